From an optimization exercise on the open Yosys and OpenROAD flow, aimed at small area; shortcuts taken in it are not production practice. At most, simulation tests tie the RTL to the original design; equivalence was not proved. The runs stand in the order in which they began. Some may have run side by side, so a run need not build on the results above it, and the first need not be the original design. Not every run is shown, and edits may drop behaviour that the tests do not exercise. No functional check of the RTL was part of run 3. Power and IR drop assume default switching activity.

## flow/run.sh

```bash
#!/bin/bash
# synth_recipe.tcl (not shown) runs the flow's synth.tcl, then flattens the netlist and writes it again
# the make line also repeats each setting of config.mk as NAME=value (left out here)
make -C /OpenROAD-flow-scripts/flow DESIGN_CONFIG=/design/flow/config.mk WORK_HOME=/design/flow/orfs CLKGATE_MAP_FILE= SYNTH_SCRIPT=/design/flow/synth_recipe.tcl finish
```

## flow/config.mk

```make
export PLATFORM = sky130hd
export DESIGN_NAME = rv_decode_issue
export DESIGN_NICKNAME = rv_decode_issue
export VERILOG_FILES = /design/flow/design.v
export SDC_FILE = /design/flow/constraint.sdc
export NUM_CORES = 4
export LEC_CHECK = 0
export CAP_MARGIN = 20
export CORE_MARGIN = 2
export CORE_UTILIZATION = 40
export SLEW_MARGIN = 20
```

## flow/constraint.sdc

```tcl
create_clock -name core_clock -period 5.0 [get_ports {clk}]
set_input_delay 1.0000 -clock core_clock [delete_from_list [all_inputs] [get_ports {clk}]]
set_output_delay 1.0000 -clock core_clock [all_outputs]
set_load 0.01 [all_outputs]
```

## flow/design.v

```verilog
package rv_pkg;
    localparam logic [6:0] OP_RTYPE = 7'b0110011;
    localparam logic [6:0] F7_BASE  = 7'b0000000;
    localparam logic [6:0] F7_ALT   = 7'b0100000;
    localparam logic [2:0] F3_ADD   = 3'b000;
    localparam logic [2:0] F3_AND   = 3'b111;
    localparam logic [2:0] F3_OR    = 3'b110;
    localparam logic [2:0] F3_XOR   = 3'b100;
    localparam int OPC_LSB = 0;
    localparam int RD_LSB  = 7;
    localparam int F3_LSB  = 12;
    localparam int RS1_LSB = 15;
    localparam int RS2_LSB = 20;
    localparam int F7_LSB  = 25;
    typedef enum logic [2:0] {
        ALU_ADD,
        ALU_SUB,
        ALU_AND,
        ALU_OR,
        ALU_XOR,
        ALU_ILLEGAL
    } alu_op_t;
    function automatic rv_pkg::alu_op_t decode_op(input logic [31:0] w);
        logic [9:0] key;
        rv_pkg::alu_op_t    op;
        key = {w[rv_pkg::F7_LSB +: 7], w[rv_pkg::F3_LSB +: 3]};
        op  = rv_pkg::ALU_ILLEGAL;
        if (w[rv_pkg::OPC_LSB +: 7] == rv_pkg::OP_RTYPE) begin
            case (key)
                {rv_pkg::F7_BASE, rv_pkg::F3_ADD}: op = rv_pkg::ALU_ADD;
                {rv_pkg::F7_ALT,  rv_pkg::F3_ADD}: op = rv_pkg::ALU_SUB;
                {rv_pkg::F7_BASE, rv_pkg::F3_AND}: op = rv_pkg::ALU_AND;
                {rv_pkg::F7_BASE, rv_pkg::F3_OR }: op = rv_pkg::ALU_OR;
                {rv_pkg::F7_BASE, rv_pkg::F3_XOR}: op = rv_pkg::ALU_XOR;
                default:           op = rv_pkg::ALU_ILLEGAL;
            endcase
        end
        decode_op = op;
    endfunction
endpackage
module rv_regfile #(
    parameter int XLEN = 32
) (
    input  logic            clk,
    input  logic            we,
    input  logic [4:0]      waddr,
    input  logic [XLEN-1:0] wdata,
    input  logic [4:0]      raddr1,
    input  logic [4:0]      raddr2,
    output logic [XLEN-1:0] rdata1,
    output logic [XLEN-1:0] rdata2
);
    logic [XLEN-1:0] mem_q [32];
    logic            wr;
    assign wr = we && (waddr != 5'd0);
    always_ff @(posedge clk) begin
        if (wr) begin
            mem_q[waddr] <= wdata;
        end
    end
    always_comb begin
        rdata1 = mem_q[raddr1];
        if (raddr1 == 5'd0) begin
            rdata1 = '0;
        end else if (wr && (waddr == raddr1)) begin
            rdata1 = wdata;
        end
    end
    always_comb begin
        rdata2 = mem_q[raddr2];
        if (raddr2 == 5'd0) begin
            rdata2 = '0;
        end else if (wr && (waddr == raddr2)) begin
            rdata2 = wdata;
        end
    end
endmodule
module rv_decode_issue
#(
    parameter int XLEN         = 32,
    parameter int INFLIGHT_MAX = 4
) (
    input  logic            clk,
    input  logic            rst_n,
    input  logic            instr_valid,
    input  logic [31:0]     instr,
    output logic            instr_ready,
    input  logic            wb_en,
    input  logic [4:0]      wb_rd,
    input  logic [XLEN-1:0] wb_data,
    output logic            issue_valid,
    output logic [6:0]      OPCODE,
    output logic [6:0]      FUNC7,
    output logic [2:0]      FUNC3,
    output logic [XLEN-1:0] OP1,
    output logic [XLEN-1:0] OP2,
    output logic [4:0]      issue_rd,
    output logic            illegal_instr
);
    localparam logic [3:0] MAX_CNT = 4'(INFLIGHT_MAX);
    logic [4:0]      rd, rs1, rs2;
    logic            legal, hazard, room;
    logic            issue_fire, ill_fire;
    logic [31:0]     wb_mask, busy_live;
    logic [XLEN-1:0] rdata1, rdata2;
    logic [31:0]     busy_q, busy_d;
    logic [3:0]      count_q, count_d;
    logic            valid_q, valid_d;
    logic            illegal_q, illegal_d;
    logic [6:0]      opcode_q, opcode_d;
    logic [6:0]      func7_q, func7_d;
    logic [2:0]      func3_q, func3_d;
    logic [XLEN-1:0] op1_q, op1_d;
    logic [XLEN-1:0] op2_q, op2_d;
    logic [4:0]      rd_q, rd_d;
    assign rd    = instr[rv_pkg::RD_LSB +: 5];
    assign rs1   = instr[rv_pkg::RS1_LSB +: 5];
    assign rs2   = instr[rv_pkg::RS2_LSB +: 5];
    assign legal = rv_pkg::decode_op(instr) != rv_pkg::ALU_ILLEGAL;
    rv_regfile #(.XLEN(XLEN)) u_rf (
        .clk    (clk),
        .we     (wb_en),
        .waddr  (wb_rd),
        .wdata  (wb_data),
        .raddr1 (rs1),
        .raddr2 (rs2),
        .rdata1 (rdata1),
        .rdata2 (rdata2)
    );
    assign wb_mask   = wb_en ? (32'd1 << wb_rd) : 32'd0;
    assign busy_live = busy_q & ~wb_mask;
    assign hazard    = busy_live[rs1] | busy_live[rs2] | busy_live[rd];
    assign room      = (count_q < MAX_CNT) | wb_en;
    assign instr_ready = rst_n & (!legal | (!hazard & room));
    assign issue_fire  = instr_valid & instr_ready & legal;
    assign ill_fire    = instr_valid & instr_ready & !legal;
    always_comb begin
        busy_d    = busy_live;
        count_d   = count_q;
        valid_d   = issue_fire;
        illegal_d = ill_fire;
        opcode_d  = opcode_q;
        func7_d   = func7_q;
        func3_d   = func3_q;
        op1_d     = op1_q;
        op2_d     = op2_q;
        rd_d      = rd_q;
        if (issue_fire && (rd != 5'd0)) begin
            busy_d[rd] = 1'b1;
        end
        if (issue_fire && !wb_en) begin
            count_d = count_q + 4'd1;
        end else if (!issue_fire && wb_en && (count_q != 4'd0)) begin
            count_d = count_q - 4'd1;
        end
        if (issue_fire) begin
            opcode_d = instr[rv_pkg::OPC_LSB +: 7];
            func7_d  = instr[rv_pkg::F7_LSB +: 7];
            func3_d  = instr[rv_pkg::F3_LSB +: 3];
            op1_d    = rdata1;
            op2_d    = rdata2;
            rd_d     = rd;
        end
    end
    always_ff @(posedge clk or negedge rst_n) begin
        if (!rst_n) begin
            busy_q    <= '0;
            count_q   <= '0;
            valid_q   <= 1'b0;
            illegal_q <= 1'b0;
            opcode_q  <= '0;
            func7_q   <= '0;
            func3_q   <= '0;
            op1_q     <= '0;
            op2_q     <= '0;
            rd_q      <= '0;
        end else begin
            busy_q    <= busy_d;
            count_q   <= count_d;
            valid_q   <= valid_d;
            illegal_q <= illegal_d;
            opcode_q  <= opcode_d;
            func7_q   <= func7_d;
            func3_q   <= func3_d;
            op1_q     <= op1_d;
            op2_q     <= op2_d;
            rd_q      <= rd_d;
        end
    end
    assign issue_valid   = valid_q;
    assign illegal_instr = illegal_q;
    assign OPCODE        = opcode_q;
    assign FUNC7         = func7_q;
    assign FUNC3         = func3_q;
    assign OP1           = op1_q;
    assign OP2           = op2_q;
    assign issue_rd      = rd_q;
endmodule
```

==> flow_metrics.env, run 1 <==
export IMPL_totalWireLength_mm=167.9
export IMPL_ys_warn_count=2
export IMPL_hold_viol_final=0
export IMPL_cts_made_buffers=120
export IMPL_fin_worst_skew_ns=0.04441
export IMPL_insertion_delay_ns=0.76
export IMPL_timing_hold_ws_ns=0.1625
export IMPL_wl_met3_mm=15.57
export IMPL_clock_root_buffer="clkbuf_16"
export IMPL_power_frac_clock_pct=41.5
export IMPL_internal_power_uw=16680
export IMPL_ant_nets=0
export IMPL_die_h_um=372.4
export IMPL_synth_area_leader_cell="edfxtp_1"
export IMPL_start_util_pct=40.16
export IMPL_drt_iter0_markers=4031
export IMPL_vias_per_cell=6.330
export IMPL_status="no timing/DRC/antenna violations"
export IMPL_num_nets_final=3392
export IMPL_crit_fanout=4
export IMPL_ys_top_cells_by_area="edfxtp_1 57%, mux4_2 22%, dfrtp_1 5.7%, mux2i_1 4.0%, nand2_1 1.3%"
export IMPL_die_w_um=372.4
export IMPL_ys_ff_latch=1148
export IMPL_seq_area_frac_synth_pct=62.37
export IMPL_cts_path_max_buffers=3
export IMPL_grt_max_degree=135
export IMPL_rows=135
export IMPL_grt_pass1_wl_mm=239.3
export IMPL_synth_commonest_cells="1024 x edfxtp_1, 522 x mux4_2, 217 x mux2i_1"
export IMPL_postSynthCellCount=3045
export IMPL_hpwlAfterDp_mm=93.41
export IMPL_power_frac_comb_pct=9.4
export IMPL_drive_gt1_share_pct=29.19
export IMPL_worst_ep_required_time_ns=4.00
export IMPL_postPlaceCellArea_um2=59360
export IMPL_ys_flop_type="edfxtp_1"
export IMPL_finalSetupTns_ns=0
export IMPL_slew_violations=0
export IMPL_slew_headroom_pct=31.68
export IMPL_grt_ovfl_total=0
export IMPL_clkSinkCount=1148
export IMPL_critPathArrivalTime_ns=3.58
export IMPL_maxCapViolCount=0
export IMPL_htreeDepth=3
export IMPL_worst_slew_pin_slew_ns=1.025
export IMPL_path_cells="dlygate4sd2_1, buf_4, nand2b_1, o21ai_0, buf_4, mux4_2, a21o_1, o22ai_1, buf_4, a211oi_2, a21boi_1, nor2b_1, dlymetal6s2s_1"
export IMPL_cts_hold_buffers=0
export IMPL_endpoint_kind="output pin"
export IMPL_synth_cell_types=74
export IMPL_antenna_found_initial=6
export IMPL_track_usage_pct=24.26
export IMPL_ir_drop_uv=287.4
export IMPL_p_per_area_nw_per_um2=343.4
export IMPL_yosysMostFrequentCell="edfxtp_1"
export IMPL_wl_met1_mm=70.64
export IMPL_vias=32901
export IMPL_cp_slowest_cell="mux4_2"
export IMPL_swShare_pct=23.34
export IMPL_cp_startpoint="wb_rd[0]"
export IMPL_timing_final_crit_share_pct=91.63
export IMPL_startpoint_type="input pin"
export IMPL_syn_avg_cell_area_um2=17.82
export IMPL_netlist_area_um2=54270
export IMPL_clk_pin_slew_worst_paths_ns=0.06
export IMPL_wl_per_cell_um=32.30
export IMPL_rsz0062_at_grt="no"
export IMPL_crit_top_cell="buf_4"
export IMPL_power_uw=21750
export IMPL_async_flop_share_pct=10.80
export IMPL_p_leak_uw=0.02124
export IMPL_hp_class="in -> async"
export IMPL_cpPeakStageDelay_ns=0.45
export IMPL_fmax_mhz=218.3
export IMPL_r2r_start="busy_q[13]"
export IMPL_tritoncts="done"
export IMPL_die_area_um2=138600
export IMPL_fin_crit_ns=4.581
export IMPL_utilization_pct=46.88
export IMPL_firstDrtPassIters=5
export IMPL_crit_family="buffers and inverters"
export IMPL_worst_path_buf_inv=5
export IMPL_synth_top_area_share_pct=56.66
export IMPL_coreArea_um2=135100
export IMPL_worst_setup_path_type="in -> out"
export IMPL_finalInstanceArea_um2=63340
export IMPL_gp_congestion=0.8739
export IMPL_p_switching_uw=5076
export IMPL_final_setup_viol_count=0
export IMPL_drc_errors=0
export IMPL_area_delta_synth_final_pct=16.71
export IMPL_grt_pass1_vias=32766
export IMPL_io_buffer_count=161
export IMPL_top_layer="met5"
export IMPL_synth_edf_count=1024
export IMPL_wl_met2_mm=76.97
export IMPL_io_pins=162
export IMPL_p_seq_share_pct=49.1
==> registers in the layout, indices dropped and copies added (netlist names) <==
| name | cells |
|---|---|
| op1_q | 32 |
| busy_q | 32 |
| func7_q | 7 |
| count_q | 4 |
| illegal_q | 1 |
| u_rf.mem_q | 1024 |
| valid_q | 1 |
| opcode_q | 7 |
| op2_q | 32 |
| func3_q | 3 |
| rd_q | 5 |
==> worst paths after layout <==
check                              end  slack, ns  cells past startpoint
setup reg to reg            count_q[3]       1.40                     14
hold / removal              busy_q[16]       0.16                      1
setup / recovery           instr_ready       0.42                     13
min in group core_clock    opcode_q[0]       0.46                      1
max in group asynchronous    op1_q[31]       3.01                      3
hold reg to reg            opcode_q[0]       0.46                      1
==> placed cells by master, fill, tap and decap left out, types with 6 or more instances in the layout <==
cell type / Yosys / routed
a211o_1: 25 / 25
a211oi_1: 22 / 22
a21oi_1: 59 / 59
a221oi_1: 65 / 65
a22oi_1: 46 / 46
and2_1: 9 / 9
buf_12: 0 / 29
buf_4: 2 / 178
bufinv_16: 0 / 9
clkbuf_1: 133 / 23
clkbuf_16: 0 / 123
clkbuf_8: 0 / 16
clkdlybuf4s50_1: 0 / 138
clkinv_1: 3 / 20
clkinv_2: 0 / 24
conb_1: 1 / 32
dfrtp_1: 124 / 124
edfxtp_1: 1024 / 1024
ha_1: 6 / 6
mux2_2: 11 / 11
mux2i_1: 217 / 217
mux4_2: 522 / 522
nand2_1: 185 / 185
nand2b_1: 13 / 13
nand3_1: 12 / 12
nand4_1: 6 / 6
nor2_1: 93 / 59
nor2_4: 0 / 32
nor2b_1: 18 / 17
nor3_1: 19 / 18
o211ai_1: 17 / 17
o21ai_0: 132 / 130
o21bai_1: 18 / 18
o31ai_1: 40 / 40
xnor2_1: 11 / 11
xor2_1: 6 / 6
==> through the flow <==
| step | worst slack, ns | instances |
|---|---|---|
| final | 0.4185 | 5198 |
| after detailed placement | -0.2518 | 4969 |
| after floorplan | 0.04425 | 3076 |
| after global routing | 0.3446 | 5196 |
| after CTS | 0.002231 | 5194 |
| after global placement | -0.2734 | 4969 |
==> final cells by class <==
type,instances,area [µm²]
sequential,1148,33850
inverter,9,33.78
multi-input combinational,1666,19740
fill,11512,71790
clock inverter,63,586.8
antenna,2,5.005
clock buffer,162,3385
timing repair buffer,367,3513
tap,1781,2228
==> layer usage <==
metal | global-route usage (%) | up-vias
met5 | 0 | -
met4 | 6.974 | 2
met3 | 4.722 | 270
met2 | 37.13 | 1725
met1 | 35.39 | 17587
li1 | - | 13317
==> logic make-up (layout without fill, tap and decap cells) <==
logic type                 count (synthesis)  count (layout)  synth area share (%)
DFF                                     1148            1148                 62.37
muxes                                    755             755                 26.07
AOI/OAI and AO/OA                        461             461                 5.759
and+or+nand+nor                          394             394                 3.341
buffers and inverters                    262             601                 1.999
xor gates and xnor gates                  17              17                0.2743
adders and majority gates                  7               7                0.1752
other                                      1              34              0.006909
==> power groups by stage <==
stage	combinational (µW)	sequential, µW	clock [µW]
6_report	2040	10700	9030
5_1_grt	2170	10700	9530
4_1_cts	2040	10700	9180
3_5_place_dp	2040	10900	0
3_3_place_gp	2030	10900	0
2_1_floorplan	1240	10900	0
==> timing repair <==
action / in CTS / in global routing
setup buffers: 0 / 1
setup endpoints to repair: 1 / 1
hold endpoints to repair: 0 / 0
gates resized for setup: 12 / 11
pin swaps: 2 / 4
==> run 2, diff against run 1 <==
==> flow/design.v (replaced) <==
package rv_pkg;
    localparam logic [6:0] OP_RTYPE = 7'b0110011;
    localparam logic [6:0] F7_BASE  = 7'b0000000;
    localparam logic [6:0] F7_ALT   = 7'b0100000;
    localparam logic [2:0] F3_ADD   = 3'b000;
    localparam logic [2:0] F3_AND   = 3'b111;
    localparam logic [2:0] F3_OR    = 3'b110;
    localparam logic [2:0] F3_XOR   = 3'b100;
    localparam int OPC_LSB = 0;
    localparam int RD_LSB  = 7;
    localparam int F3_LSB  = 12;
    localparam int RS1_LSB = 15;
    localparam int RS2_LSB = 20;
    localparam int F7_LSB  = 25;
    typedef enum logic [2:0] {
        ALU_ADD,
        ALU_SUB,
        ALU_AND,
        ALU_OR,
        ALU_XOR,
        ALU_ILLEGAL
    } alu_op_t;
    function automatic rv_pkg::alu_op_t decode_op(input logic [31:0] w);
        logic [9:0] key;
        rv_pkg::alu_op_t    op;
        key = {w[rv_pkg::F7_LSB +: 7], w[rv_pkg::F3_LSB +: 3]};
        op  = rv_pkg::ALU_ILLEGAL;
        if (w[rv_pkg::OPC_LSB +: 7] == rv_pkg::OP_RTYPE) begin
            case (key)
                {rv_pkg::F7_BASE, rv_pkg::F3_ADD}: op = rv_pkg::ALU_ADD;
                {rv_pkg::F7_ALT,  rv_pkg::F3_ADD}: op = rv_pkg::ALU_SUB;
                {rv_pkg::F7_BASE, rv_pkg::F3_AND}: op = rv_pkg::ALU_AND;
                {rv_pkg::F7_BASE, rv_pkg::F3_OR }: op = rv_pkg::ALU_OR;
                {rv_pkg::F7_BASE, rv_pkg::F3_XOR}: op = rv_pkg::ALU_XOR;
                default:           op = rv_pkg::ALU_ILLEGAL;
            endcase
        end
        decode_op = op;
    endfunction
endpackage
module rv_regfile #(
    parameter int XLEN = 32
) (
    input  logic            clk,
    input  logic            we,
    input  logic [4:0]      waddr,
    input  logic [XLEN-1:0] wdata,
    input  logic [4:0]      raddr1,
    input  logic [4:0]      raddr2,
    output logic [XLEN-1:0] rdata1,
    output logic [XLEN-1:0] rdata2
);
    logic [XLEN-1:0] mem_q [1:31];
    logic [31:0]     wsel, rsel1, rsel2;
    assign wsel  = we ? (32'd1 << waddr) : 32'd0;
    assign rsel1 = 32'd1 << raddr1;
    assign rsel2 = 32'd1 << raddr2;
    for (genvar i = 1; i < 32; i++) begin : g_reg
        always_ff @(posedge clk) begin
            if (wsel[i]) begin
                mem_q[i] <= wdata;
            end
        end
    end
    always_comb begin
        rdata1 = '0;
        rdata2 = '0;
        for (int i = 1; i < 32; i++) begin
            rdata1 = rdata1 | ({XLEN{rsel1[i]}} & mem_q[i]);
            rdata2 = rdata2 | ({XLEN{rsel2[i]}} & mem_q[i]);
        end
    end
endmodule
module rv_decode_issue
#(
    parameter int XLEN         = 32,
    parameter int INFLIGHT_MAX = 4
) (
    input  logic            clk,
    input  logic            rst_n,
    input  logic            instr_valid,
    input  logic [31:0]     instr,
    output logic            instr_ready,
    input  logic            wb_en,
    input  logic [4:0]      wb_rd,
    input  logic [XLEN-1:0] wb_data,
    output logic            issue_valid,
    output logic [6:0]      OPCODE,
    output logic [6:0]      FUNC7,
    output logic [2:0]      FUNC3,
    output logic [XLEN-1:0] OP1,
    output logic [XLEN-1:0] OP2,
    output logic [4:0]      issue_rd,
    output logic            illegal_instr
);
    logic [4:0]  rd, rs1, rs2;
    logic        legal, hazard, room, take;
    logic [31:0] wb_mask, busy_live, rd_mask;
    logic [31:1] busy_q;
    logic [2:0]  count_q;
    logic        valid_q, illegal_q;
    logic [4:0]  rd_q, rs1_q, rs2_q;
    logic [2:0]  func3_q;
    logic        sub_q;
    assign rd    = instr[rv_pkg::RD_LSB +: 5];
    assign rs1   = instr[rv_pkg::RS1_LSB +: 5];
    assign rs2   = instr[rv_pkg::RS2_LSB +: 5];
    assign legal = rv_pkg::decode_op(instr) != rv_pkg::ALU_ILLEGAL;
    rv_regfile #(.XLEN(XLEN)) u_rf (
        .clk    (clk),
        .we     (wb_en),
        .waddr  (wb_rd),
        .wdata  (wb_data),
        .raddr1 (rs1_q),
        .raddr2 (rs2_q),
        .rdata1 (OP1),
        .rdata2 (OP2)
    );
    assign wb_mask   = wb_en ? (32'd1 << wb_rd) : 32'd0;
    assign busy_live = {busy_q, 1'b0} & ~wb_mask;
    assign rd_mask   = 32'd1 << rd;
    assign hazard    = busy_live[rs1] | busy_live[rs2] | busy_live[rd];
    assign room      = !count_q[2] | wb_en;
    assign instr_ready = rst_n & (!legal | (!hazard & room));
    assign take        = instr_valid & legal & !hazard & room;
    always_ff @(posedge clk or negedge rst_n) begin
        if (!rst_n) begin
            busy_q    <= '0;
            count_q   <= '0;
            valid_q   <= 1'b0;
            illegal_q <= 1'b0;
        end else begin
            busy_q    <= busy_live[31:1] | ({31{take}} & rd_mask[31:1]);
            if (take && !wb_en) begin
                count_q <= count_q + 3'd1;
            end else if (!take && wb_en && (count_q != 3'd0)) begin
                count_q <= count_q - 3'd1;
            end
            valid_q   <= take;
            illegal_q <= instr_valid & !legal;
        end
    end
    always_ff @(posedge clk) begin
        rd_q    <= rd;
        rs1_q   <= rs1;
        rs2_q   <= rs2;
        func3_q <= instr[rv_pkg::F3_LSB +: 3];
        sub_q   <= instr[rv_pkg::F7_LSB + 5];
    end
    assign issue_valid   = valid_q;
    assign illegal_instr = illegal_q;
    assign OPCODE        = rv_pkg::OP_RTYPE;
    assign FUNC7         = {1'b0, sub_q, 5'b0};
    assign FUNC3         = func3_q;
    assign issue_rd      = rd_q;
endmodule
==> run 2 against run 1 <==
Effect of this change:
- now fails the layout checks on negative setup slack
- non-clock buffer count increased by 146
- area after synthesis shrank 19%
- combinational power shrank 31%
- wire length increased by 30%
- sequential share of layout area increased by 4.2 points
- sequential cell count decreased by 101
- utilization up 2.8 points
- synthesized cell count is 3.7% lower
- worst setup slack worse by 0.46 ns
- largest cell class unchanged
- largest power group unchanged
- highest routed layer unchanged
==> flow_metrics.env, run 2 <==
export IMPL_fin_worst_skew_ns=0.02113
export IMPL_insertion_delay_ns=0.72
export IMPL_reg2reg_depth=13
export IMPL_ant_nets=0
export IMPL_async_flop_share_pct=3.438
export IMPL_grt_ovfl_total=0
export IMPL_setup_ws_ns=-0.04038
export IMPL_crit_fanout=18
export IMPL_synthSimpleGateAreaFrac_pct=6.768
export IMPL_vias=37836
export IMPL_fmax_mhz=198.4
export IMPL_synthMuxAreaShare_pct=0.4168
export IMPL_synth_edf_count=992
export IMPL_seq_area_frac_synth_pct=70.89
export IMPL_vias_per_cell=7.817
export IMPL_worst_ep_required_time_ns=4.00
export IMPL_start_util_pct=40.32
export IMPL_fin_crit_ns=5.040
export IMPL_area_delta_synth_final_pct=23.08
export IMPL_tritoncts="done"
export IMPL_firstDrtPassIters=14
export IMPL_slew_violations=0
export IMPL_synth_xor_xnor_area_share_pct=0.01998
export IMPL_hp_class="in -> async"
export IMPL_reg_top3="u_rf.mem_q: 992 flops, busy_q: 31 flops"
export IMPL_track_usage_pct=37.99
export IMPL_gp_congestion=0.9791
export IMPL_busiest_layer="met2"
export IMPL_internal_power_uw=14940
export IMPL_p_switching_uw=4551
export IMPL_r2r_end="count_q[1]"
export IMPL_die_area_um2=112200
export IMPL_rows=121
export IMPL_netlist_area_um2=43830
export IMPL_yosysMostFrequentCell="edfxtp_1"
export IMPL_regMostFlops="u_rf.mem_q"
export IMPL_coreArea_um2=108700
export IMPL_cts_path_max_buffers=3
export IMPL_r2r_start="busy_q[14]"
export IMPL_worst_slew_pin_slew_ns=1.157
export IMPL_final_setup_viol_count=4
export IMPL_clk_pin_slew_worst_paths_ns=0.06
export IMPL_grt_pass1_wl_mm=293.3
export IMPL_synth_cell_types=69
export IMPL_p_per_area_nw_per_um2=361.3
export IMPL_p_seq_share_pct=50.4
export IMPL_totalWireLength_mm=219.0
export IMPL_postSynthCellCount=2931
export IMPL_endpoint_kind="output pin"
export IMPL_rrSetupSlack_ns=1.56
export IMPL_drc_errors=0
export IMPL_die_w_um=335.0
export IMPL_globalRouteMet1Util_pct=48.21
export IMPL_ir_drop_uv=335.3
export IMPL_htreeDepth=3
export IMPL_final_common_cell="edfxtp_1"
export IMPL_grtUsageMet2_pct=53.23
export IMPL_clkSinkCount=1047
export IMPL_status="failed layout checks"
export IMPL_utilization_pct=49.63
export IMPL_ys_top_cells_by_area="edfxtp_1 68%, a22oi_1 11%, a221oi_1 2.8%, a22o_1 2.7%, dfrtp_1 2.1%"
export IMPL_power_frac_comb_pct=7.2
export IMPL_synth_commonest_cells="992 x edfxtp_1, 625 x a22oi_1, 204 x clkbuf_1"
export IMPL_largest_reg_flops=992
export IMPL_wl_per_cell_um=45.26
export IMPL_swShare_pct=23.35
export IMPL_synth_comb_area_leader="compound AO/OA/AOI/OAI gates"
export IMPL_use_met3_pct=16.27
export IMPL_drt_iter0_markers=10118
export IMPL_grt_pass1_vias=35757
export IMPL_so_violations="negative setup slack"
export IMPL_p_leak_uw=0.01741
export IMPL_grt_max_degree=37
export IMPL_post_place_ws_ns=-0.2535
export IMPL_startpoint_type="flop"
export IMPL_hold_viol_final=0
export IMPL_fillers=9086
export IMPL_synth_area_leader_cell="edfxtp_1"
export IMPL_clock_root_buffer="clkbuf_16"
export IMPL_ys_ff_latch=1047
export IMPL_maxCapViolCount=0
export IMPL_drive_gt1_share_pct=19.05
export IMPL_io_buffer_count=148
export IMPL_rsz0062_at_grt="no"
export IMPL_power_frac_clock_pct=42.4
export IMPL_syn_avg_cell_area_um2=14.95
export IMPL_final_cell_mix="992 x edfxtp_1, 625 x a22oi_1, 311 x buf_4, 169 x nand3_1, 142 x clkdlybuf4s50_1"
export IMPL_die_h_um=335.0
export IMPL_slew_headroom_pct=22.89
export IMPL_io_pins=162
export IMPL_synth_compound_area_share_pct=19.59
export IMPL_ys_flop_type="edfxtp_1"
export IMPL_critPathArrivalTime_ns=4.04
export IMPL_worst_setup_path_type="reg -> out"
export IMPL_synth_top_area_share_pct=67.96
export IMPL_num_nets_final=3401
export IMPL_antenna_found_initial=9
export IMPL_timing_final_crit_share_pct=100.8
export IMPL_ys_warn_count=3
export IMPL_hpwlAfterDp_mm=122.6
export IMPL_cts_made_buffers=108
export IMPL_yosys_area_share_adder_pct=0.04567
[run 2: cell count changes in the layout (fill, tap and decap cells not counted), sizes merged, moves of 146 or more]
cell,change
a22oi,+579
buf,+146
mux2i,-210
mux4,-520
nand2,-156
nand3,+157
[run 2: cell families (layout without fill, tap and decap cells)]
group	after synthesis	after routing
other	2	21
and+or+nand+nor	539	539
muxes	13	13
xor gates and xnor gates	1	1
adders and majority gates	1	1
buffers and inverters	244	720
AOI/OAI and AO/OA	1084	1084
DFF	1047	1047
[run 2: critical path: stages (launching register included)]
cell	delay [ns]
dfxtp_1	0.50
or2_2	0.43
nor2_4	0.20
buf_12	0.26
buf_4	0.21
a222oi_1	0.40
nand3_1	0.13
or4_1	0.61
clkdlybuf4s50_1	0.53
[run 2: layout make-up]
type                       count  area (µm²)  area share (%)
sequential                  1047       31070           57.60
multi-input combinational   1651       12570           23.30
timing repair buffer         513        4918           9.117
clock buffer                 133        2818           5.223
tap                         1414        1769           3.280
clock inverter                68       759.5           1.408
inverter                       6       22.52         0.04175
antenna                        8       20.02         0.03711
[run 2: power by group through the flow]
stage / Combinational (µW) / Clock, µW / Sequential (µW)
after CTS: 1340 / 8270 / 9810
after global routing: 1440 / 8580 / 9820
after global placement: 1310 / 0 / 9990
after detailed placement: 1330 / 0 / 9990
after floorplan: 503 / 0 / 9960
final: 1410 / 8270 / 9810
[run 2: metrics by stage]
step | power [µW] | hold slack (ns) | TNS [ns] | instance area [µm²] | cells
detailed placement | 11320 | 0.6210 | -0.2535 | 49700 | 4572
global route | 19840 | 0.3971 | 0 | 53930 | 4834
global placement | 11300 | 0.5965 | -0.2874 | 49570 | 4567
floorplan | 10460 | 0.4733 | 0 | 43870 | 2942
finish | 19490 | 0.3657 | -0.1203 | 53950 | 4840
CTS | 19410 | 0.3805 | 0 | 53490 | 4797
[run 2: layer usage]
layer	up-vias	part of all wire (%)
li1	13490	-
met1	18260	33
met2	4798	41
met3	1282	18
met4	6	8.3
met5	-	0.037
[run 2: how the worst max path moves through the flow]
stage	startpoint	to	slack (ns)	cells after the start
floorplan	wb_rd[0]	instr_ready	0.89	10
global placement	wb_rd[2]	instr_ready	-0.29	13
detailed placement	wb_rd[0]	instr_ready	-0.25	12
CTS	rs2_q[3]	OP2[7]	0.001	8
global route	rs1_q[3]	OP1[19]	0.003	7
finish	rs2_q[0]	OP2[26]	-0.04	8
[run 2: repair_timing]
action                     in CTS  in global routing
setup endpoints to repair      56                 35
hold buffers                    0                  0
setup buffers                  24                 33
pin swaps                       8                  9
gates resized for setup         9                 17
gates cloned                    0                  0
==> run 3, diff against run 2 <==
--- a/flow/design.v
+++ b/flow/design.v
@@ -62,14 +62,59 @@
             end
         end
     end
-    always_comb begin
-        rdata1 = '0;
-        rdata2 = '0;
-        for (int i = 1; i < 32; i++) begin
-            rdata1 = rdata1 | ({XLEN{rsel1[i]}} & mem_q[i]);
-            rdata2 = rdata2 | ({XLEN{rsel2[i]}} & mem_q[i]);
-        end
-    end
+    for (genvar b = 0; b < XLEN; b++) begin : g_rd
+        logic [31:1] col;
+        for (genvar i = 1; i < 32; i++) begin : g_col
+            assign col[i] = mem_q[i][b];
+        end
+        rv_rf_rbit u_r1 (.d(col), .sel(rsel1[31:1]), .y(rdata1[b]));
+        rv_rf_rbit u_r2 (.d(col), .sel(rsel2[31:1]), .y(rdata2[b]));
+    end
+endmodule
+module rv_rf_rbit (
+    input  logic [31:1] d,
+    input  logic [31:1] sel,
+    output logic        y
+);
+    logic [10:0] g_n;
+    logic [2:0]  h;
+    for (genvar k = 0; k < 10; k++) begin : g_aoi
+        rv_aoi222 u_aoi (
+            .a0(d[3*k+1]), .b0(sel[3*k+1]),
+            .a1(d[3*k+2]), .b1(sel[3*k+2]),
+            .a2(d[3*k+3]), .b2(sel[3*k+3]),
+            .y (g_n[k])
+        );
+    end
+    rv_nand2 u_n31 (.a(d[31]), .b(sel[31]), .y(g_n[10]));
+    rv_nand4 u_h0 (.a(g_n[0]), .b(g_n[1]), .c(g_n[2]),  .d(g_n[3]), .y(h[0]));
+    rv_nand4 u_h1 (.a(g_n[4]), .b(g_n[5]), .c(g_n[6]),  .d(g_n[7]), .y(h[1]));
+    rv_nand3 u_h2 (.a(g_n[8]), .b(g_n[9]), .c(g_n[10]), .y(h[2]));
+    assign y = |h;
+endmodule
+module rv_aoi222 (
+    input  logic a0, b0, a1, b1, a2, b2,
+    output logic y
+);
+    assign y = !((a0 & b0) | (a1 & b1) | (a2 & b2));
+endmodule
+module rv_nand2 (
+    input  logic a, b,
+    output logic y
+);
+    assign y = !(a & b);
+endmodule
+module rv_nand3 (
+    input  logic a, b, c,
+    output logic y
+);
+    assign y = !(a & b & c);
+endmodule
+module rv_nand4 (
+    input  logic a, b, c, d,
+    output logic y
+);
+    assign y = !(a & b & c & d);
 endmodule
 module rv_decode_issue
 #(
@@ -116,10 +161,16 @@
         .rdata1 (OP1),
         .rdata2 (OP2)
     );
+    logic [31:0] busy_all;
+    logic        hz1, hz2, hzd;
+    assign busy_all  = {busy_q, 1'b0};
     assign wb_mask   = wb_en ? (32'd1 << wb_rd) : 32'd0;
-    assign busy_live = {busy_q, 1'b0} & ~wb_mask;
+    assign busy_live = busy_all & ~wb_mask;
     assign rd_mask   = 32'd1 << rd;
-    assign hazard    = busy_live[rs1] | busy_live[rs2] | busy_live[rd];
+    assign hz1       = busy_all[rs1] & !(wb_en && (wb_rd == rs1));
+    assign hz2       = busy_all[rs2] & !(wb_en && (wb_rd == rs2));
+    assign hzd       = busy_all[rd]  & !(wb_en && (wb_rd == rd));
+    assign hazard    = hz1 | hz2 | hzd;
     assign room      = !count_q[2] | wb_en;
     assign instr_ready = rst_n & (!legal | (!hazard & room));
     assign take        = instr_valid & legal & !hazard & room;
--- a/flow/config.mk
+++ b/flow/config.mk
@@ -7,5 +7,6 @@
 export LEC_CHECK = 0
 export CAP_MARGIN = 20
 export CORE_MARGIN = 2
-export CORE_UTILIZATION = 40
+export CORE_UTILIZATION = 65
 export SLEW_MARGIN = 20
+export SYNTH_HIERARCHICAL = 1
==> run 3 against run 2 <==
Effect of this change:
- still fails the layout checks on negative setup slack
- highest routed layer unchanged
- utilization is 27 points higher
- clock skew is 0.0013 ns higher
- register-to-register slack got worse by 0.60 ns
- critical endpoint is now OP1[12]
- die area shrank 41%
- global-route usage increased by 5.3 points
- largest cell class unchanged
- combinational power is 11% lower
- final cell count down 24%
- maximum frequency fell by 0.30%
==> flow_metrics.env, run 3 <==
export IMPL_status="failed layout checks"
export IMPL_so_violations="negative setup slack"
export IMPL_largest_reg_flops=992
export IMPL_power_uw=18510
export IMPL_syn_avg_cell_area_um2=17.51
export IMPL_p_leak_uw=0.01566
export IMPL_grt_pass1_vias=30677
export IMPL_grtUsageMet2_pct=64.74
export IMPL_endpoint_kind="output pin"
export IMPL_cpPeakStageDelay_ns=0.83
export IMPL_rows=93
export IMPL_die_h_um=257.8
export IMPL_synth_cell_types=58
export IMPL_ys_top_cells_by_area="edfxtp_1 71%, a222oi_1 15%, dfrtp_1 2.2%, nand4_1 1.9%, mux4_2 1.0%"
export IMPL_fin_worst_skew_ns=0.02242
export IMPL_post_cts_setup_buffer_count=0
export IMPL_cp_slowest_cell="nor2_2"
export IMPL_reg2reg_depth=9
export IMPL_insertion_delay_ns=0.65
export IMPL_wl_per_cell_um=39.79
export IMPL_fin_cells=3698
export IMPL_path_cells="or3b_2, nor2_2, buf_12, a222oi_1, nand4_1, or3_1, clkdlybuf4s50_1"
export IMPL_htreeDepth=3
export IMPL_cts_hold_buffers=0
export IMPL_grt_pass1_wl_mm=206.6
export IMPL_regMostFlops="u_rf.mem_q"
export IMPL_antenna_found_initial=4
export IMPL_synth_edf_count=992
export IMPL_start_util_pct=65.31
export IMPL_die_area_um2=66470
export IMPL_slew_violations=0
export IMPL_grt_max_degree=37
export IMPL_coreArea_um2=64120
export IMPL_die_w_um=257.8
export IMPL_grt_ovfl_total=0
export IMPL_fin_crit_ns=5.055
export IMPL_slew_headroom_pct=22.42
export IMPL_io_buffer_count=148
export IMPL_post_place_cells=3503
export IMPL_rsz0062_at_grt="no"
export IMPL_reg_top3="u_rf.mem_q: 992 flops, busy_q: 31 flops"
export IMPL_seq_area_frac_synth_pct=74.20
export IMPL_vias=31887
export IMPL_firstDrtPassIters=15
export IMPL_cts_made_buffers=100
export IMPL_gp_congestion=0.9530
export IMPL_ys_ff_latch=1047
export IMPL_ir_drop_uv=336.4
export IMPL_maxCapViolCount=0
export IMPL_hp_class="in -> async"
export IMPL_async_flop_share_pct=3.438
export IMPL_clock_root_buffer="clkbuf_16"
export IMPL_worst_ep_required_time_ns=4.00
export IMPL_track_usage_pct=43.25
export IMPL_crit_fanout=17
export IMPL_synth_commonest_cells="992 x edfxtp_1, 640 x a222oi_1, 130 x nand4_1"
export IMPL_netlist_area_um2=41880
export IMPL_num_nets_final=2826
export IMPL_synth_area_leader_cell="edfxtp_1"
export IMPL_io_pins=162
export IMPL_worst_setup_path_type="reg -> out"
export IMPL_timing_final_crit_share_pct=101.1
export IMPL_timing_hold_ws_ns=0.4603
export IMPL_drc_errors=0
export IMPL_p_per_area_nw_per_um2=377.5
export IMPL_ant_nets=0
export IMPL_globalRouteMet1Util_pct=57.92
export IMPL_postSynthCellCount=2392
export IMPL_hpwlAfterDp_mm=85.61
export IMPL_startpoint_type="flop"
export IMPL_totalWireLength_mm=147.1
export IMPL_drt_iter0_markers=10041
export IMPL_critPathArrivalTime_ns=4.06
export IMPL_fmax_mhz=197.8
export IMPL_area_delta_synth_final_pct=17.10
export IMPL_setup_ws_ns=-0.05536
export IMPL_vias_per_cell=8.623
export IMPL_busiest_layer="met2"
export IMPL_worst_slew_pin_slew_ns=1.160
export IMPL_postPlaceCellArea_um2=45880
export IMPL_ys_flop_type="edfxtp_1"
export IMPL_final_common_cell="edfxtp_1"
export IMPL_final_setup_viol_count=8
export IMPL_finalInstanceArea_um2=49040
export IMPL_hold_viol_final=0
export IMPL_use_met3_pct=11.02
export IMPL_clk_pin_slew_worst_paths_ns=0.06
export IMPL_final_cell_mix="992 x edfxtp_1, 640 x a222oi_1, 130 x nand4_1, 125 x buf_4, 119 x clkdlybuf4s50_1"
export IMPL_drive_gt1_share_pct=16.33
export IMPL_cts_path_max_buffers=3
export IMPL_tritoncts="done"
export IMPL_utilization_pct=76.48
export IMPL_yosysMostFrequentCell="edfxtp_1"
export IMPL_ys_warn_count=9
export IMPL_clkSinkCount=1047
export IMPL_synth_top_area_share_pct=71.14
export IMPL_cts_resized=1
run 3: changes by cell type after synthesis, moves of 52 or more:
cell	before	now
or4_1	53	0
nand2_1	29	83
a221oi_1	140	0
nand3_1	169	74
a222oi_1	64	640
or3_1	15	67
a22o_1	137	0
clkbuf_1	204	18
a22oi_1	625	0
run 3: logic make-up (layout without fill, tap and decap cells):
group	Yosys count	count (layout)	share of synthesized area [%]
fa+ha+maj	1	1	0.04781
mux	36	36	1.518
simple gates	527	527	6.827
compound gates	720	720	16.39
buf+inv	43	475	0.6723
other cells	2	21	0.01793
flops	1047	1047	74.20
xor+xnor	16	16	0.3346
run 3: modules after synthesis, one instance, submodules excluded, a selection:
module | times used | area [µm²]
rv_aoi222 | 640 | 10.01
rv_nand4 | 128 | 6.256
rv_decode_issue | 1 | 3268
rv_nand3 | 64 | 5.005
rv_rf_rbit | 64 | 6.256
rv_nand2 | 64 | 3.754
run 3: critical path: cells and delay by family, from the launching register on:
kind,cells,cell delay [ns]
and+or+nand+nor,4,2.00
DFF,1,0.46
buffers and inverters,2,0.82
AOI/OAI and AO/OA,1,0.12
run 3: layout make-up:
type / count / area [µm²]
diodes: 8 / 20.02
well taps: 855 / 1070
fillers: 3673 / 15080
multi-input cells: 1313 / 11070
clock buffers: 124 / 2708
flip-flops and latches: 1047 / 31070
repair buffers: 289 / 2592
inverters: 1 / 3.754
clock inverters: 61 / 505.5
run 3: metrics by stage:
| step | TNS, ns | setup WS [ns] |
|---|---|---|
| finish | -0.1726 | -0.05536 |
| global route | 0 | 0.004462 |
| CTS | -0.01061 | -0.01061 |
| detailed placement | -0.4308 | -0.1949 |
| global placement | -0.3077 | -0.1524 |
| floorplan | 0 | 0.4701 |
run 3: per-layer routing:
layer / vias up / part of all wire, %
met3: 578 / 17
li1: 12207 / -
met5: - / 0.026
met1: 15400 / 32
met2: 3696 / 45
met4: 6 / 7.1
run 3: path summary, 6_finish.rpt:
path	endpoint	from	slack, ns
hold / removal	busy_q[3]	rst_n	0.46
hold reg to reg	count_q[1]	count_q[1]	0.64
max in group asynchronous	busy_q[20]	rst_n	4.19
setup reg to reg	count_q[2]	busy_q[7]	0.96
setup / recovery	OP1[12]	rs1_q[4]	-0.06
min in group core_clock	count_q[1]	count_q[1]	0.64
run 3: power by group:
group / switching, µW / internal [µW] / total, µW
clock network: 3250 / 4200 / 7450
registers: 82.3 / 9720 / 9800
logic: 814 / 443 / 1260
==> run 4, diff against run 3 <==
--- a/flow/design.v
+++ b/flow/design.v
@@ -42,19 +42,21 @@
     parameter int XLEN = 32
 ) (
     input  logic            clk,
-    input  logic            we,
-    input  logic [4:0]      waddr,
+    input  logic [31:1]     wsel,
     input  logic [XLEN-1:0] wdata,
-    input  logic [4:0]      raddr1,
-    input  logic [4:0]      raddr2,
+    input  logic [7:0]      rhi1_n,
+    input  logic [3:0]      rlo1_n,
+    input  logic [7:0]      rhi2_n,
+    input  logic [3:0]      rlo2_n,
     output logic [XLEN-1:0] rdata1,
     output logic [XLEN-1:0] rdata2
 );
     logic [XLEN-1:0] mem_q [1:31];
-    logic [31:0]     wsel, rsel1, rsel2;
-    assign wsel  = we ? (32'd1 << waddr) : 32'd0;
-    assign rsel1 = 32'd1 << raddr1;
-    assign rsel2 = 32'd1 << raddr2;
+    logic [31:0]     rsel1, rsel2;
+    for (genvar i = 0; i < 32; i++) begin : g_rsel
+        assign rsel1[i] = !(rhi1_n[i/4] | rlo1_n[i%4]);
+        assign rsel2[i] = !(rhi2_n[i/4] | rlo2_n[i%4]);
+    end
     for (genvar i = 1; i < 32; i++) begin : g_reg
         always_ff @(posedge clk) begin
             if (wsel[i]) begin
@@ -144,33 +146,34 @@
     logic [31:1] busy_q;
     logic [2:0]  count_q;
     logic        valid_q, illegal_q;
-    logic [4:0]  rd_q, rs1_q, rs2_q;
+    logic [4:0]  rd_q;
+    logic [7:0]  rs1_hi_n_q, rs2_hi_n_q;
+    logic [3:0]  rs1_lo_n_q, rs2_lo_n_q;
+    logic [7:0]  rs1_hi_n, rs2_hi_n;
+    logic [3:0]  rs1_lo_n, rs2_lo_n;
     logic [2:0]  func3_q;
     logic        sub_q;
     assign rd    = instr[rv_pkg::RD_LSB +: 5];
     assign rs1   = instr[rv_pkg::RS1_LSB +: 5];
     assign rs2   = instr[rv_pkg::RS2_LSB +: 5];
     assign legal = rv_pkg::decode_op(instr) != rv_pkg::ALU_ILLEGAL;
+    rv_predec u_pd1 (.a(rs1), .hi_n(rs1_hi_n), .lo_n(rs1_lo_n));
+    rv_predec u_pd2 (.a(rs2), .hi_n(rs2_hi_n), .lo_n(rs2_lo_n));
     rv_regfile #(.XLEN(XLEN)) u_rf (
         .clk    (clk),
-        .we     (wb_en),
-        .waddr  (wb_rd),
+        .wsel   (wb_mask[31:1]),
         .wdata  (wb_data),
-        .raddr1 (rs1_q),
-        .raddr2 (rs2_q),
+        .rhi1_n (rs1_hi_n_q),
+        .rlo1_n (rs1_lo_n_q),
+        .rhi2_n (rs2_hi_n_q),
+        .rlo2_n (rs2_lo_n_q),
         .rdata1 (OP1),
         .rdata2 (OP2)
     );
-    logic [31:0] busy_all;
-    logic        hz1, hz2, hzd;
-    assign busy_all  = {busy_q, 1'b0};
     assign wb_mask   = wb_en ? (32'd1 << wb_rd) : 32'd0;
-    assign busy_live = busy_all & ~wb_mask;
+    assign busy_live = {busy_q, 1'b0} & ~wb_mask;
     assign rd_mask   = 32'd1 << rd;
-    assign hz1       = busy_all[rs1] & !(wb_en && (wb_rd == rs1));
-    assign hz2       = busy_all[rs2] & !(wb_en && (wb_rd == rs2));
-    assign hzd       = busy_all[rd]  & !(wb_en && (wb_rd == rd));
-    assign hazard    = hz1 | hz2 | hzd;
+    assign hazard    = busy_live[rs1] | busy_live[rs2] | busy_live[rd];
     assign room      = !count_q[2] | wb_en;
     assign instr_ready = rst_n & (!legal | (!hazard & room));
     assign take        = instr_valid & legal & !hazard & room;
@@ -193,8 +196,10 @@
     end
     always_ff @(posedge clk) begin
         rd_q    <= rd;
-        rs1_q   <= rs1;
-        rs2_q   <= rs2;
+        rs1_hi_n_q <= rs1_hi_n;
+        rs1_lo_n_q <= rs1_lo_n;
+        rs2_hi_n_q <= rs2_hi_n;
+        rs2_lo_n_q <= rs2_lo_n;
         func3_q <= instr[rv_pkg::F3_LSB +: 3];
         sub_q   <= instr[rv_pkg::F7_LSB + 5];
     end
@@ -205,3 +210,11 @@
     assign FUNC3         = func3_q;
     assign issue_rd      = rd_q;
 endmodule
+module rv_predec (
+    input  logic [4:0] a,
+    output logic [7:0] hi_n,
+    output logic [3:0] lo_n
+);
+    assign hi_n = ~(8'd1 << a[4:2]);
+    assign lo_n = ~(4'd1 << a[1:0]);
+endmodule
==> flow/flow/run.sh (new file) <==
#!/bin/bash
set -o pipefail
export CTS_ARGS="-sink_clustering_enable -sink_clustering_size 14 -sink_clustering_max_diameter 60 -repair_clock_nets -dont_use_dummy_load -buf_list {sky130_fd_sc_hd__clkbuf_4 sky130_fd_sc_hd__clkbuf_8}"
export BUFFER_PORTS_ARGS="-buffer_cell sky130_fd_sc_hd__buf_1"
bash standard.sh > standard.log 2>&1
==> flow/standard.sh (new file) <==
#!/bin/bash
# synth_recipe.tcl (not shown) runs the flow's synth.tcl, then flattens the netlist and writes it again
# the make line also repeats each setting of config.mk as NAME=value (left out here)
make -C /OpenROAD-flow-scripts/flow DESIGN_CONFIG=/design/flow/config.mk WORK_HOME=/design/flow/orfs CLKGATE_MAP_FILE= SYNTH_SCRIPT=/design/flow/synth_recipe.tcl "${@:-finish}"
--- a/flow/config.mk
+++ b/flow/config.mk
@@ -6,7 +6,11 @@
 export NUM_CORES = 4
 export LEC_CHECK = 0
 export CAP_MARGIN = 20
+export CELL_PAD_IN_SITES_DETAIL_PLACEMENT = 1
+export CELL_PAD_IN_SITES_GLOBAL_PLACEMENT = 1
 export CORE_MARGIN = 2
-export CORE_UTILIZATION = 65
+export CORE_UTILIZATION = 40
+export PLACE_DENSITY = 0.55
+export SETUP_SLACK_MARGIN = 0.1
 export SLEW_MARGIN = 20
 export SYNTH_HIERARCHICAL = 1
removed: flow/run.sh
==> run 4 against run 3 <==
Effect of this change:
- now clean on timing, DRC and antenna
- critical path depth fell by 1
- global-route usage fell by 12 points
- maximum frequency grew 5.7%
- final cell count grew 15%
- via count decreased by 2.0%
- clock-buffer cell count decreased by 19
- sequential cell count increased by 14
- design area shrank 2.5%
- worst hold slack got worse by 0.14 ns
- wire length grew 17%
- utilization is 30 points lower
- critical path type unchanged
- sequential share of layout area up 2.2 points
==> flow_metrics.env, run 4 <==
export IMPL_synth_cell_types=68
export IMPL_ys_ff_latch=1061
export IMPL_setup_ws_ns=0.2171
export IMPL_syn_avg_cell_area_um2=17.20
export IMPL_totalWireLength_mm=171.9
export IMPL_crit_fanout=19
export IMPL_vias=31253
export IMPL_io_pins=162
export IMPL_slew_violations=0
export IMPL_rows=118
export IMPL_seq_area_frac_synth_pct=74.50
export IMPL_cts_made_buffers=105
export IMPL_insertion_delay_ns=0.76
export IMPL_clk_pin_slew_worst_paths_ns=0.09
export IMPL_grt_max_degree=38
export IMPL_htreeDepth=3
export IMPL_die_w_um=328.4
export IMPL_endpoint_kind="output pin"
export IMPL_hp_class="in -> async"
export IMPL_power_frac_comb_pct=7.8
export IMPL_rrSetupSlack_ns=1.61
export IMPL_clock_root_buffer="clkbuf_8"
export IMPL_antenna_found_initial=7
export IMPL_synth_commonest_cells="992 x edfxtp_1, 641 x a222oi_1, 132 x nand4_1"
export IMPL_swShare_pct=24.33
export IMPL_fmax_mhz=209.1
export IMPL_fin_cells=4244
export IMPL_die_h_um=328.4
export IMPL_slew_headroom_pct=15.52
export IMPL_gp_congestion=0.9625
export IMPL_netlist_area_um2=42080
export IMPL_start_util_pct=40.49
export IMPL_p_per_area_nw_per_um2=332.0
export IMPL_largest_reg_flops=992
export IMPL_ir_drop_uv=172.2
export IMPL_synth_comb_area_leader="compound AO/OA/AOI/OAI gates"
export IMPL_finalSetupTns_ns=0
export IMPL_drc_errors=0
export IMPL_hpwlAfterDp_mm=107.2
export IMPL_io_buffer_count=148
export IMPL_ys_warn_count=9
export IMPL_internal_power_uw=12010
export IMPL_track_usage_pct=30.98
export IMPL_coreArea_um2=103900
export IMPL_area_delta_synth_final_pct=13.61
export IMPL_async_flop_share_pct=3.393
export IMPL_tritoncts="done"
export IMPL_power_frac_clock_pct=29.8
export IMPL_ys_top_cells_by_area="edfxtp_1 71%, a222oi_1 15%, dfrtp_1 2.1%, nand4_1 2.0%, dfxtp_1 1.6%"
export IMPL_grt_pass1_vias=31375
export IMPL_grt_ovfl_total=0
export IMPL_clkSinkCount=1061
export IMPL_synthSimpleGateAreaFrac_pct=6.708
export IMPL_num_nets_final=2931
export IMPL_ant_nets=0
export IMPL_fin_worst_skew_ns=0.05409
export IMPL_multi_input_area_um2=11160
export IMPL_startpoint_type="flop"
export IMPL_synth_compound_area_share_pct=17.43
export IMPL_reg2reg_depth=11
export IMPL_fillers=10095
export IMPL_cts_path_max_buffers=3
export IMPL_worst_slew_pin_slew_ns=1.264
export IMPL_final_common_cell="edfxtp_1"
export IMPL_synth_top_area_share_pct=70.79
export IMPL_synth_xor_xnor_area_share_pct=0.04163
export IMPL_post_place_ws_ns=0.008623
export IMPL_drive_gt1_share_pct=14.82
export IMPL_timing_hold_ws_ns=0.3159
export IMPL_synthMuxAreaShare_pct=0.4103
export IMPL_ys_flop_type="edfxtp_1"
export IMPL_maxCapViolCount=0
export IMPL_firstDrtPassIters=10
export IMPL_wl_per_cell_um=40.50
export IMPL_status="no timing/DRC/antenna violations"
export IMPL_final_cell_mix="992 x edfxtp_1, 641 x a222oi_1, 188 x buf_4, 145 x buf_1, 132 x nand4_1"
export IMPL_worst_ep_required_time_ns=4.00
export IMPL_cts_hold_buffers=0
export IMPL_p_switching_uw=3863
export IMPL_regMostFlops="u_rf.mem_q"
export IMPL_post_place_cells=4126
export IMPL_postSynthCellCount=2447
export IMPL_fin_crit_ns=4.783
export IMPL_timing_final_crit_share_pct=95.66
export IMPL_synth_area_leader_cell="edfxtp_1"
export IMPL_p_leak_uw=0.01472
export IMPL_final_setup_viol_count=0
export IMPL_grt_pass1_wl_mm=237.2
export IMPL_reg_top3="u_rf.mem_q: 992 flops, busy_q: 31 flops"
export IMPL_r2r_end="count_q[2]"
export IMPL_yosysMostFrequentCell="edfxtp_1"
export IMPL_p_seq_share_pct=62.5
export IMPL_drt_iter0_markers=6572
export IMPL_yosys_area_share_adder_pct=0.04757
export IMPL_synth_edf_count=992
export IMPL_critPathArrivalTime_ns=3.78
export IMPL_vias_per_cell=7.364
export IMPL_hold_viol_final=0
export IMPL_regArea_um2=31350
export IMPL_r2r_start="busy_q[7]"
export IMPL_worst_setup_path_type="reg -> out"
export IMPL_die_area_um2=107800
export IMPL_rsz0062_at_grt="no"
run 4: changes by cell type in the layout (fill, tap and decap cells not counted), sizes merged, moves of 11 or more:
cell / previous run / this run
nand3b: 19 / 8
clkdlybuf4s50: 119 / 0
clkbuf: 124 / 107
dfxtp: 19 / 33
o2111ai: 0 / 13
clkinv: 51 / 1
buf: 168 / 338
mux4: 21 / 0
run 4: logic make-up after synthesis:
| logic type | Yosys count |
|---|---|
| flip-flops | 1061 |
| AO/OA/AOI/OAI | 775 |
| AND/OR/NAND/NOR | 528 |
| buffers and inverters | 61 |
| multiplexers | 17 |
| other | 2 |
| XOR/XNOR | 2 |
| adder cells (fa/ha/maj) | 1 |
run 4: power groups by stage:
stage / clock network, µW / registers (µW) / logic (µW)
final: 4720 / 9920 / 1240
after global routing: 5080 / 9930 / 1270
after CTS: 4810 / 9910 / 1220
after detailed placement: 0 / 10100 / 1210
after global placement: 0 / 10100 / 1190
after floorplan: 0 / 10100 / 482
run 4: routing by layer:
metal	GRT usage [%]	vias up	part of all wire, %
met1	41.81	16299	39
met2	49.46	2155	47
li1	-	12391	-
met5	0	-	0
met3	4.860	408	9.6
met4	14.14	0	5.2
run 4: worst max path at each step:
stage / startpoint / end / slack, ns / depth (start not counted)
global route: wb_rd[2] / instr_ready / 0.10 / 10
finish: rs2_lo_n_q[3] / OP2[8] / 0.22 / 6
detailed placement: wb_rd[2] / count_q[2] / 0.009 / 13
floorplan: wb_rd[2] / count_q[2] / 0.15 / 14
CTS: wb_rd[1] / instr_ready / 0.12 / 11
global placement: wb_rd[2] / count_q[2] / 0.12 / 13
run 4: through the flow:
| step | util [%] | instance area (µm²) | power [µW] |
|---|---|---|---|
| 5_1_grt | 45.98 | 47790 | 16280 |
| 3_5_place_dp | 44.48 | 46230 | 11320 |
| 6_report | 46.00 | 47810 | 15870 |
| 3_3_place_gp | 44.44 | 46190 | 11290 |
| 2_1_floorplan | - | 42160 | 10560 |
| 4_1_cts | 45.88 | 47680 | 15940 |
run 4: timing repair:
action                     in CTS  in global routing
setup endpoints to repair       1                  1
gates cloned                    0                  0
setup buffers                   0                  2
resized for setup               1                 21
pin swaps                       0                  4
run 4: final cells by class:
| type | instances | area share (%) |
|---|---|---|
| sequential | 1061 | 65.57 |
| multi-input combinational | 1336 | 23.34 |
| timing repair buffer | 340 | 4.305 |
| tap | 1380 | 3.612 |
| clock buffer | 105 | 3.023 |
| inverter | 13 | 0.1021 |
| antenna | 9 | 0.04711 |
run 4: critical path, stage by stage, from the launching register on:
cell	delay, ns
dfxtp_1	0.84
nor2_4	0.29
buf_4	0.35
a222oi_1	0.40
nand4_1	0.43
or3_1	0.54
buf_1	0.16
run 4: per-module statistics from Yosys, one instance, submodules excluded, excerpt:
| module | copies in the design | cells |
|---|---|---|
| rv_aoi222 | 640 | 1 |
| rv_decode_issue | 1 | 403 |
| rv_nand2 | 64 | 1 |
| rv_nand3 | 64 | 1 |
| rv_nand4 | 128 | 1 |
| rv_predec | 2 | 12 |
| rv_rf_rbit | 64 | 1 |
==> run 5, diff against run 4 <==
==> flow/flow/run.sh (replaced) <==
#!/bin/bash
set -o pipefail
export CTS_ARGS="-sink_clustering_enable -sink_clustering_size 16 -sink_clustering_max_diameter 80 -repair_clock_nets -dont_use_dummy_load -buf_list {sky130_fd_sc_hd__clkbuf_4 sky130_fd_sc_hd__clkbuf_8}"
export BUFFER_PORTS_ARGS="-buffer_cell sky130_fd_sc_hd__buf_1"
bash standard.sh > standard.log 2>&1
--- a/flow/config.mk
+++ b/flow/config.mk
@@ -11,6 +11,6 @@
 export CORE_MARGIN = 2
 export CORE_UTILIZATION = 40
 export PLACE_DENSITY = 0.55
-export SETUP_SLACK_MARGIN = 0.1
+export SETUP_SLACK_MARGIN = 0.05
 export SLEW_MARGIN = 20
 export SYNTH_HIERARCHICAL = 1
==> run 5 against run 4 <==
Effect of this change:
- die area unchanged
- utilization is 0.37 points lower
- clock-buffer cell count down 27
- highest routed layer unchanged
- global-route usage hardly changed
- synthesized cell count is the same
- critical endpoint is now instr_ready
- wire length shrank 0.26%
- design area is 0.81% lower
- sequential cell count unchanged
- critical path type is now in -> out
- clock power decreased by 12%
- area after synthesis did not move
- still clean on timing, DRC and antenna
- combinational power about the same
==> flow_metrics.env, run 5 <==
export IMPL_status="no timing/DRC/antenna violations"
export IMPL_grt_max_degree=38
export IMPL_final_cell_mix="992 x edfxtp_1, 641 x a222oi_1, 187 x buf_4, 146 x buf_1, 132 x nand4_1"
export IMPL_clkSinkCount=1061
export IMPL_drive_gt1_share_pct=13.79
export IMPL_synth_commonest_cells="992 x edfxtp_1, 641 x a222oi_1, 132 x nand4_1"
export IMPL_coreArea_um2=103900
export IMPL_fin_worst_skew_ns=0.05498
export IMPL_async_flop_share_pct=3.393
export IMPL_fin_crit_ns=4.850
export IMPL_die_area_um2=107800
export IMPL_cts_made_buffers=78
export IMPL_cts_hold_buffers=0
export IMPL_clk_pin_slew_worst_paths_ns=0.11
export IMPL_timing_final_crit_share_pct=96.99
export IMPL_cts_path_max_buffers=3
export IMPL_postSynthCellCount=2447
export IMPL_slew_headroom_pct=16.41
export IMPL_area_delta_synth_final_pct=12.69
export IMPL_reg_top3="u_rf.mem_q: 992 flops, busy_q: 31 flops"
export IMPL_tritoncts="done"
export IMPL_ys_top_cells_by_area="edfxtp_1 71%, a222oi_1 15%, dfrtp_1 2.1%, nand4_1 2.0%, dfxtp_1 1.6%"
export IMPL_power_uw=15290
export IMPL_maxCapViolCount=0
export IMPL_io_pins=162
export IMPL_worst_slew_pin_slew_ns=1.251
export IMPL_worst_setup_path_type="in -> out"
export IMPL_ir_drop_uv=218.9
export IMPL_vias_per_cell=7.334
export IMPL_synth_area_leader_cell="edfxtp_1"
export IMPL_fmax_mhz=206.2
export IMPL_crit_fanout=10
export IMPL_gp_congestion=0.9625
export IMPL_grt_ovfl_total=0
export IMPL_startpoint_type="input pin"
export IMPL_netlist_area_um2=42080
export IMPL_critPathArrivalTime_ns=3.85
export IMPL_firstDrtPassIters=14
export IMPL_rows=118
export IMPL_final_setup_viol_count=0
export IMPL_antenna_found_initial=9
export IMPL_drc_errors=0
export IMPL_fillers=10076
export IMPL_num_nets_final=2904
export IMPL_worst_ep_required_time_ns=4.00
export IMPL_seq_area_frac_synth_pct=74.50
export IMPL_regArea_um2=31350
export IMPL_die_w_um=328.4
export IMPL_final_common_cell="edfxtp_1"
export IMPL_io_buffer_count=148
export IMPL_insertion_delay_ns=0.72
export IMPL_p_per_area_nw_per_um2=322.5
export IMPL_die_h_um=328.4
export IMPL_slew_violations=0
export IMPL_synth_edf_count=992
export IMPL_synth_cell_types=68
export IMPL_hp_class="in -> async"
export IMPL_clock_root_buffer="clkbuf_8"
export IMPL_finalSetupTns_ns=0
export IMPL_vias=30934
export IMPL_htreeDepth=3
export IMPL_grt_pass1_wl_mm=236.5
export IMPL_wl_per_cell_um=40.64
export IMPL_hpwlAfterDp_mm=107.2
export IMPL_utilization_pct=45.62
export IMPL_drt_iter0_markers=6714
export IMPL_start_util_pct=40.49
export IMPL_p_leak_uw=0.01452
export IMPL_syn_avg_cell_area_um2=17.20
export IMPL_ys_ff_latch=1061
export IMPL_endpoint_kind="output pin"
export IMPL_yosysMostFrequentCell="edfxtp_1"
export IMPL_ys_flop_type="edfxtp_1"
export IMPL_track_usage_pct=30.94
export IMPL_hold_viol_final=0
export IMPL_largest_reg_flops=992
export IMPL_regMostFlops="u_rf.mem_q"
export IMPL_grt_pass1_vias=31125
export IMPL_ant_nets=0
export IMPL_multi_input_area_um2=11130
export IMPL_rsz0062_at_grt="no"
export IMPL_totalWireLength_mm=171.4
export IMPL_ys_warn_count=9
export IMPL_synth_top_area_share_pct=70.79
## run 5: cell families (layout without fill, tap and decap cells)
kind of cell               count (synthesis)  after routing  share of synthesized area [%]
AOI/OAI and AO/OA                        775            775                          17.43
xor gates and xnor gates                   2              2                        0.04163
adders and majority gates                  1              1                        0.04757
buffers and inverters                     61            431                         0.8474
DFF                                     1061           1061                          74.50
muxes                                     17             17                         0.4103
other                                      2             23                        0.01785
and+or+nand+nor                          528            528                          6.708
## run 5: repair_timing
item                       in CTS  in global routing
setup endpoints to repair       0                  1
setup buffers                   0                  1
gates resized for setup         0                 14
## run 5: worst paths after layout
path | start | slack, ns | end | cells past startpoint
setup / recovery | wb_rd[2] | 0.15 | instr_ready | 10
max in group asynchronous | rst_n | 4.23 | busy_q[21] | 2
hold / removal | rst_n | 0.35 | busy_q[6] | 2
hold reg to reg | busy_q[2] | 0.59 | busy_q[2] | 2
setup reg to reg | busy_q[7] | 1.59 | count_q[2] | 11
min in group core_clock | instr[30] | 0.45 | sub_q | 1
## run 5: through the flow
stage,worst slack (ns),std cells,instance area (µm²),hold slack [ns]
2_1_floorplan,0.1538,2458,42160,0.4961
3_3_place_gp,0.1204,4124,46190,0.5901
3_5_place_dp,0.008623,4126,46230,0.6035
4_1_cts,0.09408,4204,47310,0.2935
5_1_grt,0.05068,4209,47400,0.3360
6_report,0.1503,4218,47420,0.3512
## run 5: report_power, final
group	total [µW]	internal [µW]	switching (µW)
logic	1230	332	899
clock network	4150	1400	2750
registers	9910	9820	94.2
total	15300	11600	3740
## run 5: layer usage
layer,track usage [%],up-vias,wire [µm]
met4,13.45,0,8224
li1,-,12339,-
met1,41.86,16081,66180
met5,0,-,0
met2,49.52,2202,80220
met3,4.975,312,16820
## run 5: area by class of cell
class | count | area share [%]
multi-input combinational | 1336 | 23.46
tap | 1380 | 3.641
clock buffer | 78 | 2.264
sequential | 1061 | 66.11
inverter | 13 | 0.1029
antenna | 10 | 0.05277
timing repair buffer | 340 | 4.364
## run 5: worst max-delay path, cell delays in order
cell and delay [ns]:
buf_1 0.17, or4b_4 0.69, o21ai_2 0.29, o22ai_1 0.11
nor3_1 0.32, a311oi_1 0.15, a2111oi_4 0.49, or2b_1 0.26
a21boi_0 0.17, buf_1 0.18
## run 5: per-module statistics from Yosys (local to each module, per instance), excerpt
module / times used / area [µm²]
rv_decode_issue: 1 / 3660
rv_predec: 2 / 82.58
rv_aoi222: 640 / 10.01
rv_rf_rbit: 64 / 6.256
rv_nand4: 128 / 6.256
rv_nand2: 64 / 3.754
==> run 6, diff against run 5 <==
--- a/flow/config.mk
+++ b/flow/config.mk
@@ -9,8 +9,8 @@
 export CELL_PAD_IN_SITES_DETAIL_PLACEMENT = 1
 export CELL_PAD_IN_SITES_GLOBAL_PLACEMENT = 1
 export CORE_MARGIN = 2
-export CORE_UTILIZATION = 40
-export PLACE_DENSITY = 0.55
+export CORE_UTILIZATION = 48
+export PLACE_DENSITY = 0.62
 export SETUP_SLACK_MARGIN = 0.05
 export SLEW_MARGIN = 20
 export SYNTH_HIERARCHICAL = 1
==> run 6 against run 5 <==
Effect of this change:
- first-iteration DRC count grew 9.5%
- area after synthesis is the same
- non-clock buffer count shrank 1
- critical endpoint is now OP1[25]
- clock power is essentially flat
- sequential power is essentially flat
- critical path type is now reg -> out
==> flow_metrics.env, run 6 <==
export IMPL_drive_gt1_share_pct=13.73
export IMPL_fillers=8048
export IMPL_startpoint_type="flop"
export IMPL_vias_per_cell=7.910
export IMPL_clk_pin_slew_worst_paths_ns=0.11
export IMPL_num_nets_final=2902
export IMPL_syn_avg_cell_area_um2=17.20
export IMPL_drt_iter0_markers=7351
export IMPL_ant_nets=0
export IMPL_vias=31515
export IMPL_gp_congestion=0.8808
export IMPL_start_util_pct=48.43
export IMPL_slew_violations=0
export IMPL_synth_area_leader_cell="edfxtp_1"
export IMPL_ys_top_cells_by_area="edfxtp_1 71%, a222oi_1 15%, dfrtp_1 2.1%, nand4_1 2.0%, dfxtp_1 1.6%"
export IMPL_tritoncts="done"
export IMPL_grt_pass1_wl_mm=233.6
export IMPL_htreeDepth=3
export IMPL_regArea_um2=31350
export IMPL_die_area_um2=90050
export IMPL_grt_pass1_vias=31791
export IMPL_ys_warn_count=9
export IMPL_grt_ovfl_total=0
export IMPL_largest_reg_flops=992
export IMPL_hpwlAfterDp_mm=103.4
export IMPL_totalWireLength_mm=167.4
export IMPL_worst_setup_path_type="reg -> out"
export IMPL_insertion_delay_ns=0.69
export IMPL_cpPeakStageDelay_ns=0.95
export IMPL_postSynthCellCount=2447
export IMPL_io_pins=162
export IMPL_endpoint_kind="output pin"
export IMPL_fmax_mhz=203.1
export IMPL_synth_edf_count=992
export IMPL_cp_slowest_cell="dfxtp_1"
export IMPL_netlist_area_um2=42080
export IMPL_path_cells="nor2_4, buf_4, a222oi_1, nand4_1, or3_1, buf_1"
export IMPL_ir_drop_uv=229.0
export IMPL_ys_ff_latch=1061
export IMPL_coreArea_um2=86890
export IMPL_hold_viol_final=0
export IMPL_critPathArrivalTime_ns=3.92
export IMPL_reg_top3="u_rf.mem_q: 992 flops, busy_q: 31 flops"
export IMPL_synth_cell_types=68
export IMPL_rows=108
export IMPL_rsz0062_at_grt="no"
export IMPL_antenna_found_initial=5
export IMPL_wl_per_cell_um=42.03
export IMPL_fin_cells=3984
export IMPL_p_leak_uw=0.01456
export IMPL_grt_max_degree=38
export IMPL_cts_hold_buffers=0
export IMPL_status="no timing/DRC/antenna violations"
export IMPL_utilization_pct=54.38
export IMPL_maxCapViolCount=0
export IMPL_p_per_area_nw_per_um2=322.8
export IMPL_crit_family="simple AND/OR/NAND/NOR gates"
export IMPL_final_setup_viol_count=0
export IMPL_cts_path_max_buffers=3
export IMPL_post_place_cells=3902
export IMPL_die_w_um=300.1
export IMPL_clkSinkCount=1061
export IMPL_worst_ep_required_time_ns=4.00
export IMPL_multi_input_area_um2=11130
export IMPL_track_usage_pct=36.36
export IMPL_drc_errors=0
export IMPL_final_cell_mix="992 x edfxtp_1, 641 x a222oi_1, 178 x buf_4, 145 x buf_1, 132 x nand4_1"
export IMPL_area_delta_synth_final_pct=12.29
export IMPL_clock_root_buffer="clkbuf_8"
export IMPL_fin_worst_skew_ns=0.03868
export IMPL_cts_made_buffers=77
export IMPL_fin_crit_ns=4.925
export IMPL_firstDrtPassIters=15
export IMPL_worst_slew_pin_slew_ns=1.238
export IMPL_hp_class="in -> async"
export IMPL_async_flop_share_pct=3.393
export IMPL_regMostFlops="u_rf.mem_q"
export IMPL_seq_area_frac_synth_pct=74.50
export IMPL_worst_path_buf_inv=2
export IMPL_crit_fanout=17
export IMPL_final_common_cell="edfxtp_1"
export IMPL_slew_headroom_pct=17.27
export IMPL_timing_final_crit_share_pct=98.49
export IMPL_ys_flop_type="edfxtp_1"
export IMPL_die_h_um=300.1
export IMPL_io_buffer_count=148
export IMPL_synth_commonest_cells="992 x edfxtp_1, 641 x a222oi_1, 132 x nand4_1"
export IMPL_yosysMostFrequentCell="edfxtp_1"
export IMPL_synth_top_area_share_pct=70.79
[run 6: area by class of cell]
type / instances / area share, %
Antenna cell: 3 / 0.01589
Tap cell: 1155 / 3.058
Multi-Input combinational cell: 1336 / 23.55
Timing Repair Buffer: 339 / 4.689
Sequential cell: 1061 / 66.34
Clock buffer: 77 / 2.243
Inverter: 13 / 0.1033
[run 6: cells by family after synthesis]
| kind of cell | Yosys count | share of synthesized area [%] |
|---|---|---|
| adder cells (fa/ha/maj) | 1 | 0.04757 |
| XOR/XNOR | 2 | 0.04163 |
| buffers and inverters | 61 | 0.8474 |
| flip-flops | 1061 | 74.50 |
| AND/OR/NAND/NOR | 528 | 6.708 |
| multiplexers | 17 | 0.4103 |
| other | 2 | 0.01785 |
| AO/OA/AOI/OAI | 775 | 17.43 |
[run 6: timing repair]
| item | 4_1_cts | 5_1_grt |
|---|---|---|
| setup endpoints to repair | 0 | 1 |
| resized for setup | 0 | 10 |
| setup buffers | 0 | 0 |
[run 6: per-layer routing]
metal	vias up	track usage [%]	wire (µm)
li1	12343	-	-
met1	16330	49.01	61550
met2	2457	57.59	77540
met3	377	6.026	19320
met4	8	18.13	8968
met5	-	0	48
[run 6: final timing paths]
check	from	endpoint	slack [ns]	depth (start not counted)
worst max-delay path	rs1_lo_n_q[3]	OP1[25]	0.08	6
worst min-delay path	rst_n	busy_q[30]	0.38	2
worst max register to register	busy_q[3]	count_q[2]	1.65	12
worst min register to register	busy_q[8]	busy_q[8]	0.56	2
max in group asynchronous	rst_n	busy_q[14]	4.19	2
min in group core_clock	instr[12]	func3_q[0]	0.46	1
[run 6: metrics by stage]
stage          area (µm²)  TNS [ns]  worst slack, ns  hold WS (ns)  power, µW
6_report            47250         0          0.07527        0.3772      15250
5_1_grt             47250         0          0.05025        0.3811      15630
4_1_cts             47190         0          0.05236        0.3492      15280
3_5_place_dp        46130   -0.1274          -0.1274        0.5906      11300
3_3_place_gp        45910  -0.02743         -0.02743        0.5768      11250
2_1_floorplan       42160         0           0.1538        0.4961      10560
[run 6: power by group]
| group | leakage, µW | internal (µW) | switching [µW] | total [µW] |
|---|---|---|---|---|
| sequential | 0.00970 | 9820 | 98.2 | 9920 |
| clock | 0.000554 | 1390 | 2730 | 4120 |
| combinational | 0.00430 | 335 | 882 | 1220 |
| total | 0.0146 | 11500 | 3710 | 15300 |
[run 6: per-module statistics from Yosys (local to each module, per instance), excerpt]
module | cell area [µm²] | cells | flops+latches
rv_decode_issue | 3660 | 403 | 69
rv_predec | 82.58 | 12 | 0
rv_aoi222 | 10.01 | 1 | 0
rv_nand4 | 6.256 | 1 | 0
rv_rf_rbit | 6.256 | 1 | 0
rv_nand3 | 5.005 | 1 | 0
rv_nand2 | 3.754 | 1 | 0
==> run 7, diff against run 6 <==
--- a/flow/design.v
+++ b/flow/design.v
@@ -44,19 +44,15 @@
     input  logic            clk,
     input  logic [31:1]     wsel,
     input  logic [XLEN-1:0] wdata,
-    input  logic [7:0]      rhi1_n,
-    input  logic [3:0]      rlo1_n,
-    input  logic [7:0]      rhi2_n,
-    input  logic [3:0]      rlo2_n,
+    input  logic [4:0]      raddr1,
+    input  logic [4:0]      raddr2,
     output logic [XLEN-1:0] rdata1,
     output logic [XLEN-1:0] rdata2
 );
     logic [XLEN-1:0] mem_q [1:31];
     logic [31:0]     rsel1, rsel2;
-    for (genvar i = 0; i < 32; i++) begin : g_rsel
-        assign rsel1[i] = !(rhi1_n[i/4] | rlo1_n[i%4]);
-        assign rsel2[i] = !(rhi2_n[i/4] | rlo2_n[i%4]);
-    end
+    assign rsel1 = 32'd1 << raddr1;
+    assign rsel2 = 32'd1 << raddr2;
     for (genvar i = 1; i < 32; i++) begin : g_reg
         always_ff @(posedge clk) begin
             if (wsel[i]) begin
@@ -146,27 +142,19 @@
     logic [31:1] busy_q;
     logic [2:0]  count_q;
     logic        valid_q, illegal_q;
-    logic [4:0]  rd_q;
-    logic [7:0]  rs1_hi_n_q, rs2_hi_n_q;
-    logic [3:0]  rs1_lo_n_q, rs2_lo_n_q;
-    logic [7:0]  rs1_hi_n, rs2_hi_n;
-    logic [3:0]  rs1_lo_n, rs2_lo_n;
+    logic [4:0]  rd_q, rs1_q, rs2_q;
     logic [2:0]  func3_q;
     logic        sub_q;
     assign rd    = instr[rv_pkg::RD_LSB +: 5];
     assign rs1   = instr[rv_pkg::RS1_LSB +: 5];
     assign rs2   = instr[rv_pkg::RS2_LSB +: 5];
     assign legal = rv_pkg::decode_op(instr) != rv_pkg::ALU_ILLEGAL;
-    rv_predec u_pd1 (.a(rs1), .hi_n(rs1_hi_n), .lo_n(rs1_lo_n));
-    rv_predec u_pd2 (.a(rs2), .hi_n(rs2_hi_n), .lo_n(rs2_lo_n));
     rv_regfile #(.XLEN(XLEN)) u_rf (
         .clk    (clk),
         .wsel   (wb_mask[31:1]),
         .wdata  (wb_data),
-        .rhi1_n (rs1_hi_n_q),
-        .rlo1_n (rs1_lo_n_q),
-        .rhi2_n (rs2_hi_n_q),
-        .rlo2_n (rs2_lo_n_q),
+        .raddr1 (rs1_q),
+        .raddr2 (rs2_q),
         .rdata1 (OP1),
         .rdata2 (OP2)
     );
@@ -196,10 +184,8 @@
     end
     always_ff @(posedge clk) begin
         rd_q    <= rd;
-        rs1_hi_n_q <= rs1_hi_n;
-        rs1_lo_n_q <= rs1_lo_n;
-        rs2_hi_n_q <= rs2_hi_n;
-        rs2_lo_n_q <= rs2_lo_n;
+        rs1_q   <= rs1;
+        rs2_q   <= rs2;
         func3_q <= instr[rv_pkg::F3_LSB +: 3];
         sub_q   <= instr[rv_pkg::F7_LSB + 5];
     end
@@ -210,11 +196,3 @@
     assign FUNC3         = func3_q;
     assign issue_rd      = rd_q;
 endmodule
-module rv_predec (
-    input  logic [4:0] a,
-    output logic [7:0] hi_n,
-    output logic [3:0] lo_n
-);
-    assign hi_n = ~(8'd1 << a[4:2]);
-    assign lo_n = ~(4'd1 << a[1:0]);
-endmodule
--- a/flow/config.mk
+++ b/flow/config.mk
@@ -9,8 +9,8 @@
 export CELL_PAD_IN_SITES_DETAIL_PLACEMENT = 1
 export CELL_PAD_IN_SITES_GLOBAL_PLACEMENT = 1
 export CORE_MARGIN = 2
-export CORE_UTILIZATION = 48
-export PLACE_DENSITY = 0.62
+export CORE_UTILIZATION = 40
+export PLACE_DENSITY = 0.55
 export SETUP_SLACK_MARGIN = 0.05
 export SLEW_MARGIN = 20
 export SYNTH_HIERARCHICAL = 1
==> run 7 against run 6 <==
Effect of this change:
- still clean
- sequential power is 1% lower
- sequential share of layout area is 0.73 points lower
- area after synthesis is 0.74% lower
- power is 0.74% lower
- final cell count is 5.9% higher
- critical endpoint is now OP2[8]
==> flow_metrics.env, run 7 <==
export IMPL_die_w_um=327.2
export IMPL_seq_area_frac_synth_pct=74.38
export IMPL_ant_nets=0
export IMPL_area_delta_synth_final_pct=13.36
export IMPL_grt_pass1_vias=31484
export IMPL_startpoint_type="flop"
export IMPL_r2r_start="busy_q[2]"
export IMPL_htreeDepth=3
export IMPL_wl_per_cell_um=41.04
export IMPL_synth_edf_count=992
export IMPL_regArea_um2=31070
export IMPL_crit_fanout=19
export IMPL_grt_pass1_wl_mm=239.3
export IMPL_fin_crit_ns=4.832
export IMPL_endpoint_kind="output pin"
export IMPL_vias_per_cell=7.331
export IMPL_synth_cell_types=68
export IMPL_critPathArrivalTime_ns=3.83
export IMPL_track_usage_pct=31.54
export IMPL_fillers=9945
export IMPL_grt_max_degree=37
export IMPL_antenna_found_initial=7
export IMPL_post_place_cells=4134
export IMPL_syn_avg_cell_area_um2=17.17
export IMPL_worst_setup_path_type="reg -> out"
export IMPL_async_flop_share_pct=3.438
export IMPL_gp_congestion=0.9307
export IMPL_rsz0062_at_grt="no"
export IMPL_cp_startpoint="rs2_q[1]"
export IMPL_p_per_area_nw_per_um2=319.8
export IMPL_regMostFlops="u_rf.mem_q"
export IMPL_firstDrtPassIters=14
export IMPL_drive_gt1_share_pct=14.80
export IMPL_rows=118
export IMPL_postSynthCellCount=2433
export IMPL_clkSinkCount=1047
export IMPL_hold_viol_final=0
export IMPL_yosysMostFrequentCell="edfxtp_1"
export IMPL_worstHoldStart="instr[12]"
export IMPL_worst_ep_required_time_ns=4.00
export IMPL_slew_violations=0
export IMPL_largest_reg_flops=992
export IMPL_io_buffer_count=148
export IMPL_cpPeakStageDelay_ns=0.67
export IMPL_ir_drop_uv=178.5
export IMPL_synth_area_leader_cell="edfxtp_1"
export IMPL_num_nets_final=2908
export IMPL_worst_slew_pin_slew_ns=1.158
export IMPL_totalWireLength_mm=173.1
export IMPL_status="no timing/DRC/antenna violations"
export IMPL_ys_top_cells_by_area="edfxtp_1 71%, a222oi_1 15%, dfrtp_1 2.2%, nand4_1 2.0%, or3_1 1.0%"
export IMPL_vias=30924
export IMPL_start_util_pct=40.36
export IMPL_cts_path_max_buffers=3
export IMPL_slew_headroom_pct=22.61
export IMPL_postPlaceCellArea_um2=46210
export IMPL_ys_ff_latch=1047
export IMPL_fin_worst_skew_ns=0.04266
export IMPL_finalInstanceArea_um2=47350
export IMPL_finalSetupTns_ns=0
export IMPL_path_cells="nand2b_1, nor2_4, buf_12, a222oi_1, nand4_1, or3_1, buf_1"
export IMPL_clock_root_buffer="clkbuf_8"
export IMPL_final_common_cell="edfxtp_1"
export IMPL_tritoncts="done"
export IMPL_drc_errors=0
export IMPL_ys_flop_type="edfxtp_1"
export IMPL_coreArea_um2=103500
export IMPL_cp_slowest_cell="nand2b_1"
export IMPL_clk_pin_slew_worst_paths_ns=0.09
export IMPL_insertion_delay_ns=0.74
export IMPL_synth_top_area_share_pct=71.31
export IMPL_p_leak_uw=0.01454
export IMPL_hpwlAfterDp_mm=104.3
export IMPL_hp_class="in -> reg"
export IMPL_utilization_pct=45.75
export IMPL_io_pins=162
export IMPL_fin_cells=4218
export IMPL_synth_commonest_cells="992 x edfxtp_1, 641 x a222oi_1, 132 x nand4_1"
export IMPL_die_area_um2=107000
export IMPL_maxCapViolCount=0
export IMPL_final_cell_mix="992 x edfxtp_1, 641 x a222oi_1, 202 x buf_4, 142 x buf_1, 132 x nand4_1"
export IMPL_ys_warn_count=9
export IMPL_multi_input_area_um2=11160
export IMPL_reg_top3="u_rf.mem_q: 992 flops, busy_q: 31 flops"
export IMPL_die_h_um=327.2
export IMPL_timing_hold_ws_ns=0.3787
export IMPL_netlist_area_um2=41770
export IMPL_final_setup_viol_count=0
export IMPL_timing_final_crit_share_pct=96.65
export IMPL_drt_iter0_markers=6785
export IMPL_grt_ovfl_total=0
export IMPL_cts_made_buffers=76
export IMPL_fmax_mhz=206.9
[run 7: layout make-up]
class,count,area share [%]
inverter,13,0.1031
multi-input combinational,1336,23.56
sequential,1047,65.61
tap,1380,3.646
antenna,6,0.03171
clock buffer,76,2.209
timing repair buffer,360,4.830
[run 7: worst paths after layout]
check                                  end  slack, ns  cells after the start
max in group asynchronous        busy_q[3]       4.17                      2
worst min-delay path            func3_q[0]       0.38                      1
worst max register to register  count_q[1]       1.58                     12
worst max-delay path                OP2[8]       0.17                      7
worst min register to register  busy_q[25]       0.62                      2
min in group asynchronous       busy_q[10]       0.44                      2
[run 7: layer usage]
layer	track usage, %	up-vias	share of wire, %
met5	0	-	0.0075
met2	50.55	2118	47
met3	4.990	325	11
met4	13.47	2	4.4
met1	42.82	16147	38
li1	-	12332	-
[run 7: what timing repair did]
action                                  CTS  global route
endpoints found under the setup margin    0             1
setup buffers                             0             0
gates resized for setup                   0            12
hold buffers                              0             0
endpoints found under the hold margin     0             0
[run 7: cell families (layout without fill, tap and decap cells)]
group	after synthesis	after routing	share of synthesized area (%)
muxes	17	17	0.4133
AOI/OAI and AO/OA	775	775	17.56
adders and majority gates	1	1	0.04793
buffers and inverters	61	449	0.7458
DFF	1047	1047	74.38
and+or+nand+nor	528	528	6.793
other	2	19	0.01798
xor gates and xnor gates	2	2	0.04194
[run 7: metrics by stage]
stage	power, µW	setup slack (ns)
floorplan	10450	0.1538
global placement	11170	0.07565
detailed placement	11210	0.05422
CTS	15210	0.1052
global route	15550	0.04910
finish	15140	0.1676
[run 7: critical path, delay by kind of cell (launching register included)]
| family | cells | cell delay, ns |
|---|---|---|
| simple gates | 4 | 1.81 |
| flops | 1 | 0.43 |
| buf+inv | 2 | 0.42 |
| compound gates | 1 | 0.42 |
[run 7: modules after synthesis (local to each module, per instance), excerpt]
| module | flops+latches | cell area [µm²] | copies in the design |
|---|---|---|---|
| rv_aoi222 | 0 | 10.01 | 640 |
| rv_nand4 | 0 | 6.256 | 128 |
| rv_rf_rbit | 0 | 6.256 | 64 |
| rv_nand3 | 0 | 5.005 | 64 |
| rv_decode_issue | 55 | 3379 | 1 |
| rv_nand2 | 0 | 3.754 | 64 |
[run 7: power by group]
part,internal (µW),leakage [µW],switching [µW]
Sequential,9700,0.00959,79.0
Combinational,339,0.00441,918
Clock,1370,0.000546,2730
Total,11400,0.0145,3730
==> run 8, diff against run 7 <==
==> flow/flow/run.sh (replaced) <==
#!/bin/bash
set -o pipefail
export CTS_ARGS="-sink_clustering_enable -sink_clustering_size 17 -sink_clustering_max_diameter 80 -repair_clock_nets -dont_use_dummy_load -buf_list {sky130_fd_sc_hd__clkbuf_4 sky130_fd_sc_hd__clkbuf_8}"
export BUFFER_PORTS_ARGS="-buffer_cell sky130_fd_sc_hd__buf_1"
bash standard.sh > standard.log 2>&1
--- a/flow/config.mk
+++ b/flow/config.mk
@@ -11,6 +11,6 @@
 export CORE_MARGIN = 2
 export CORE_UTILIZATION = 40
 export PLACE_DENSITY = 0.55
-export SETUP_SLACK_MARGIN = 0.05
+export SETUP_SLACK_MARGIN = 0
 export SLEW_MARGIN = 20
 export SYNTH_HIERARCHICAL = 1
==> run 8 against run 7 <==
Effect of this change:
- still clean
- non-clock buffer count down 1
- maximum frequency decreased by 1.2%
- register-to-register slack barely moved
- critical path depth is the same
- design area fell by 0.27%
- power shrank 0.18%
- sequential power barely moved
- area after synthesis unchanged
- largest cell class unchanged
==> flow_metrics.env, run 8 <==
export IMPL_vias_per_cell=7.346
export IMPL_area_delta_synth_final_pct=13.05
export IMPL_cts_made_buffers=75
export IMPL_insertion_delay_ns=0.75
export IMPL_coreArea_um2=103500
export IMPL_synth_edf_count=992
export IMPL_slew_violations=0
export IMPL_synth_commonest_cells="992 x edfxtp_1, 641 x a222oi_1, 132 x nand4_1"
export IMPL_post_cts_setup_buffer_count=0
export IMPL_clock_root_buffer="clkbuf_8"
export IMPL_seq_area_frac_synth_pct=74.38
export IMPL_postSynthCellCount=2433
export IMPL_ys_warn_count=9
export IMPL_largest_reg_flops=992
export IMPL_cpPeakStageDelay_ns=0.57
export IMPL_die_area_um2=107000
export IMPL_antenna_found_initial=2
export IMPL_rsz0062_at_grt="no"
export IMPL_htreeDepth=3
export IMPL_finalInstanceArea_um2=47220
export IMPL_startpoint_type="flop"
export IMPL_drive_gt1_share_pct=14.42
export IMPL_ant_nets=0
export IMPL_async_flop_share_pct=3.438
export IMPL_yosysMostFrequentCell="edfxtp_1"
export IMPL_grt_max_degree=37
export IMPL_wl_per_cell_um=40.51
export IMPL_critPathArrivalTime_ns=3.89
export IMPL_tritoncts="done"
export IMPL_die_h_um=327.2
export IMPL_syn_avg_cell_area_um2=17.17
export IMPL_clkSinkCount=1047
export IMPL_status="no timing/DRC/antenna violations"
export IMPL_regMostFlops="u_rf.mem_q"
export IMPL_start_util_pct=40.36
export IMPL_path_cells="nand3b_1, nor2_4, buf_4, a222oi_1, nand4_1, or3_1, buf_1"
export IMPL_cp_slowest_cell="or3_1"
export IMPL_fmax_mhz=204.4
export IMPL_io_buffer_count=148
export IMPL_die_w_um=327.2
export IMPL_grt_pass1_vias=31505
export IMPL_grt_pass1_wl_mm=235.7
export IMPL_endpoint_kind="output pin"
export IMPL_rows=118
export IMPL_worst_slew_pin_slew_ns=1.087
export IMPL_timing_final_crit_share_pct=97.84
export IMPL_post_place_cells=4135
export IMPL_synth_top_area_share_pct=71.31
export IMPL_crit_family="simple AND/OR/NAND/NOR gates"
export IMPL_vias=30986
export IMPL_cts_path_max_buffers=3
export IMPL_hpwlAfterDp_mm=103.8
export IMPL_p_leak_uw=0.01450
export IMPL_hold_viol_final=0
export IMPL_worst_path_buf_inv=2
export IMPL_p_per_area_nw_per_um2=320.1
export IMPL_ir_drop_uv=169.6
export IMPL_maxCapViolCount=0
export IMPL_final_setup_viol_count=0
export IMPL_slew_headroom_pct=27.54
export IMPL_drc_errors=0
export IMPL_totalWireLength_mm=170.9
export IMPL_final_common_cell="edfxtp_1"
export IMPL_drt_iter0_markers=6619
export IMPL_crit_fanout=11
export IMPL_ys_flop_type="edfxtp_1"
export IMPL_ys_ff_latch=1047
export IMPL_ys_top_cells_by_area="edfxtp_1 71%, a222oi_1 15%, dfrtp_1 2.2%, nand4_1 2.0%, or3_1 1.0%"
export IMPL_cts_hold_buffers=0
export IMPL_num_nets_final=2906
export IMPL_hp_class="in -> async"
export IMPL_grt_ovfl_total=0
export IMPL_fin_crit_ns=4.892
export IMPL_postPlaceCellArea_um2=46170
export IMPL_worst_ep_required_time_ns=4.00
export IMPL_fin_cells=4218
export IMPL_clk_pin_slew_worst_paths_ns=0.11
export IMPL_fin_worst_skew_ns=0.06635
export IMPL_final_cell_mix="992 x edfxtp_1, 641 x a222oi_1, 206 x buf_4, 146 x buf_1, 132 x nand4_1"
export IMPL_netlist_area_um2=41770
export IMPL_reg_top3="u_rf.mem_q: 992 flops, busy_q: 31 flops"
export IMPL_worst_setup_path_type="reg -> out"
export IMPL_firstDrtPassIters=13
export IMPL_gp_congestion=0.9323
export IMPL_track_usage_pct=30.96
export IMPL_fillers=10023
export IMPL_io_pins=162
export IMPL_synth_cell_types=68
export IMPL_synth_area_leader_cell="edfxtp_1"
run 8: worst paths after layout:
check	start	end	slack, ns	depth (start not counted)
max	rs1_q[4]	OP1[8]	0.11	7
min	rst_n	busy_q[2]	0.42	2
max reg2reg	busy_q[6]	count_q[2]	1.57	12
min reg2reg	busy_q[24]	busy_q[24]	0.62	2
max in group asynchronous	rst_n	busy_q[24]	4.11	2
min in group core_clock	instr[12]	func3_q[0]	0.42	1
run 8: what timing repair did:
action,CTS,global route
resized for setup,0,1
hold endpoints to repair,0,0
endpoints found under the setup margin,0,1
run 8: where the power goes:
group | total [µW] | internal [µW] | switching (µW) | leakage [µW]
registers | 9780 | 9700 | 78.9 | 0.00959
logic | 1250 | 338 | 911 | 0.00437
clock network | 4080 | 1350 | 2730 | 0.000539
total | 15100 | 11400 | 3720 | 0.0145
run 8: kinds of logic (layout without fill, tap and decap cells):
family	after synthesis	count (layout)	share of synthesized area, %
flip-flops	1047	1047	74.38
AO/OA/AOI/OAI	775	775	17.56
AND/OR/NAND/NOR	528	528	6.793
buffers and inverters	61	447	0.7458
multiplexers	17	17	0.4133
other	2	21	0.01798
XOR/XNOR	2	2	0.04194
adder cells (fa/ha/maj)	1	1	0.04793
run 8: metal layers:
layer	up-vias	GRT usage (%)	routed length, µm	part of all wire [%]
met2	2102	49.90	80310	47
met3	370	4.772	16200	9.5
met1	16187	41.56	65820	39
met4	0	14.01	8533	5.0
met5	-	0	0	0
li1	12327	-	-	-
run 8: final cells by class:
type	instances	area, µm²	area share, %
well taps	1380	1727	3.657
repair buffers	359	2205	4.669
clock buffers	75	1032	2.186
multi-input cells	1336	11120	23.55
flip-flops and latches	1047	31070	65.80
diodes	8	20.02	0.04239
inverters	13	48.80	0.1033
run 8: metrics by stage:
stage / total power, µW / TNS, ns / util (%) / hold slack, ns / worst slack, ns
after global routing: 15470 / 0 / 45.61 / 0.3929 / 0.009551
after floorplan: 10450 / 0 / - / 0.4961 / 0.02909
after detailed placement: 11210 / -0.02514 / 44.61 / 0.6119 / -0.02514
after CTS: 15170 / 0 / 45.61 / 0.3662 / 0.1177
final: 15110 / 0 / 45.63 / 0.4199 / 0.1080
after global placement: 11170 / 0 / 44.61 / 0.6085 / 0.1633
run 8: Yosys stat by module (local to each module, per instance), a selection:
module           flops+latches  cells
rv_nand3                     0      1
rv_nand4                     0      1
rv_rf_rbit                   0      1
rv_decode_issue             55    389
rv_nand2                     0      1
rv_aoi222                    0      1
run 8: worst reg2reg max path, cell delays in order (launching register included):
cell and delay [ns]:
dfrtp_1 0.39, o21ai_0 0.22, a221oi_1 0.18, a31oi_1 0.25, o21ai_1 0.16, a2111oi_4 0.46, buf_4 0.20, and4b_1 0.22
nand2_1 0.07, fa_1 0.39, or4_1 0.47, o221a_2 0.26, o21ai_0 0.08
==> run 9, diff against run 8 <==
--- a/flow/config.mk
+++ b/flow/config.mk
@@ -11,6 +11,6 @@
 export CORE_MARGIN = 2
 export CORE_UTILIZATION = 40
 export PLACE_DENSITY = 0.55
-export SETUP_SLACK_MARGIN = 0
+export SETUP_SLACK_MARGIN = 0.05
 export SLEW_MARGIN = 20
 export SYNTH_HIERARCHICAL = 1
==> run 9 against run 8 <==
Effect of this change:
- wire length rose by 1.3%
- clock-buffer cell count fell by 2
- area after synthesis did not move
- first-iteration DRC count rose by 3.2%
- via count rose by 0.35%
==> flow_metrics.env, run 9 <==
export IMPL_gp_congestion=0.9307
export IMPL_clk_pin_slew_worst_paths_ns=0.08
export IMPL_die_area_um2=107000
export IMPL_totalWireLength_mm=173.2
export IMPL_rsz0062_at_grt="no"
export IMPL_coreArea_um2=103500
export IMPL_path_cells="nand2_1, nor2_4, buf_4, a222oi_1, nand4_1, or3_1, buf_1"
export IMPL_synth_edf_count=992
export IMPL_insertion_delay_ns=0.73
export IMPL_track_usage_pct=31.57
export IMPL_postSynthCellCount=2433
export IMPL_post_cts_setup_buffer_count=0
export IMPL_seq_area_frac_synth_pct=74.38
export IMPL_final_common_cell="edfxtp_1"
export IMPL_largest_reg_flops=992
export IMPL_endpoint_kind="output pin"
export IMPL_fin_crit_ns=4.828
export IMPL_synth_cell_types=68
export IMPL_worst_setup_path_type="reg -> out"
export IMPL_synth_commonest_cells="992 x edfxtp_1, 641 x a222oi_1, 132 x nand4_1"
export IMPL_cts_made_buffers=73
export IMPL_finalSetupTns_ns=0
export IMPL_io_pins=162
export IMPL_regMostFlops="u_rf.mem_q"
export IMPL_drive_gt1_share_pct=14.70
export IMPL_cts_path_max_buffers=3
export IMPL_reg_top3="u_rf.mem_q: 992 flops, busy_q: 31 flops"
export IMPL_io_buffer_count=148
export IMPL_grt_ovfl_total=0
export IMPL_maxCapViolCount=0
export IMPL_clock_root_buffer="clkbuf_8"
export IMPL_crit_fanout=32
export IMPL_vias_per_cell=7.375
export IMPL_rows=118
export IMPL_grt_pass1_vias=31568
export IMPL_timing_final_crit_share_pct=96.55
export IMPL_cpPeakStageDelay_ns=0.63
export IMPL_cp_slowest_cell="nand2_1"
export IMPL_power_uw=15060
export IMPL_start_util_pct=40.36
export IMPL_firstDrtPassIters=11
export IMPL_antenna_found_initial=7
export IMPL_timing_hold_ws_ns=0.4137
export IMPL_ys_warn_count=9
export IMPL_ir_drop_uv=185.7
export IMPL_ant_nets=0
export IMPL_die_h_um=327.2
export IMPL_fin_cells=4216
export IMPL_vias=31095
export IMPL_syn_avg_cell_area_um2=17.17
export IMPL_wl_per_cell_um=41.07
export IMPL_htreeDepth=3
export IMPL_async_flop_share_pct=3.438
export IMPL_synth_area_leader_cell="edfxtp_1"
export IMPL_die_w_um=327.2
export IMPL_hp_class="in -> reg"
export IMPL_synth_top_area_share_pct=71.31
export IMPL_worst_ep_required_time_ns=4.00
export IMPL_post_place_cells=4134
export IMPL_ys_ff_latch=1047
export IMPL_drc_errors=0
export IMPL_startpoint_type="flop"
export IMPL_fmax_mhz=207.1
export IMPL_worst_slew_pin_slew_ns=1.133
export IMPL_ys_flop_type="edfxtp_1"
export IMPL_grt_pass1_wl_mm=239.7
export IMPL_drt_iter0_markers=6832
export IMPL_hpwlAfterDp_mm=104.3
export IMPL_clkSinkCount=1047
export IMPL_ys_top_cells_by_area="edfxtp_1 71%, a222oi_1 15%, dfrtp_1 2.2%, nand4_1 2.0%, or3_1 1.0%"
export IMPL_final_cell_mix="992 x edfxtp_1, 641 x a222oi_1, 202 x buf_4, 142 x buf_1, 132 x nand4_1"
export IMPL_yosysMostFrequentCell="edfxtp_1"
export IMPL_hold_viol_final=0
export IMPL_netlist_area_um2=41770
export IMPL_grt_max_degree=37
export IMPL_num_nets_final=2905
export IMPL_status="no timing/DRC/antenna violations"
export IMPL_final_setup_viol_count=0
export IMPL_slew_violations=0
export IMPL_slew_headroom_pct=24.26
export IMPL_tritoncts="done"
export IMPL_p_per_area_nw_per_um2=318.3
export IMPL_critPathArrivalTime_ns=3.83
export IMPL_p_leak_uw=0.01452
export IMPL_fin_worst_skew_ns=0.04930
export IMPL_area_delta_synth_final_pct=13.27
run 9: cell counts after synthesis:
No cell type changed its count.
run 9: worst paths after layout:
check | from | to | slack [ns] | depth (start not counted)
worst max-delay path | rs1_q[2] | OP1[31] | 0.17 | 7
worst min-delay path | instr[12] | func3_q[0] | 0.41 | 1
worst max register to register | busy_q[2] | count_q[1] | 1.58 | 12
worst min register to register | busy_q[25] | busy_q[25] | 0.62 | 2
max in group asynchronous | rst_n | busy_q[1] | 4.12 | 2
min in group asynchronous | rst_n | busy_q[10] | 0.44 | 2
run 9: modules after synthesis, one instance, submodules excluded, excerpt:
module,cell area [µm²],cells inside
rv_decode_issue,3379,389
rv_nand4,6.256,1
rv_rf_rbit,6.256,1
rv_nand2,3.754,1
rv_aoi222,10.01,1
rv_nand3,5.005,1
run 9: cells by family (layout without fill, tap and decap cells):
family	count (synthesis)	count (layout)	share of synthesized area (%)
simple gates	528	528	6.793
buf+inv	61	446	0.7458
compound gates	775	775	17.56
xor+xnor	2	2	0.04194
other cells	2	20	0.01798
flops	1047	1047	74.38
mux	17	17	0.4133
fa+ha+maj	1	1	0.04793
run 9: what timing repair did:
item                       in CTS  in global routing
setup endpoints to repair       0                  1
gates resized for setup         0                 12
hold buffers                    0                  0
run 9: report_power, final:
| group | switching (µW) | internal (µW) | total [µW] |
|---|---|---|---|
| registers | 78.7 | 9700 | 9780 |
| clock network | 2700 | 1320 | 4020 |
| logic | 918 | 339 | 1260 |
run 9: critical path, delay by kind of cell (launching register included):
family	cells	cell delay, ns
buf+inv	2	0.50
compound gates	1	0.51
simple gates	4	1.73
flops	1	0.34
run 9: routing by layer:
layer | track usage, % | share of wire, % | vias to the layer above
met5 | 0 | 0.0075 | -
met1 | 42.84 | 39 | 16335
li1 | - | - | 12325
met3 | 5.171 | 9.8 | 360
met2 | 50.21 | 46 | 2073
met4 | 14.09 | 4.9 | 2
run 9: layout make-up:
type                            count  area, µm²
Fill cell                        9963      56180
Tap cell                         1380       1727
Sequential cell                  1047      31070
Multi-Input combinational cell   1336      11160
Timing Repair Buffer              360       2287
Inverter                           13      48.80
Clock buffer                       73       1005
Antenna cell                        7      17.52
run 9: per-stage QoR:
step | instance area, µm² | setup slack, ns | utilization [%]
after floorplan | 41850 | 0.1538 | -
after global placement | 46170 | 0.07565 | 44.61
after detailed placement | 46210 | 0.05422 | 44.65
after CTS | 47220 | 0.1052 | 45.62
after global routing | 47300 | 0.04934 | 45.70
final | 47310 | 0.1724 | 45.71

-- what the ideal ports hide --
The flow's constraints put no driver on any port. The routed layouts listed below were extracted and timed again, unchanged, in two steps.
Step 1 assumes that a clkbuf_16 drives the clock port and a buf_2 every other input.
Step 2 moves the port delays by t, midway between the first and last clock arrival at a register: inputs arrive t later, outputs are due t later. That takes back most of the time a late clock gives input paths.
Three values: ideal ports, drivers, drivers and shift; two values: the first two.
| run | t (ns) | setup slack, ns | worst setup path after step 2 |
|---|---|---|---|
| run 1 | 0.808 | 0.419 / 0.388 / 0.115 | input to register |
| run 2 | 0.788 | -0.040 / -0.109 / -0.045 | input to register |
| run 3 | 0.716 | -0.055 / -0.123 / -0.049 | input to register |
| run 4 | 0.827 | 0.217 / 0.150 / 0.120 | input to register |
| run 5 | 0.792 | 0.150 / 0.120 / 0.056 | input to register |
| run 6 | 0.769 | 0.075 / 0.005 / 0.005 | input to register |
| run 7 | 0.802 | 0.168 / 0.099 / 0.138 | input to register |
| run 8 | 0.806 | 0.108 / 0.040 / 0.036 | input to register |
| run 9 | 0.791 | 0.172 / 0.104 / 0.129 | input to register |
For run 1, which loses most, drivers alone change the setup slack by -0.031 ns; drivers and shift together by -0.304 ns.
